Source: an optimization exercise on an open RTL-to-GDS flow (aim: small area, a short achievable clock period and few clock cycles per item). Production flows keep margins and buffers that such runs may drop.
Where RTL was checked, it was by simulation tests only, not by an equivalence proof against the original.
The runs stand in the order in which they began. Some may have run side by side, so a run need not build on the results above it, and the first need not be the original design.
Not every run is shown, and edits may drop behaviour that the tests do not exercise.
The RTL of run 2 was laid out without a check of its function.

### design/flow/config.mk
export PLATFORM = sky130hd
export DESIGN_NAME = thumb_load_store_unit
export DESIGN_NICKNAME = thumb_load_store_unit
export VERILOG_FILES = /design/flow/design.v
export SDC_FILE = /design/flow/constraint.sdc
export NUM_CORES = 4
export LEC_CHECK = 0
export CAP_MARGIN = 20
export CORE_MARGIN = 2
export CORE_UTILIZATION = 40
export SLEW_MARGIN = 20
### design/flow/constraint.sdc
create_clock -name core_clock -period 5.5 [get_ports {clk}]
set_input_delay 1.1000 -clock core_clock [delete_from_list [all_inputs] [get_ports {clk}]]
set_output_delay 1.1000 -clock core_clock [all_outputs]
set_load 0.01 [all_outputs]
### design/flow/design.v
package tlsu_pkg;
  localparam logic [1:0] CMD_EXEC  = 2'd0;
  localparam logic [1:0] CMD_RET   = 2'd1;
  localparam logic [1:0] CMD_WRREG = 2'd2;
  localparam logic [1:0] CMD_RDREG = 2'd3;
  localparam logic [1:0] KIND_WRITE  = 2'd0;
  localparam logic [1:0] KIND_READ   = 2'd1;
  localparam logic [1:0] KIND_REPORT = 2'd2;
  localparam logic [1:0] KIND_ERROR  = 2'd3;
  localparam logic [3:0] REG_SP = 4'd13;
  localparam logic [3:0] REG_LR = 4'd14;
  localparam logic [3:0] REG_PC = 4'd15;
  localparam int unsigned PEND_DEPTH = 9;
  typedef struct packed {
    logic [1:0]  command;
    logic [15:0] instr;
    logic [3:0]  reg_index;
    logic [31:0] data;
  } in_item_t;
  typedef struct packed {
    logic [1:0]  kind;
    logic [31:0] address;
    logic [31:0] write_data;
    logic        byte_write;
    logic        branched;
    logic        thumb_state;
    logic        last;
  } out_item_t;
endpackage
module tlsu_fifo (
  input  logic               clk,
  input  logic               rst,
  input  logic               push,
  input  tlsu_pkg::in_item_t din,
  output logic               full,
  input  logic               pop,
  output logic               empty,
  output tlsu_pkg::in_item_t dout
);
  logic [53:0] slots [2];   
  logic       wr_ptr, rd_ptr;
  logic [1:0] count;
  assign full  = (count == 2'd2);
  assign empty = (count == 2'd0);
  assign dout  = slots[rd_ptr];
  always_ff @(posedge clk) begin
    if (push && !full) begin
      slots[wr_ptr] <= din;
    end
    if (rst) begin
      wr_ptr <= 1'b0;
      rd_ptr <= 1'b0;
      count  <= 2'd0;
    end else begin
      if (push && !full) wr_ptr <= ~wr_ptr;
      if (pop && !empty) rd_ptr <= ~rd_ptr;
      count <= count + 2'((push && !full) ? 1 : 0) - 2'((pop && !empty) ? 1 : 0);
    end
  end
endmodule
module tlsu_exec (
  input  logic                clk,
  input  logic                rst,
  input  logic                in_valid,
  input  tlsu_pkg::in_item_t  item,
  output logic                in_take,
  output logic                out_valid,
  output tlsu_pkg::out_item_t result,
  input  logic                out_pop
);
  typedef enum logic [1:0] {S_IDLE, S_PUSH, S_POP} state_t;
  state_t      state;
  logic [31:0] low_regs [8];
  logic [31:0] sp, lr, pc;
  logic        tbit;
  logic [5:0]  pend [tlsu_pkg::PEND_DEPTH];
  logic [3:0]  pend_count;
  logic [8:0]  list;       
  logic [31:0] msp;
  logic        stall;
  assign stall   = out_valid && !out_pop;
  assign in_take = (state == S_IDLE) && in_valid && !stall;
  logic [15:0] ins;
  logic [31:0] a_imm4, a_imm1, a_sp, a_pc, rot_v;
  logic [31:0] base;
  logic [3:0]  lo_list_idx, hi_list_idx;
  logic [8:0]  list_lo_mask;
  logic [5:0]  head;
  logic        is_pushpop;
  assign ins    = item.instr;
  assign base   = low_regs[ins[5:3]];
  assign a_imm4 = base + {25'd0, ins[10:6], 2'b00};
  assign a_imm1 = base + {27'd0, ins[10:6]};
  assign a_sp   = sp + {22'd0, ins[7:0], 2'b00};
  assign a_pc   = pc + {22'd0, ins[7:0], 2'b00};
  assign head   = pend[0];
  assign is_pushpop = (ins[15:12] == 4'hB) && (ins[10:9] == 2'd2);
  always_comb begin
    case (head[5:4])
      2'd1:    rot_v = {item.data[7:0], item.data[31:8]};
      2'd2:    rot_v = {item.data[15:0], item.data[31:16]};
      2'd3:    rot_v = {item.data[23:0], item.data[31:24]};
      default: rot_v = item.data;
    endcase
  end
  always_comb begin
    lo_list_idx = 4'd0;
    hi_list_idx = 4'd0;
    for (int i = 8; i >= 0; i--) if (list[i]) lo_list_idx = 4'(i);
    for (int i = 0; i <= 8; i++) if (list[i]) hi_list_idx = 4'(i);
    list_lo_mask = list & (list - 9'd1);
  end
  function automatic tlsu_pkg::out_item_t mk(logic [1:0] k, logic [31:0] a, logic [31:0] w,
                                   logic bw, logic br, logic t, logic l);
    mk = {k, a, w, bw, br, t, l};
  endfunction
  always_ff @(posedge clk) begin
    if (rst) begin
      state      <= S_IDLE;
      out_valid  <= 1'b0;
      for (int i = 0; i < 8; i++) low_regs[i] <= '0;
      sp         <= '0;
      lr         <= '0;
      pc         <= '0;
      tbit       <= 1'b1;
      pend_count <= '0;
      list       <= '0;
      msp        <= '0;
    end else begin
      if (out_valid && out_pop) out_valid <= 1'b0;
      case (state)
        S_IDLE: begin
          if (in_take) begin
            out_valid <= 1'b1;
            result    <= mk(tlsu_pkg::KIND_ERROR, '0, '0, 1'b0, 1'b0, tbit, 1'b1);
            case (item.command)
              tlsu_pkg::CMD_EXEC: begin
                if (pend_count != 4'd0) begin
                end else if (ins[15:11] == 5'b01001) begin
                  result <= mk(tlsu_pkg::KIND_READ, a_pc, '0, 1'b0, 1'b0, tbit, 1'b1);
                  pend[0] <= {2'd0, 1'b0, ins[10:8]};
                  pend_count <= 4'd1;
                end else if (ins[15:13] == 3'b011) begin
                  case (ins[12:11])
                    2'd0: result <= mk(tlsu_pkg::KIND_WRITE, {a_imm4[31:2], 2'b00}, low_regs[ins[2:0]],
                                       1'b0, 1'b0, tbit, 1'b1);
                    2'd1: begin
                      result <= mk(tlsu_pkg::KIND_READ, {a_imm4[31:2], 2'b00}, '0, 1'b0, 1'b0, tbit, 1'b1);
                      pend[0] <= {a_imm4[1:0], 1'b0, ins[2:0]};
                      pend_count <= 4'd1;
                    end
                    2'd2: result <= mk(tlsu_pkg::KIND_WRITE, a_imm1, {24'd0, low_regs[ins[2:0]][7:0]},
                                       1'b1, 1'b0, tbit, 1'b1);
                    default: ;
                  endcase
                end else if (ins[15:12] == 4'h9) begin
                  if (ins[11]) begin
                    result <= mk(tlsu_pkg::KIND_READ, {a_sp[31:2], 2'b00}, '0, 1'b0, 1'b0, tbit, 1'b1);
                    pend[0] <= {a_sp[1:0], 1'b0, ins[10:8]};
                    pend_count <= 4'd1;
                  end else begin
                    result <= mk(tlsu_pkg::KIND_WRITE, {a_sp[31:2], 2'b00}, low_regs[ins[10:8]],
                                 1'b0, 1'b0, tbit, 1'b1);
                  end
                end else if (is_pushpop) begin
                  out_valid <= 1'b0;
                  if (ins[8:0] != 9'd0) begin
                    list  <= ins[8:0];
                    msp   <= sp;
                    state <= ins[11] ? S_POP : S_PUSH;
                  end
                end
              end
              tlsu_pkg::CMD_RET: begin
                if (pend_count != 4'd0) begin
                  for (int i = 0; i < tlsu_pkg::PEND_DEPTH - 1; i++) pend[i] <= pend[i + 1];
                  pend_count <= pend_count - 4'd1;
                  if (head[3:0] == tlsu_pkg::REG_PC) begin
                    tbit <= rot_v[0];
                    pc   <= {rot_v[31:1], 1'b0};
                    result <= mk(tlsu_pkg::KIND_REPORT, 32'(tlsu_pkg::REG_PC), {rot_v[31:1], 1'b0},
                                 1'b0, 1'b1, rot_v[0], 1'b1);
                  end else begin
                    low_regs[head[2:0]] <= rot_v;
                    result <= mk(tlsu_pkg::KIND_REPORT, {28'd0, head[3:0]}, rot_v,
                                 1'b0, 1'b0, tbit, 1'b1);
                  end
                end
              end
              default: begin
                logic [31:0] v;
                logic ok;
                ok = 1'b1;
                v  = item.data;
                if (item.reg_index[3] == 1'b0) begin
                  if (item.command == tlsu_pkg::CMD_WRREG) low_regs[item.reg_index[2:0]] <= item.data;
                  else v = low_regs[item.reg_index[2:0]];
                end else if (item.reg_index == tlsu_pkg::REG_SP) begin
                  if (item.command == tlsu_pkg::CMD_WRREG) sp <= item.data; else v = sp;
                end else if (item.reg_index == tlsu_pkg::REG_LR) begin
                  if (item.command == tlsu_pkg::CMD_WRREG) lr <= item.data; else v = lr;
                end else if (item.reg_index == tlsu_pkg::REG_PC) begin
                  if (item.command == tlsu_pkg::CMD_WRREG) pc <= item.data; else v = pc;
                end else begin
                  ok = 1'b0;
                end
                if (ok) result <= mk(tlsu_pkg::KIND_REPORT, {28'd0, item.reg_index}, v,
                                     1'b0, 1'b0, tbit, 1'b1);
              end
            endcase
          end
        end
        S_POP: begin
          if (!stall) begin
            out_valid <= 1'b1;
            result <= mk(tlsu_pkg::KIND_READ, {msp[31:2], 2'b00}, '0, 1'b0, 1'b0, tbit,
                         list_lo_mask == 9'd0);
            pend[pend_count] <= {2'd0, (lo_list_idx == 4'd8) ? tlsu_pkg::REG_PC : lo_list_idx};
            pend_count <= pend_count + 4'd1;
            msp  <= msp + 32'd4;
            list <= list_lo_mask;
            if (list_lo_mask == 9'd0) begin
              sp    <= msp + 32'd4;
              state <= S_IDLE;
            end
          end
        end
        S_PUSH: begin
          if (!stall) begin
            out_valid <= 1'b1;
            result <= mk(tlsu_pkg::KIND_WRITE, {msp[31:2] - 30'd1, 2'b00},
                         (hi_list_idx == 4'd8) ? lr : low_regs[hi_list_idx[2:0]],
                         1'b0, 1'b0, tbit, (list & ~(9'd1 << hi_list_idx)) == 9'd0);
            msp  <= msp - 32'd4;
            list <= list & ~(9'd1 << hi_list_idx);
            if ((list & ~(9'd1 << hi_list_idx)) == 9'd0) begin
              sp    <= msp - 32'd4;
              state <= S_IDLE;
            end
          end
        end
        default: state <= S_IDLE;
      endcase
    end
  end
endmodule
module thumb_load_store_unit (
  input  logic        clk,
  input  logic        rst,
  input  logic        push,
  input  logic [53:0] item,
  output logic        full,
  output logic        empty,
  input  logic        pop,
  output logic [69:0] result
);
  logic      q_empty, q_take, out_valid;
  tlsu_pkg::in_item_t  q_item;
  tlsu_pkg::out_item_t r_item;
  tlsu_fifo u_fifo (
    .clk(clk), .rst(rst), .push(push), .din(tlsu_pkg::in_item_t'(item)), .full(full),
    .pop(q_take), .empty(q_empty), .dout(q_item)
  );
  tlsu_exec u_exec (
    .clk(clk), .rst(rst), .in_valid(!q_empty), .item(q_item), .in_take(q_take),
    .out_valid(out_valid), .result(r_item), .out_pop(pop)
  );
  assign result = r_item;
  assign empty  = !out_valid;
endmodule
### design/flow/run.sh
#!/bin/bash
# synth_recipe.tcl (not shown) runs the flow's synth.tcl, then flattens the netlist and writes it again
# the make line also repeats each setting of config.mk as NAME=value (left out here)
make -C /OpenROAD-flow-scripts/flow DESIGN_CONFIG=/design/flow/config.mk WORK_HOME=/design/flow/orfs CLKGATE_MAP_FILE= SYNTH_SCRIPT=/design/flow/synth_recipe.tcl finish
==> notes.md, run 1 <==
The flow ran to the end and the layout has no timing, DRC or antenna violations. By area the synthesized netlist is led by edfxtp_1 (32%), nand2_1 (9.6%), dfxtp_1 (6.9%). The tools report the global-route congestion overflow total as 0.

Yosys mapped a number of flops with a built-in enable equal to 470. The worst setup path is captured at a flip-flop. For the global router's overall resource usage, the log shows 39.0%.

In this run, the number of DRC markers left after iteration 0 of detailed routing was 7985. The effective utilization at floorplan was 40.2%; the net total in the final layout was 5424. The depth of the worst register-to-register path came out at 15.

Summed over all nets, the half-perimeter wirelength after detailed placement is 156 mm. The initial antenna violation count is 24. The number of pins exceeding their max-slew limit in the final report was 0; the final cell utilization of the core was 45.7%.

Data arrives at the worst endpoint at 5170 ps. The final period utilization came out at 86.3%. The clock passes through at most 3 buffers. The Yosys step of the flow raised 2 warnings. Measured along the y axis, the die boundary spans 337 um. After detailed routing, the total wire length is 228 mm. Setup repair after global routing left no endpoint under its margin. Maximum net fanout on the critical path: 25. TritonCTS built the clock tree. The worst hold path terminates at u_exec.msp[1]$_SDFFE_PP0P_. Between clock sinks in the finished design, the worst skew comes to 40.9 ps.

Static timing analysis puts the maximum clock frequency at 0.211 GHz. The area share of the largest cell type after synthesis was 31.8%; the number of cell rows was 122. The H-tree was split into 3 levels. Max-cap violations in this run came to 0. Averaged over all synthesized cells, the footprint is 8.26 um2. The routed design could run at a clock period as short as 4740 ps.

For the clock latency on the worst-skew pair, the log shows 700 ps. The primary flip-flop cell chosen by synthesis mapping is edfxtp_1. The run gives 760 ps as the slack of the worst reg-to-reg path.

The post-CTS repair timing setup buffer count came out at 0. The logs give 46887 for the routed via count and 38.7% for the post-synthesis sequential area ratio. The CTS root buffer was clkbuf_16. The weighted congestion reported at the end of routability-driven placement was 1.08. Port buffering added 129 buffers. For this run, design rule violations remaining after detail routing come to 0. The number of global-route vias before repair came out at 41976. The tools report the beginning of the worst hold path as u_exec.msp[1]$_SDFFE_PP0P_. The total of cells resized after clock tree synthesis is 0. The number of primary I/O pins was 130; the maximum number of pins on one net before global-route repair was 129. The tools report the placeable core region as 0.110 mm2.

Synthesis produced a netlist whose cell count is 5377. The post-synth design cell area is 0.0444 mm2, and the worst hold path stage count is 2. The first TritonRoute pass finished after 10 iterations.

The share of flip-flops with an asynchronous set or reset after synthesis is 0%, and the clock transition at the registers of the reported paths is 60 ps. The ratio of routed vias to standard cells came out at 6.81. The worst setup path is launched from a flip-flop. The first global-routing pass estimated 318 mm of wire.

The min-delay analysis places its worst path in the category reg2reg. The run gives 5920 ps as the data required time of the critical path. In this run the critical register-to-register path is captured at u_exec.result[62]$_DFFE_PP_.

Setup violations remaining at the end of the flow were counted as 0. By startpoint and endpoint, the worst setup path is classified as reg2reg. The sink count of the clock tree came out at 622. The tightest slew margin relative to the limit came out at 12.3%. The flip-flop and latch count after synthesis was 622; the total count of hold-check failures in the final report was 0. Dividing the detail-routed wire length by the instance count gives 33.1 um. Quantity of hold-fixing buffers added after cts: 0.

In the final layout, the share of cells above drive strength 1 is 10.1%. The worst-margin pin slew is 1280 ps, and the sum of negative setup slack is 0 ps. The floorplan die area is 0.114 mm2. The library cell with the largest summed area after synthesis was edfxtp_1. From left edge to right edge, the die measures 337 um. Counting the buffers created by CTS gives 76. For the number of distinct library cell variants in the gate-level netlist after synthesis, the log shows 102.

In this run the remaining antenna-violating nets after routing total 0. The post-synthesis to final-layout area growth came out at 13.6%. The number of nets handed over by synthesis was 5480.
[through the flow]
step | hold WS, ps | instances | cell area (um2) | worst slack [ps]
after floorplan | 449 | 5377 | 44400 | 346
after global placement | 464 | 6730 | 47800 | 814
after detailed placement | 465 | 6730 | 47800 | 861
after CTS | 473 | 6870 | 50400 | 844
after global routing | 518 | 6874 | 50400 | 499
final | 479 | 6881 | 50400 | 755
[registers in the layout, summed over array words and instances (netlist names), named ones only]
name,flops
u_exec.low_regs,256
u_fifo.slots,108
u_exec.result,70
u_exec.pend,38
u_exec.lr,32
u_exec.msp,32
u_exec.pc,32
u_exec.sp,32
u_exec.list,9
u_exec.pend_count,4
u_exec.state,2
u_fifo.count,2
u_exec.out_valid,1
u_exec.tbit,1
u_fifo.rd_ptr,1
u_fifo.wr_ptr,1
[Yosys cell counts (16+ instances only)]
master,instances
nor3_1,43
a31oi_1,93
clkbuf_1,359
o31ai_1,19
a22o_1,23
nand2_1,1138
a21oi_1,220
and3_1,134
buf_2,50
nand3_1,185
buf_1,48
a211oi_1,133
mux2_2,43
edfxtp_1,470
mux4_2,39
mux2i_1,170
a21o_1,16
nor4_1,17
inv_1,55
nand2b_1,45
o211ai_1,26
o22ai_1,85
o221ai_1,53
nand4_1,18
nor2b_1,19
xnor2_1,74
o311a_1,17
and2_1,24
o32ai_1,32
a311oi_1,113
a221oi_1,68
xor2_1,49
a22oi_1,55
dfxtp_1,152
o21ai_1,49
o2bb2ai_1,31
ha_1,41
nor2_1,540
o21ai_0,431
[critical path: stages (launching register included)]
cell       delay (ps)
dfxtp_4           500
mux2i_4           290
buf_4             300
buf_4             440
o21ai_1           150
o2bb2ai_2         410
inv_1             100
ha_1              350
a21o_1            160
a21oi_1           160
nor4_2            530
nand3_1           280
nor3_1            230
xor2_1             90
a221oi_1          340
o21ai_1           110
[routing by layer]
metal	track usage, %	routed length (um)	vias to the layer above
met5	0	244	-
met4	26.3	18600	27
met3	13.6	32900	892
met2	55.7	92700	3783
met1	49.5	83400	22356
li1	-	-	19829
[final cells by class]
cell class | instances | area [um2]
antenna | 10 | 25.0
clock buffer | 95 | 1990
tap | 1488 | 1860
sequential | 622 | 17200
inverter | 60 | 233
fill | 10681 | 59900
timing repair buffer | 337 | 3130
multi-input combinational | 4224 | 25500
clock inverter | 45 | 574
[how the worst max path moves through the flow]
stage               depth (start not counted)                     endpoint
CTS                                        14  u_exec.result[54]$_DFFE_PP_
detailed placement                         14  u_exec.result[54]$_DFFE_PP_
global route                               14  u_exec.result[54]$_DFFE_PP_
global placement                           15  u_exec.result[66]$_DFFE_PP_
finish                                     15  u_exec.result[62]$_DFFE_PP_
floorplan                                   5   u_exec.result[0]$_DFFE_PP_
[cells in the final DEF (no fill, tap or decap), types with 19 or more instances in the layout]
cell             Yosys  final
o31ai_1             19     19
edfxtp_1           470    470
a211oi_1           133    133
nand2_1           1138   1135
buf_4                6    187
mux4_2              39     39
o221ai_1            53     53
a221oi_1            68     68
buf_12               0     22
nor2_1             540    530
and2_1              24     23
and3_1             134    132
o22ai_1             85     85
o32ai_1             32     32
a31oi_1             93     92
o21ai_1             49     49
xnor2_1             74     74
inv_1               55     50
a22oi_1             55     55
a22o_1              23     23
clkbuf_16            0     77
a311oi_1           113    113
a21oi_1            220    220
nand2b_1            45     37
o21ai_0            431    430
o2bb2ai_1           31     31
xor2_1              49     49
mux2i_1            170    151
mux2_2              43     42
ha_1                41     40
clkdlybuf4s50_1      0    128
o211ai_1            26     26
dfxtp_1            152    148
nor3_1              43     43
nand3_1            185    184
[cells by family (layout without fill, tap and decap cells)]
logic type,after synthesis,count (layout),synth area share [%]
compound gates,1564,1564,23.8
xor+xnor,123,123,2.43
fa+ha+maj,45,45,1.34
buf+inv,531,537,4.82
flops,622,622,38.7
mux,253,253,6.95
other cells,0,10,0
simple gates,2239,2239,22.1
Testbench counts, summed over its fixed seeds: cycles 7,747, items 4,194.
Power of run 1 is not shown: the default activity estimate is doubtful for this run.
==> inputs of run 2 (changes only) <==
==> design/flow/design.v (replaced) <==
package tlsu_pkg;
  localparam logic [1:0] CMD_EXEC  = 2'd0;
  localparam logic [1:0] CMD_RET   = 2'd1;
  localparam logic [1:0] CMD_WRREG = 2'd2;
  localparam logic [1:0] CMD_RDREG = 2'd3;
  localparam logic [1:0] KIND_WRITE  = 2'd0;
  localparam logic [1:0] KIND_READ   = 2'd1;
  localparam logic [1:0] KIND_REPORT = 2'd2;
  localparam logic [1:0] KIND_ERROR  = 2'd3;
  localparam logic [3:0] REG_SP = 4'd13;
  localparam logic [3:0] REG_LR = 4'd14;
  localparam logic [3:0] REG_PC = 4'd15;
  localparam int unsigned PEND_DEPTH = 9;
  typedef struct packed {
    logic [1:0]  command;
    logic [15:0] instr;
    logic [3:0]  reg_index;
    logic [31:0] data;
  } in_item_t;
  typedef struct packed {
    logic [1:0]  kind;
    logic [31:0] address;
    logic [31:0] write_data;
    logic        byte_write;
    logic        branched;
    logic        thumb_state;
    logic        last;
  } out_item_t;
endpackage
module thumb_load_store_unit (
  input  logic        clk,
  input  logic        rst,
  input  logic        push,
  input  logic [53:0] item,
  output logic        full,
  output logic        empty,
  input  logic        pop,
  output logic [69:0] result
);
  logic [31:0] r [8];
  logic [31:0] sp, lr, pc;
  logic        tbit;
  logic [8:0]  pmask;    
  logic [1:0]  poff;     
  logic        v;
  logic [1:0]  cmd;
  logic [3:0]  idx;
  logic [31:0] d;
  logic [15:0] ins;
  assign ins = d[15:0];
  wire pend = |pmask;
  wire c_exec = (cmd == tlsu_pkg::CMD_EXEC);
  wire c_ret  = (cmd == tlsu_pkg::CMD_RET);
  wire c_wr   = (cmd == tlsu_pkg::CMD_WRREG);
  wire c_rd   = (cmd == tlsu_pkg::CMD_RDREG);
  wire e_ldrpc = (ins[15:11] == 5'b01001);
  wire e_str   = (ins[15:11] == 5'b01100);
  wire e_ldr   = (ins[15:11] == 5'b01101);
  wire e_strb  = (ins[15:11] == 5'b01110);
  wire e_strsp = (ins[15:11] == 5'b10010);
  wire e_ldrsp = (ins[15:11] == 5'b10011);
  wire e_pp    = (ins[15:12] == 4'hB) && (ins[10:9] == 2'd2);
  wire e_pop   = e_pp & ins[11];
  wire e_push  = e_pp & ~ins[11];
  wire [8:0] list = ins[8:0];
  wire x_exec = v & c_exec & (~pend | d[16]);    
  wire x_ldr  = x_exec & (e_ldrpc | e_ldr | e_ldrsp);
  wire x_st   = x_exec & (e_str | e_strb | e_strsp);
  wire x_pop  = x_exec & e_pop & (list != 9'd0);
  wire x_push = x_exec & e_push & (list != 9'd0);
  wire x_none = x_exec & e_pp & (list == 9'd0);   
  wire x_ret  = v & c_ret & pend;
  wire reg_ok = ~idx[3] | (idx == 4'd13) | (idx == 4'd14) | (idx == 4'd15);
  wire x_wr   = v & c_wr & reg_ok;
  wire x_rd   = v & c_rd & reg_ok;
  logic [3:0] lo_i, hi_i;
  always_comb begin
    lo_i = 4'd0;
    hi_i = 4'd0;
    for (int i = 8; i >= 0; i--) if (list[i]) lo_i = 4'(i);
    for (int i = 0; i <= 8; i++) if (list[i]) hi_i = 4'(i);
  end
  wire [8:0] list_lo_cleared = list & (list - 9'd1);
  wire [8:0] list_hi_cleared = list & ~(9'd1 << hi_i);
  wire [8:0] list_next = ins[11] ? list_lo_cleared : list_hi_cleared;
  wire       pp_last   = (list_next == 9'd0);
  logic [3:0] ph;
  always_comb begin
    ph = 4'd0;
    for (int i = 8; i >= 0; i--) if (pmask[i]) ph = 4'(i);
  end
  wire       ret_pc = (ph == 4'd8);
  wire [8:0] pmask_next = pmask & (pmask - 9'd1);
  logic [31:0] wv;
  always_comb begin
    case (c_ret ? poff : 2'd0)
      2'd1:    wv = {d[7:0], d[31:8]};
      2'd2:    wv = {d[15:0], d[31:16]};
      2'd3:    wv = {d[23:0], d[31:24]};
      default: wv = d;
    endcase
  end
  wire [31:0] base = e_ldrpc ? pc : ins[15] ? sp : r[ins[5:3]];
  wire [9:0]  off  = e_strb ? {5'd0, ins[10:6]} : ins[15] | e_ldrpc ? {ins[7:0], 2'b00}
                                                                     : {3'd0, ins[10:6], 2'b00};
  wire [31:0] sum  = base + {22'd0, off};
  wire [29:0] spn  = ins[11] ? sp[31:2] + 30'd1 : sp[31:2] - 30'd1;
  logic [31:0] addr;
  always_comb begin
    if (e_pp) addr = {ins[11] ? sp[31:2] : spn, 2'b00};
    else if (e_strb | e_ldrpc) addr = sum;
    else addr = {sum[31:2], 2'b00};
  end
  logic [3:0]  rsel;
  logic [31:0] rv;
  always_comb begin
    if (c_exec) begin
      if (e_pp) rsel = (hi_i == 4'd8) ? 4'd14 : hi_i;
      else if (ins[15]) rsel = {1'b0, ins[10:8]};
      else rsel = {1'b0, ins[2:0]};
    end else rsel = idx;
    case (rsel)
      4'd13: rv = sp;
      4'd14: rv = lr;
      4'd15: rv = pc;
      default: rv = r[rsel[2:0]];
    endcase
  end
  logic [1:0]  kind;
  logic [31:0] raddr, rwd;
  logic        rbw, rbr, rt, rlast;
  always_comb begin
    kind  = tlsu_pkg::KIND_ERROR;
    raddr = '0;
    rwd   = '0;
    rbw   = 1'b0;
    rbr   = 1'b0;
    rt    = tbit;
    rlast = 1'b1;
    if (x_ldr | x_pop) begin
      kind  = tlsu_pkg::KIND_READ;
      raddr = addr;
      rlast = ~x_pop | pp_last;
    end else if (x_st | x_push) begin
      kind  = tlsu_pkg::KIND_WRITE;
      raddr = addr;
      rwd   = e_strb ? {24'd0, rv[7:0]} : rv;
      rbw   = e_strb;
      rlast = ~x_push | pp_last;
    end else if (x_ret) begin
      kind  = tlsu_pkg::KIND_REPORT;
      raddr = {28'd0, ret_pc ? 4'd15 : ph};
      rwd   = {wv[31:1], wv[0] & ~ret_pc};
      rbr   = ret_pc;
      rt    = ret_pc ? wv[0] : tbit;
    end else if (x_wr | x_rd) begin
      kind  = tlsu_pkg::KIND_REPORT;
      raddr = {28'd0, idx};
      rwd   = x_wr ? d : rv;
    end
  end
  wire has_res = v & ~x_none;
  wire step    = has_res & pop;                  
  wire retire  = x_none | (step & rlast);        
  wire take    = push & (~v | retire);
  assign full   = v & ~retire;
  assign empty  = ~has_res;
  assign result = {kind, raddr, rwd, rbw, rbr, rt, rlast};
  always_ff @(posedge clk) begin
    if (take) begin
      cmd <= item[53:52];
      idx <= item[35:32];
      d   <= (item[53:52] == tlsu_pkg::CMD_EXEC) ? {16'd0, item[51:36]} : item[31:0];
    end else if (step & (x_pop | x_push)) begin
      d[8:0] <= list_next;
      d[16]  <= 1'b1;
    end
    if (rst) begin
      v     <= 1'b0;
      for (int i = 0; i < 8; i++) r[i] <= '0;
      sp    <= '0;
      lr    <= '0;
      pc    <= '0;
      tbit  <= 1'b1;
      pmask <= '0;
      poff  <= '0;
    end else begin
      v <= take | (v & ~retire);
      if (step) begin
        if (x_ldr) begin
          pmask <= 9'd1 << (e_ldrpc | ins[15] ? ins[10:8] : ins[2:0]);
          poff  <= e_ldrpc ? 2'd0 : sum[1:0];
        end
        if (x_pop) begin
          pmask <= pmask | (9'd1 << lo_i);
          poff  <= 2'd0;
        end
        if (x_pop | x_push) sp <= {spn, sp[1:0]};
        if (x_ret) begin
          pmask <= pmask_next;
          if (ret_pc) begin
            pc   <= {wv[31:1], 1'b0};
            tbit <= wv[0];
          end else r[ph[2:0]] <= wv;
        end
        if (x_wr) begin
          if (!idx[3]) r[idx[2:0]] <= d;
          else if (idx == 4'd13) sp <= d;
          else if (idx == 4'd14) lr <= d;
          else pc <= d;
        end
      end
    end
  end
endmodule
==> run 2 against run 1 <==
Compared with the run above: the layout now fails its checks (negative setup slack); clock skew shrank 26 ps; hold slack lost 22 ps; utilization grew 4.0 points; first-iteration DRC count shrank 51%; critical path depth grew 1; cell count shrank 43%; sequential cell count shrank 216; design area shrank 35%; non-clock buffer count grew 103.
==> notes.md, run 2 <==
Series of cell instances along the critical path: buf_6 > mux4_2 > mux2i_2 > buf_4 > o21ai_4 > ha_4 > and3_1 > a2111oi_4 > o41ai_4 > nand4_1 > nor3_4 > buf_6 > nand2_4 > xor2_2 > a221oi_2 > buf_2 (was mux2i_4 > buf_4 > buf_4 > o21ai_1 > o2bb2ai_2 > inv_1 > ha_1 > a21o_1 > a21oi_1 > nor4_2 > nand3_1 > nor3_1 > xor2_1 > a221oi_1 > o21ai_1). The leading cell type by number of instances after synthesis is nor2_1 (was nand2_1). The tools report the placeable core region as 0.0655 mm2 (was 0.110 mm2). The run gives 45.0% (was 49.5%) as the met1 usage in global routing. The global routing met2 resource utilization is 51.5% (was 55.7%), and the share of flip-flops with an asynchronous set or reset after synthesis is 0% (unchanged).

Counting stages on the worst path, the most repeated cell is buf_6. Setup repair after global routing could not meet its margin everywhere. Leading cell types in the layout, fill and taps excluded: nor2_1 (434), edfxtp_1 (294), nand2_1 (277), buf_4 (267), a21oi_1 (139) (was nand2_1 (1135), nor2_1 (530), edfxtp_1 (470), o21ai_0 (430), a21oi_1 (220)). The flow ran to the end, but the layout failed its checks.

Leading cell type in the layout, fill and taps excluded: nor2_1 (was nand2_1). The sink count of the clock tree was 406 (was 622). For the H-tree level count, the log shows 2 (was 3). TritonCTS built the clock tree. Clock transition at the registers of the reported paths: 60 ps (about the same). The library cell with the largest summed area after synthesis is edfxtp_1 (unchanged). The gate count of the mapped netlist is 2807 (was 5377), and the area share of the largest cell type after synthesis is 33.5% (was 31.8%). The logs give 2906 (was 5480) for the net count after synthesis and 0 (unchanged) for the number of pins exceeding their max-slew limit in the final report. Final period utilization: 101% (was 86.3%). The number of warnings reported in the yosys synthesis log was 1 (was 2). Category of cells accounting for the largest share of critical-path delay: compound AO/OA/AOI/OAI gates (unchanged). Post-synth top cells: nor2_1 (447), edfxtp_1 (294), nand2_1 (282) (was nand2_1 (1138), nor2_1 (540), edfxtp_1 (470)). Number of flops mapped to enable cells by yosys: 294 (was 470).

The worst setup path category is reg2out (was reg2reg). The tools report the CTS root buffer as clkbuf_16 (unchanged). The maximum number of pins on one net before global-route repair is 84 (was 129), and the post-synthesis to final-layout area growth is 23.6% (was 13.6%). The post-detailed-routing wire length was 118 mm (was 228 mm); the minimum clock period was 5570 ps (was 4740 ps).

The routed via count came out at 25851 (was 46887). The average cell area after synthesis was 9.38 um2 (was 8.26 um2); the global-route congestion overflow total was 0 (unchanged). Tightest slew margin relative to the limit: 21.1% (was 12.3%).

For the global router's overall resource usage, the log shows 33.9% (was 39.0%). The highest attainable clock frequency was 0.179 GHz (was 0.211 GHz); the floorplan die area was 0.0679 mm2 (was 0.114 mm2). The DRC violation count after routing is 0 (unchanged), and the net total in the final layout is 3132 (was 5424). The run gives 0 (unchanged) as the quantity of hold-fixing buffers added after cts. The cell with the biggest individual delay on the critical path is mux4_2 (was nor4_2). The run gives 94 (was 122) as the number of cell rows. The primary flip-flop cell chosen by synthesis mapping is edfxtp_1 (unchanged). Number of buffers inserted by port buffering: 129 (unchanged). The path category of the worst min-delay check was reg2reg (unchanged). The detailed router's first-iteration violation count was 3903 (was 7985); the least setup slack across all paths after layout was -71.7 ps (was 755 ps).

The flip-flop and latch count after synthesis works out to 406 (was 622). The routing usage on met3 was 8.20% (was 13.6%). For the final non-filler cell total, the log shows 3935 (was 6881). The run gives 7 (was 24) as the initial antenna violation count. Total buffers and inverters traversed by the critical path: 4 (was 3).

The half-perimeter wire length after detailed placement is 82.8 mm (was 156 mm), and the number of iterations in the first detailed-routing pass is 9 (was 10). The largest stage delay on the critical path is 510 ps (was 530 ps). The logs give 46 (was 76) for the CTS buffer count and 24632 (was 41976) for the number of global-route vias before repair. The reasons given for failing layout checks are negative setup slack.

Clock latency on the worst-skew pair: 620 ps (was 700 ps). The horizontal extent of the die was 261 um (was 337 um); the cell count after placement was 3807 (was 6730). Number of routed nets with antenna violations: 0 (unchanged). The logs give 1.06 (was 1.08) for the weighted congestion reported at the end of routability-driven placement and 4470 ps (was 5170 ps) for the worst path arrival time. The tools report the max-capacitance violation count as 0 (unchanged). The global-route wire length before repair is 169 mm (was 318 mm), and the ratio of routed vias to standard cells is 6.57 (was 6.81).

Endpoint type of the worst setup path: an output pin (was a flip-flop). The maximum net fanout on the critical path was 4 (was 25). For the post-synth design cell area, the log shows 0.0263 mm2 (was 0.0444 mm2). Leading cell types by total area after synthesis: edfxtp_1 (34%), dfxtp_1 (8.5%), nor2_1 (6.4%) (was edfxtp_1 (32%), nand2_1 (9.6%), dfxtp_1 (6.9%)). The worst-margin pin slew is 1180 ps (was 1280 ps), and the number of flip-flops in the largest register is 256 (unchanged). Final clock skew: 14.9 ps (was 40.9 ps). Layer carrying the most global-route usage: met2 (unchanged). The post-synthesis sequential area ratio was 42.0% (was 38.7%). The total count of hold-check failures in the final report was 0 (unchanged); the fill cell instance count of the final layout was 6048 (was 10681). The maximum buffer depth of the clock tree was 3 (unchanged); the data required time of the critical path was 4400 ps (was 5920 ps). Number of failing setup endpoints in the final timing report: 5 (was 0).

The startpoint type of the worst setup path is a flip-flop (unchanged). For the number of primary I/O pins, the log shows 130 (unchanged). The average wire per cell in the routed design works out to 29.9 um (was 33.1 um). The register with the most flip-flops is r (was u_exec.low_regs).

The tools report the number of distinct library cell variants in the gate-level netlist after synthesis as 88 (was 102). The fraction of layout cells with a size suffix above 1 was 22.1% (was 10.1%). The effective utilization at floorplan was 40.2% (about the same). The height of the die was 261 um (was 337 um).
-- run 2: cell count changes after synthesis, sizes merged, moves of 55 or more --
| cell | delta |
|---|---|
| a21oi | -71 |
| nand3 | -132 |
| a211oi | -55 |
| nand2 | -856 |
| nor2 | -98 |
| mux2i | -62 |
| a311oi | -104 |
| o21ai | -311 |
| edfxtp | -176 |
| a31oi | -74 |
| and3 | -119 |
| clkbuf | -171 |
-- run 2: final cells by class --
type | instances | area (um2) | share of cell area, %
multi-input cells | 2103 | 14600 | 44.9
inverters | 36 | 139 | 0.427
clock buffers | 54 | 1210 | 3.72
clock inverters | 30 | 359 | 1.10
flip-flops and latches | 406 | 11100 | 34.0
repair buffers | 440 | 4060 | 12.5
diodes | 2 | 5.00 | 0.0154
well taps | 864 | 1080 | 3.32
-- run 2: per-layer routing --
layer,wire (um),share of wire [%]
met1,45500,39
met2,51300,44
met3,13600,12
met4,7120,6.1
met5,23,0.020
-- run 2: logic make-up (layout without fill, tap and decap cells) --
logic type / after synthesis / after routing / share of synthesized area, %
other: 0 / 2 / 0
DFF: 406 / 406 / 42.0
AOI/OAI and AO/OA: 770 / 770 / 19.9
and+or+nand+nor: 988 / 988 / 16.5
xor gates and xnor gates: 56 / 56 / 1.86
buffers and inverters: 298 / 560 / 4.74
adders and majority gates: 41 / 41 / 2.01
muxes: 248 / 248 / 12.9
-- run 2: path summary, 6_finish.rpt --
path / slack, ps / start / depth (start not counted) / endpoint
hold reg to reg: 460 / lr[10]$_SDFFE_PP0P_ / 2 / lr[10]$_SDFFE_PP0P_
hold / removal: 460 / lr[10]$_SDFFE_PP0P_ / 2 / lr[10]$_SDFFE_PP0P_
setup / recovery: -70 / flip-flop / 16 / result[66]
setup reg to reg: 970 / cmd[0]$_DFFE_PN_ / 9 / r[2][5]$_SDFFCE_PN0P_
-- run 2: worst min-delay path, stage by stage (launching register included) --
cell,delay (ps)
dfxtp_1,310
nand2_1,50
a21oi_1,50
-- run 2: what timing repair did --
action	CTS	global route
gates resized for setup	146	105
setup buffers	24	17
setup endpoints to repair	60	58
gates cloned	4	2
pin swaps	23	40
-- run 2: stage by stage --
stage | TNS, ps | setup slack, ps | cell area, um2 | util [%] | hold slack (ps)
floorplan | 0 | 2.91 | 26300 | - | 434
global placement | -889 | -194 | 29900 | 45.7 | 442
detailed placement | -1270 | -209 | 29900 | 45.7 | 448
CTS | -460 | -156 | 32100 | 49.0 | 456
global route | -1750 | -248 | 32500 | 49.7 | 476
finish | -162 | -71.7 | 32500 | 49.7 | 458
Power of run 2 is not shown: the default activity estimate is doubtful for this run.
==> inputs of run 3 (changes only) <==
--- a/design/flow/design.v
+++ b/design/flow/design.v
@@ -44,9 +44,14 @@
   logic [1:0]  poff;     
-  logic        v;
-  logic [1:0]  cmd;
-  logic [3:0]  idx;
-  logic [31:0] d;
-  logic [15:0] ins;
-  assign ins = d[15:0];
-  wire pend = |pmask;
+  logic        ov;
+  logic [69:0] res;
+  logic [8:0]  plist;    
+  logic        pmode;    
+  wire busy = |plist;
+  wire acc  = push & ~full;
+  wire step = busy & (~ov | pop);
+  wire [1:0]  cmd = busy ? tlsu_pkg::CMD_EXEC : item[53:52];
+  wire [15:0] ins = busy ? {4'hB, pmode, 2'b10, plist} : item[51:36];
+  wire [3:0]  idx = item[35:32];
+  wire [31:0] d   = item[31:0];
+  wire pend   = |pmask;
   wire c_exec = (cmd == tlsu_pkg::CMD_EXEC);
@@ -62,20 +67,16 @@
   wire e_pp    = (ins[15:12] == 4'hB) && (ins[10:9] == 2'd2);
-  wire e_pop   = e_pp & ins[11];
-  wire e_push  = e_pp & ~ins[11];
   wire [8:0] list = ins[8:0];
-  wire x_exec = v & c_exec & (~pend | d[16]);    
+  wire x_exec = c_exec & (~pend | busy);    
   wire x_ldr  = x_exec & (e_ldrpc | e_ldr | e_ldrsp);
   wire x_st   = x_exec & (e_str | e_strb | e_strsp);
-  wire x_pop  = x_exec & e_pop & (list != 9'd0);
-  wire x_push = x_exec & e_push & (list != 9'd0);
+  wire x_pop  = x_exec & e_pp & ins[11] & (list != 9'd0);
+  wire x_push = x_exec & e_pp & ~ins[11] & (list != 9'd0);
   wire x_none = x_exec & e_pp & (list == 9'd0);   
-  wire x_ret  = v & c_ret & pend;
+  wire x_ret  = c_ret & pend;
   wire reg_ok = ~idx[3] | (idx == 4'd13) | (idx == 4'd14) | (idx == 4'd15);
-  wire x_wr   = v & c_wr & reg_ok;
-  wire x_rd   = v & c_rd & reg_ok;
-  logic [3:0] lo_i, hi_i;
-  always_comb begin
-    lo_i = 4'd0;
+  wire x_wr   = c_wr & reg_ok;
+  wire x_rd   = c_rd & reg_ok;
+  logic [3:0] hi_i;
+  always_comb begin
     hi_i = 4'd0;
-    for (int i = 8; i >= 0; i--) if (list[i]) lo_i = 4'(i);
     for (int i = 0; i <= 8; i++) if (list[i]) hi_i = 4'(i);
@@ -91,3 +92,3 @@
   end
-  wire       ret_pc = (ph == 4'd8);
+  wire       ret_pc = pmask[8] & (pmask[7:0] == 8'd0);
   wire [8:0] pmask_next = pmask & (pmask - 9'd1);
@@ -161,20 +162,12 @@
   end
-  wire has_res = v & ~x_none;
-  wire step    = has_res & pop;                  
-  wire retire  = x_none | (step & rlast);        
-  wire take    = push & (~v | retire);
-  assign full   = v & ~retire;
-  assign empty  = ~has_res;
-  assign result = {kind, raddr, rwd, rbw, rbr, rt, rlast};
+  wire go = acc | step;    
+  assign full   = busy | (ov & ~pop);
+  assign empty  = ~ov;
+  assign result = res;
   always_ff @(posedge clk) begin
-    if (take) begin
-      cmd <= item[53:52];
-      idx <= item[35:32];
-      d   <= (item[53:52] == tlsu_pkg::CMD_EXEC) ? {16'd0, item[51:36]} : item[31:0];
-    end else if (step & (x_pop | x_push)) begin
-      d[8:0] <= list_next;
-      d[16]  <= 1'b1;
-    end
+    if (go & ~x_none) res <= {kind, raddr, rwd, rbw, rbr, rt, rlast};
     if (rst) begin
-      v     <= 1'b0;
+      ov    <= 1'b0;
+      plist <= '0;
+      pmode <= 1'b0;
       for (int i = 0; i < 8; i++) r[i] <= '0;
@@ -187,4 +180,5 @@
     end else begin
-      v <= take | (v & ~retire);
-      if (step) begin
+      if (go) ov <= ~x_none;
+      else if (pop) ov <= 1'b0;
+      if (go) begin
         if (x_ldr) begin
@@ -193,7 +187,11 @@
         end
-        if (x_pop) begin
-          pmask <= pmask | (9'd1 << lo_i);
+        if (x_pop & ~busy) begin
+          pmask <= list;
           poff  <= 2'd0;
         end
-        if (x_pop | x_push) sp <= {spn, sp[1:0]};
+        if (x_pop | x_push) begin
+          sp    <= {spn, sp[1:0]};
+          plist <= list_next;
+          pmode <= ins[11];
+        end
         if (x_ret) begin
==> run 3 against run 2 <==
Compared with the run above: clock-buffer cell count increased by 10; setup slack improved by 440 ps; register-to-register slack got worse by 600 ps; first-iteration DRC count increased by 11%; critical path depth increased by 3; synthesized cell count increased by 12%; now clean on timing, DRC and antenna; non-clock buffer count increased by 9; global-route usage increased by 2.2 points.
==> notes.md, run 3 <==
The ratio of routed vias to standard cells works out to 6.59 (was 6.57). The tools report the endpoint type of the worst setup path as a flip-flop (was an output pin). The largest registers in the layout are r (256), res (70). The startpoint type of the worst setup path is a flip-flop (unchanged).

The number of flip-flops in the largest register is 256 (unchanged). The area share of the largest cell type after synthesis was 35.7% (was 33.5%). The post-synthesis sequential area ratio was 44.4% (was 42.0%). The fraction of layout cells with a size suffix above 1 came out at 15.6% (was 22.1%). Library cell with the largest summed area after synthesis: edfxtp_1 (unchanged). Post-detailed-routing wire length: 130 mm (was 118 mm).

The gate count of the mapped netlist is 3147 (was 2807). The max-capacitance violation count is 0 (unchanged). The cell with the biggest individual delay on the critical path is nor2_1 (was mux4_2). The routed metal-1 wire length was 50.8 mm (was 45.5 mm). The number of flops mapped to enable cells by yosys was 326 (was 294). The minimum clock period works out to 5130 ps (was 5570 ps). The worst hold path stage count works out to 2 (unchanged). The primary flip-flop cell chosen by synthesis mapping is edfxtp_1 (unchanged). The worst setup path category is reg2reg (was reg2out). The met2 wire length came out at 54.9 mm (was 51.3 mm).

Category of cells accounting for the largest share of critical-path delay: simple AND/OR/NAND/NOR gates (was compound AO/OA/AOI/OAI gates). The endpoint with the worst hold slack was lr[27]$_SDFFE_PP0P_ (was lr[10]$_SDFFE_PP0P_). The logs give 0.195 GHz (was 0.179 GHz) for the highest attainable clock frequency and 0.0706 mm2 (was 0.0679 mm2) for the floorplan die area. The number of iterations in the first detailed-routing pass came out at 6 (was 9). Placeable core region: 0.0675 mm2 (was 0.0655 mm2). Number of distinct library cell variants in the gate-level netlist after synthesis: 107 (was 88). Series of cell instances along the critical path: nor2_1 > nand3_1 > buf_4 > nor4_1 > buf_4 > nor3_1 > a21oi_1 > o22ai_1 > ha_1 > nand4_1 > nand4_1 > a31o_2 > a21o_1 > a21oi_1 > buf_4 > nor4b_4 > nor4b_4 > xor2_1 > o22ai_1 (was buf_6 > mux4_2 > mux2i_2 > buf_4 > o21ai_4 > ha_4 > and3_1 > a2111oi_4 > o41ai_4 > nand4_1 > nor3_4 > buf_6 > nand2_4 > xor2_2 > a221oi_2 > buf_2). The tools report the number of warnings reported in the yosys synthesis log as 1 (unchanged). The number of pins exceeding their max-slew limit in the final report came out at 0 (unchanged). The global-route congestion overflow total was 0 (unchanged).

The CTS root buffer was clkbuf_16 (unchanged). End of the worst register-to-register path: res[67]$_DFFE_PP_ (was r[2][5]$_SDFFCE_PN0P_). Final period utilization: 93.3% (was 101%). The beginning of the worst hold path was lr[27]$_SDFFE_PP0P_ (was lr[10]$_SDFFE_PP0P_).

The post-synthesis to final-layout area growth is 20.9% (was 23.6%), and the height of the die is 266 um (was 261 um). The worst-margin pin slew works out to 1190 ps (was 1180 ps). The depth of the worst register-to-register path is 19 (was 9). The logs give 130 (unchanged) for the number of primary I/O pins and 0 (was 2) for the final antenna diode count. The dominant cell type by count on the critical path is buf_4 (was buf_6). The global-route wire length before repair came out at 186 mm (was 169 mm). The logs give 1.03 (was 1.06) for the weighted congestion reported at the end of routability-driven placement and 49.1% (was 49.7%) for the final cell utilization of the core.

Leading cell types in the layout, fill and taps excluded: nor2_1 (519), nand2_1 (434), edfxtp_1 (326), buf_4 (306), a21oi_1 (247) (was nor2_1 (434), edfxtp_1 (294), nand2_1 (277), buf_4 (267), a21oi_1 (139)). The DRC violation count after routing was 0 (unchanged). The worst path arrival time came out at 5520 ps (was 4470 ps). The total of cells resized after clock tree synthesis was 0 (was 146); the share of flip-flops with an asynchronous set or reset after synthesis was 0% (unchanged). The tools report the net count after synthesis as 3218 (was 2906).

The flow ran to the end and the layout has no timing, DRC or antenna violations. The tools report the slack of the worst reg-to-reg path as 370 ps (was 970 ps). The post-synth design cell area was 0.0274 mm2 (was 0.0263 mm2). Clock transition at the registers of the reported paths: 60 ps (about the same).

The horizontal extent of the die was 266 um (was 261 um). The CTS buffer count was 52 (was 46); the average wire per cell in the routed design was 30.4 um (was 29.9 um). For the number of failing setup endpoints in the final timing report, the log shows 0 (was 5).

Initial antenna violation count: 1 (was 7). TritonCTS built the clock tree. The tools report the post-CTS repair timing setup buffer count as 0 (was 24). The leading cell type by number of instances after synthesis is nor2_1 (unchanged). The total buffers and inverters traversed by the critical path was 3 (was 4); the maximum buffer depth of the clock tree was 3 (unchanged). The number of routed nets with antenna violations is 0 (unchanged), and the data required time of the critical path is 5880 ps (was 4400 ps).

The logs give 28169 (was 25851) for the routed via count and 454 ps (was 458 ps) for the worst hold margin. The largest stage delay on the critical path was 530 ps (was 510 ps). The maximum net fanout on the critical path works out to 12 (was 4). The path category of the worst min-delay check is reg2reg (unchanged).

The H-tree level count came out at 2 (unchanged). Leading cell types by total area after synthesis: edfxtp_1 (36%), dfxtp_1 (8.7%), nor2_1 (7.1%) (was edfxtp_1 (34%), dfxtp_1 (8.5%), nor2_1 (6.4%)). The logs give 33.6 ps (was 14.9 ps) for the final clock skew and 3434 (was 3132) for the net total in the final layout. Average cell area after synthesis: 8.71 um2 (was 9.38 um2). The sink count of the clock tree was 445 (was 406). The quantity of hold-fixing buffers added after cts was 0 (unchanged); the total count of hold-check failures in the final report was 0 (unchanged).

The clock latency on the worst-skew pair came out at 660 ps (was 620 ps). Post-synth top cells: nor2_1 (521), nand2_1 (435), edfxtp_1 (326) (was nor2_1 (447), edfxtp_1 (294), nand2_1 (282)). The run gives 36.1% (was 33.9%) as the global router's overall resource usage. The logs give 4350 (was 3903) for the detailed router's first-iteration violation count and 95 (was 94) for the number of cell rows. Half-perimeter wire length after detailed placement: 92.4 mm (was 82.8 mm). The tools report the tightest slew margin relative to the limit as 20.6% (was 21.1%). Register with the most flip-flops: r (unchanged). Number of buffers inserted by port buffering: 129 (unchanged). The maximum number of pins on one net before global-route repair was 64 (was 84). Number of global-route vias before repair: 26218 (was 24632).

Setup repair after global routing left no endpoint under its margin. The flip-flop and latch count after synthesis works out to 445 (was 406). Effective utilization at floorplan: 40.6% (was 40.2%). Top layer reached by signal wires: met4 (was met5). The run gives 17.1 mm (was 13.6 mm) as the met3 wire length. Leading cell type in the layout, fill and taps excluded: nor2_1 (unchanged). The tools report the launch point of the worst reg-to-reg path as plist[4]$_SDFFE_PP0P_ (was cmd[0]$_DFFE_PN_).
==> run 3: cell count changes after synthesis, sizes merged, moves of 35 or more <==
cell    change
o221ai     +35
mux2       -36
a21oi     +101
mux4       -44
nor2       +74
a221o      -40
nor3       +46
nand2     +154
==> run 3: cell type report <==
cell class | count | area, um2
clock buffers | 64 | 1370
clock inverters | 31 | 517
fillers | 6339 | 34400
inverters | 37 | 140
multi-input cells | 2378 | 14000
flip-flops and latches | 445 | 12200
well taps | 873 | 1090
repair buffers | 449 | 3870
==> run 3: how the worst max path moves through the flow <==
stage	to	cells past startpoint	startpoint
final	res[67]$_DFFE_PP_	19	plist[4]$_SDFFE_PP0P_
after global routing	res[67]$_DFFE_PP_	25	item[39]
after CTS	res[67]$_DFFE_PP_	16	item[39]
after global placement	res[64]$_DFFE_PP_	19	item[39]
after detailed placement	res[67]$_DFFE_PP_	25	item[39]
after floorplan	res[66]$_DFFE_PP_	25	item[39]
==> run 3: logic make-up (layout without fill, tap and decap cells) <==
| logic type | count (synthesis) | count (layout) | share of synthesized area, % |
|---|---|---|---|
| adder cells (fa/ha/maj) | 13 | 13 | 0.621 |
| buffers and inverters | 324 | 581 | 5.26 |
| XOR/XNOR | 57 | 57 | 1.82 |
| AND/OR/NAND/NOR | 1310 | 1310 | 21.2 |
| AO/OA/AOI/OAI | 852 | 852 | 20.1 |
| multiplexers | 146 | 146 | 6.49 |
| flip-flops | 445 | 445 | 44.4 |
==> run 3: worst min-delay path: cells and delay by family (launching register included) <==
| family | cells | cell delay, ps |
|---|---|---|
| flops | 1 | 300 |
| compound gates | 1 | 50 |
| simple gates | 1 | 50 |
==> run 3: through the flow <==
step                      instances  setup slack (ps)  setup TNS, ps  area [um2]
after global routing           4277               111              0       33100
after floorplan                3147              27.3              0       27400
final                          4277               366              0       33100
after detailed placement       4182              -323          -4490       31200
after global placement         4181              -213          -2630       31200
after CTS                      4277               288              0       33100
==> run 3: per-layer routing <==
layer	up-vias	global-route usage, %
met5	-	0
met4	0	17.2
met3	407	9.63
met2	2214	53.0
met1	13573	49.5
li1	11975	-
Testbench counts for the RTL of run 3, summed over its fixed seeds: cycles 6,017, items 4,194.
Power of run 3 is not shown: the default activity estimate is doubtful for this run.
==> inputs of run 4 (changes only) <==
--- a/design/flow/design.v
+++ b/design/flow/design.v
@@ -46,9 +46,9 @@
   logic [69:0] res;
+  logic        pb;       
   logic [8:0]  plist;    
   logic        pmode;    
-  wire busy = |plist;
   wire acc  = push & ~full;
-  wire step = busy & (~ov | pop);
-  wire [1:0]  cmd = busy ? tlsu_pkg::CMD_EXEC : item[53:52];
-  wire [15:0] ins = busy ? {4'hB, pmode, 2'b10, plist} : item[51:36];
+  wire step = pb & (~ov | pop);
+  wire [1:0]  cmd = item[53:52];
+  wire [15:0] ins = item[51:36];
   wire [3:0]  idx = item[35:32];
@@ -67,9 +67,8 @@
   wire e_pp    = (ins[15:12] == 4'hB) && (ins[10:9] == 2'd2);
-  wire [8:0] list = ins[8:0];
-  wire x_exec = c_exec & (~pend | busy);    
+  wire x_exec = c_exec & ~pend;    
   wire x_ldr  = x_exec & (e_ldrpc | e_ldr | e_ldrsp);
   wire x_st   = x_exec & (e_str | e_strb | e_strsp);
-  wire x_pop  = x_exec & e_pp & ins[11] & (list != 9'd0);
-  wire x_push = x_exec & e_pp & ~ins[11] & (list != 9'd0);
-  wire x_none = x_exec & e_pp & (list == 9'd0);   
+  wire x_pop  = x_exec & e_pp & ins[11] & (ins[8:0] != 9'd0);
+  wire x_push = x_exec & e_pp & ~ins[11] & (ins[8:0] != 9'd0);
+  wire x_none = x_exec & e_pp & (ins[8:0] == 9'd0);   
   wire x_ret  = c_ret & pend;
@@ -78,2 +77,4 @@
   wire x_rd   = c_rd & reg_ok;
+  wire [8:0] list = pb ? plist : ins[8:0];
+  wire       mode = pb ? pmode : ins[11];
   logic [3:0] hi_i;
@@ -85,4 +86,6 @@
   wire [8:0] list_hi_cleared = list & ~(9'd1 << hi_i);
-  wire [8:0] list_next = ins[11] ? list_lo_cleared : list_hi_cleared;
+  wire [8:0] list_next = mode ? list_lo_cleared : list_hi_cleared;
   wire       pp_last   = (list_next == 9'd0);
+  wire [29:0] spn = mode ? sp[31:2] + 30'd1 : sp[31:2] - 30'd1;
+  wire [31:0] pp_addr = {mode ? sp[31:2] : spn, 2'b00};
   logic [3:0] ph;
@@ -107,6 +110,5 @@
   wire [31:0] sum  = base + {22'd0, off};
-  wire [29:0] spn  = ins[11] ? sp[31:2] + 30'd1 : sp[31:2] - 30'd1;
   logic [31:0] addr;
   always_comb begin
-    if (e_pp) addr = {ins[11] ? sp[31:2] : spn, 2'b00};
+    if (e_pp) addr = pp_addr;
     else if (e_strb | e_ldrpc) addr = sum;
@@ -117,7 +119,5 @@
   always_comb begin
-    if (c_exec) begin
-      if (e_pp) rsel = (hi_i == 4'd8) ? 4'd14 : hi_i;
-      else if (ins[15]) rsel = {1'b0, ins[10:8]};
-      else rsel = {1'b0, ins[2:0]};
-    end else rsel = idx;
+    if (pb | c_exec & e_pp) rsel = (hi_i == 4'd8) ? 4'd14 : hi_i;
+    else if (c_exec) rsel = ins[15] ? {1'b0, ins[10:8]} : {1'b0, ins[2:0]};
+    else rsel = idx;
     case (rsel)
@@ -162,4 +162,5 @@
   end
-  wire go = acc | step;    
-  assign full   = busy | (ov & ~pop);
+  wire [69:0] cres = {pmode ? tlsu_pkg::KIND_READ : tlsu_pkg::KIND_WRITE, pp_addr,
+                      pmode ? 32'd0 : rv, 1'b0, 1'b0, tbit, pp_last};
+  assign full   = pb | (ov & ~pop);
   assign empty  = ~ov;
@@ -167,5 +168,7 @@
   always_ff @(posedge clk) begin
-    if (go & ~x_none) res <= {kind, raddr, rwd, rbw, rbr, rt, rlast};
+    if (step) res <= cres;
+    else if (acc & ~x_none) res <= {kind, raddr, rwd, rbw, rbr, rt, rlast};
     if (rst) begin
       ov    <= 1'b0;
+      pb    <= 1'b0;
       plist <= '0;
@@ -180,5 +183,10 @@
     end else begin
-      if (go) ov <= ~x_none;
+      if (step) ov <= 1'b1;
+      else if (acc) ov <= ~x_none;
       else if (pop) ov <= 1'b0;
-      if (go) begin
+      if (step) begin
+        sp    <= {spn, sp[1:0]};
+        plist <= list_next;
+        pb    <= ~pp_last;
+      end else if (acc) begin
         if (x_ldr) begin
@@ -187,4 +195,4 @@
         end
-        if (x_pop & ~busy) begin
-          pmask <= list;
+        if (x_pop) begin
+          pmask <= ins[8:0];
           poff  <= 2'd0;
@@ -195,2 +203,3 @@
           pmode <= ins[11];
+          pb    <= ~pp_last;
         end
--- a/design/flow/config.mk
+++ b/design/flow/config.mk
@@ -9,3 +9,3 @@
 export CORE_MARGIN = 2
-export CORE_UTILIZATION = 40
+export CORE_UTILIZATION = 60
 export SLEW_MARGIN = 20
==> run 4 against run 3 <==
Compared with the run above: wire length fell by 19%; critical path depth fell by 8; die area fell by 33%; via count fell by 6.5%; sequential share of layout area rose by 2.0 points.
==> notes.md, run 4 <==
The run gives 88 (was 107) as the number of distinct library cell variants in the gate-level netlist after synthesis. Leading registers by flop count: r (256), res (70) (unchanged). TritonCTS built the clock tree.

The final clock skew was 34.3 ps (was 33.6 ps). The ratio of routed vias to standard cells is 7.19 (was 6.59). The run gives 24931 (was 26218) as the number of global-route vias before repair. The area taken by flip-flops and latches was 0.0122 mm2 (about the same); the fill cell instance count of the final layout was 3548 (was 6339). The flip-flop and latch count after synthesis is 446 (was 445). The final period utilization is 85.3% (was 93.3%). The number of flops mapped to enable cells by yosys was 322 (was 326). The tools report the number of cell rows as 78 (was 95).

Primary flip-flop cell chosen by synthesis mapping: edfxtp_1 (unchanged). The post-synth design cell area was 0.0275 mm2 (was 0.0274 mm2). The maximum net fanout on the critical path was 32 (was 12).

The CTS buffer count is 47 (was 52), and the data required time of the critical path is 5800 ps (was 5880 ps). The average cell area after synthesis came out at 9.31 um2 (was 8.71 um2). The CTS root buffer was clkbuf_16 (unchanged). The maximum number of pins on one net before global-route repair came out at 76 (was 64). The global router's overall resource usage was 43.8% (was 36.1%).

Worst slack after detailed placement: 363 ps (was -323 ps). The sink count of the clock tree is 446 (was 445), and the sum of negative setup slack is 0 ps (unchanged). The tools report the maximum buffer depth of the clock tree as 3 (unchanged). The portion of netlist area occupied by mux cells was 11.2% (was 6.49%).

The half-perimeter wire length after detailed placement was 72.4 mm (was 92.4 mm); the number of pins exceeding their max-slew limit in the final report was 0 (unchanged). The clock transition at the registers of the reported paths is 60 ps (about the same), and the net total in the final layout is 3126 (was 3434). The fraction of layout cells with a size suffix above 1 is 13.4% (was 15.6%).

The logs give 620 ps (was 660 ps) for the clock latency on the worst-skew pair and 44.1% (was 44.4%) for the post-synthesis sequential area ratio. The number of buffers inserted by port buffering was 129 (unchanged). The endpoint type of the worst setup path was a flip-flop (unchanged). Post-synthesis to final-layout area growth: 13.8% (was 20.9%). Leading cell types by total area after synthesis: edfxtp_1 (35%), dfxtp_1 (9.0%), nor2_1 (7.6%) (was edfxtp_1 (36%), dfxtp_1 (8.7%), nor2_1 (7.1%)). The logs give 0.0143 mm2 (was 0.0140 mm2) for the multi-input logic area and 1 (unchanged) for the number of warnings reported in the yosys synthesis log. The number of primary I/O pins came out at 130 (unchanged).

The floorplan die area is 0.0476 mm2 (was 0.0706 mm2), and the least setup slack across all paths after layout is 811 ps (was 366 ps). Leading cell types in the layout, fill and taps excluded: nor2_1 (554), edfxtp_1 (322), nand2_1 (319), a21oi_1 (264), buf_4 (152) (was nor2_1 (519), nand2_1 (434), edfxtp_1 (326), buf_4 (306), a21oi_1 (247)). The post-CTS repair timing setup buffer count was 0 (unchanged). For the max-capacitance violation count, the log shows 0 (unchanged).

The tools report the startpoint type of the worst setup path as a primary input (was a flip-flop). The post-detailed-routing wire length was 106 mm (was 130 mm). The number of failing setup endpoints in the final timing report was 0 (unchanged); the net count after synthesis was 3057 (was 3218). Gate count of the mapped netlist: 2958 (was 3147). The tools report the number of iterations in the first detailed-routing pass as 7 (was 6). The post-synthesis compound-gate area fraction is 20.3% (was 20.1%). The area share of the largest cell type after synthesis is 35.1% (was 35.7%), and the number of routed nets with antenna violations is 0 (unchanged).

The global-route wire length before repair was 155 mm (was 186 mm). Post-synthesis xor/xnor area fraction: 1.56% (was 1.82%). Leading cell type by number of instances after synthesis: nor2_1 (unchanged).

The run finished with no timing, DRC or antenna violations. For the initial antenna violation count, the log shows 2 (was 1). The DRC violation count after routing was 0 (unchanged); the routed via count was 26352 (was 28169).

Register with the most flip-flops: r (unchanged). Worst-margin pin slew: 1060 ps (was 1190 ps). Leading cell type in the layout, fill and taps excluded: nor2_1 (unchanged).

The simple-gate share of the synthesized area was 16.7% (was 21.2%); the effective utilization at floorplan was 60.7% (was 40.6%). The share of flip-flops with an asynchronous set or reset after synthesis works out to 0% (unchanged). The tools report the weighted congestion reported at the end of routability-driven placement as 0.981 (was 1.03).

The highest attainable clock frequency is 0.213 GHz (was 0.195 GHz), and the number of flip-flops in the largest register is 256 (unchanged). The run gives 0 (unchanged) as the global-route congestion overflow total. The main combinational cell family by area after synthesis is compound AO/OA/AOI/OAI gates (was simple AND/OR/NAND/NOR gates). The run gives 0 (unchanged) as the quantity of hold-fixing buffers added after cts. The worst setup path category was in2reg (was reg2reg).

The run gives 0 (unchanged) as the total of cells resized after clock tree synthesis. Setup repair after global routing left no endpoint under its margin. Detailed router's first-iteration violation count: 4479 (was 4350). The library cell with the largest summed area after synthesis is edfxtp_1 (unchanged).

The horizontal extent of the die is 218 um (was 266 um), and the minimum clock period is 4690 ps (was 5130 ps). The worst path arrival time was 4990 ps (was 5520 ps). The H-tree level count is 2 (unchanged), and the average wire per cell in the routed design is 28.8 um (was 30.4 um). Tightest slew margin relative to the limit: 29.2% (was 20.6%). The height of the die came out at 218 um (was 266 um). Adder and majority cell fraction of the synthesized area: 1.92% (was 0.621%).

The path category of the worst min-delay check was reg2reg (unchanged). Placeable core region: 0.0454 mm2 (was 0.0675 mm2). Post-synth top cells: nor2_1 (555), edfxtp_1 (322), nand2_1 (320) (was nor2_1 (521), nand2_1 (435), edfxtp_1 (326)). Total count of hold-check failures in the final report: 0 (unchanged).
[run 4: worst paths after layout]
| kind | startpoint | cells past startpoint | slack, ps | to |
|---|---|---|---|---|
| hold / removal | lr[25]$_SDFFE_PP0P_ | 2 | 460 | lr[25]$_SDFFE_PP0P_ |
| hold reg to reg | lr[25]$_SDFFE_PP0P_ | 2 | 460 | lr[25]$_SDFFE_PP0P_ |
| setup reg to reg | pmask[0]$_SDFFE_PP0P_ | 8 | 1010 | res[25]$_DFFE_PP_ |
| setup / recovery | item[45] | 11 | 810 | res[25]$_DFFE_PP_ |
[run 4: cell families after synthesis]
group / Yosys count
and+or+nand+nor: 1083
AOI/OAI and AO/OA: 823
DFF: 446
buffers and inverters: 296
muxes: 220
xor gates and xnor gates: 49
adders and majority gates: 41
[run 4: layout make-up]
class | instances | share of cell area [%]
multi-input cells | 2216 | 45.6
flip-flops and latches | 446 | 38.8
clock inverters | 20 | 0.754
repair buffers | 284 | 7.97
diodes | 2 | 0.0160
well taps | 600 | 2.39
clock buffers | 66 | 4.11
inverters | 32 | 0.383
[run 4: worst max-delay path, cell delays in order]
cell and delay [ps]:
clkdlybuf4s50_1 550, nor4bb_1 550, and3_1 360, o32ai_1 280, a21o_2 450, nand2_2 200, buf_12 220, o22ai_1 120
a21oi_1 150, o22ai_1 180, o32ai_1 790
[run 4: through the flow]
stage | util [%] | cells | hold slack (ps) | instance area (um2)
after global routing | 69.1 | 3664 | 475 | 31300
after floorplan | - | 2958 | 432 | 27500
final | 69.1 | 3666 | 460 | 31400
after detailed placement | 65.7 | 3578 | 448 | 29800
after global placement | 65.7 | 3578 | 442 | 29800
after CTS | 69.1 | 3664 | 457 | 31300
[run 4: metal layers]
layer  up-vias  track usage, %  part of all wire [%]
met5         -               0                     0
met1     12571            57.0                    35
met4         0            21.0                   5.2
li1      11174               -                     -
met3       455            13.2                    15
met2      2152            66.9                    44
Testbench counts for the RTL of run 4, summed over its fixed seeds: cycles 6,017, items 4,194.
Power of run 4 is not shown: the default activity estimate is doubtful for this run.
==> inputs of run 5 (changes only) <==
--- a/design/flow/design.v
+++ b/design/flow/design.v
@@ -45,3 +45,7 @@
   logic        ov;
-  logic [69:0] res;
+  logic [1:0]  res_k;
+  logic [21:0] res_ah;
+  logic [9:0]  res_al;
+  logic        res_c, res_bw, res_br, res_l;
+  logic [10:0] rws;
   logic        pb;       
@@ -79,29 +83,26 @@
   wire       mode = pb ? pmode : ins[11];
-  logic [3:0] hi_i;
-  always_comb begin
-    hi_i = 4'd0;
-    for (int i = 0; i <= 8; i++) if (list[i]) hi_i = 4'(i);
+  logic [8:0] hi_1h;     
+  always_comb begin
+    hi_1h = 9'd0;
+    for (int i = 0; i <= 8; i++) if (list[i]) hi_1h = 9'd1 << i;
   end
   wire [8:0] list_lo_cleared = list & (list - 9'd1);
-  wire [8:0] list_hi_cleared = list & ~(9'd1 << hi_i);
+  wire [8:0] list_hi_cleared = list & ~hi_1h;
   wire [8:0] list_next = mode ? list_lo_cleared : list_hi_cleared;
   wire       pp_last   = (list_next == 9'd0);
-  wire [29:0] spn = mode ? sp[31:2] + 30'd1 : sp[31:2] - 30'd1;
-  wire [31:0] pp_addr = {mode ? sp[31:2] : spn, 2'b00};
-  logic [3:0] ph;
-  always_comb begin
-    ph = 4'd0;
-    for (int i = 8; i >= 0; i--) if (pmask[i]) ph = 4'(i);
-  end
-  wire       ret_pc = pmask[8] & (pmask[7:0] == 8'd0);
-  wire [8:0] pmask_next = pmask & (pmask - 9'd1);
-  logic [31:0] wv;
-  always_comb begin
-    case (c_ret ? poff : 2'd0)
-      2'd1:    wv = {d[7:0], d[31:8]};
-      2'd2:    wv = {d[15:0], d[31:16]};
-      2'd3:    wv = {d[23:0], d[31:24]};
-      default: wv = d;
-    endcase
-  end
+  wire [29:0] sp_inc = sp[31:2] + 30'd1;
+  wire [29:0] sp_dec = sp[31:2] - 30'd1;
+  wire [31:0] pp_addr = {mode ? sp[31:2] : sp_dec, 2'b00};
+  wire [31:0] pp_sp   = {mode ? sp_inc : sp_dec, sp[1:0]};
+  wire [10:0] push_ws = {1'b0, hi_1h[8], 1'b0, hi_1h[7:0]};   
+  logic [8:0] ph_1h;
+  always_comb begin
+    ph_1h = 9'd0;
+    for (int i = 8; i >= 0; i--) if (pmask[i]) ph_1h = 9'd1 << i;
+  end
+  wire       ret_pc = ph_1h[8];
+  wire [8:0] pmask_next = pmask & ~ph_1h;
+  wire [1:0]  rot = poff & {2{c_ret}};
+  wire [31:0] wv8 = rot[0] ? {d[7:0], d[31:8]} : d;
+  wire [31:0] wv  = rot[1] ? {wv8[15:0], wv8[31:16]} : wv8;
   wire [31:0] base = e_ldrpc ? pc : ins[15] ? sp : r[ins[5:3]];
@@ -109,25 +110,17 @@
                                                                      : {3'd0, ins[10:6], 2'b00};
-  wire [31:0] sum  = base + {22'd0, off};
-  logic [31:0] addr;
-  always_comb begin
-    if (e_pp) addr = pp_addr;
-    else if (e_strb | e_ldrpc) addr = sum;
-    else addr = {sum[31:2], 2'b00};
-  end
-  logic [3:0]  rsel;
-  logic [31:0] rv;
-  always_comb begin
-    if (pb | c_exec & e_pp) rsel = (hi_i == 4'd8) ? 4'd14 : hi_i;
-    else if (c_exec) rsel = ins[15] ? {1'b0, ins[10:8]} : {1'b0, ins[2:0]};
-    else rsel = idx;
-    case (rsel)
-      4'd13: rv = sp;
-      4'd14: rv = lr;
-      4'd15: rv = pc;
-      default: rv = r[rsel[2:0]];
-    endcase
+  wire [10:0] sum  = {1'b0, base[9:0]} + {1'b0, off};
+  wire [9:0]  alo  = (e_strb | e_ldrpc) ? sum[9:0] : {sum[9:2], 2'b00};
+  wire [7:0]  st_1h  = 8'd1 << (ins[15] ? ins[10:8] : ins[2:0]);
+  logic [10:0] idx_ws;
+  always_comb begin
+    idx_ws = 11'd0;
+    if (!idx[3]) idx_ws[idx[2:0]] = 1'b1;
+    else if (idx == 4'd13) idx_ws[8] = 1'b1;
+    else if (idx == 4'd14) idx_ws[9] = 1'b1;
+    else if (idx == 4'd15) idx_ws[10] = 1'b1;
   end
   logic [1:0]  kind;
-  logic [31:0] raddr, rwd;
-  logic        rbw, rbr, rt, rlast;
+  logic [31:0] raddr;
+  logic [10:0] rsel;
+  logic        rbw, rbr, rlast, rcy;
   always_comb begin
@@ -135,10 +128,14 @@
     raddr = '0;
-    rwd   = '0;
+    rsel  = '0;
     rbw   = 1'b0;
     rbr   = 1'b0;
-    rt    = tbit;
     rlast = 1'b1;
+    rcy   = 1'b0;
+    if (x_ldr | x_st) begin
+      raddr = {base[31:10], alo};
+      rcy   = sum[10];
+    end
+    if (x_pop | x_push) raddr = pp_addr;
     if (x_ldr | x_pop) begin
       kind  = tlsu_pkg::KIND_READ;
-      raddr = addr;
       rlast = ~x_pop | pp_last;
@@ -146,4 +143,3 @@
       kind  = tlsu_pkg::KIND_WRITE;
-      raddr = addr;
-      rwd   = e_strb ? {24'd0, rv[7:0]} : rv;
+      rsel  = x_push ? push_ws : {3'd0, st_1h};
       rbw   = e_strb;
@@ -152,6 +148,7 @@
       kind  = tlsu_pkg::KIND_REPORT;
-      raddr = {28'd0, ret_pc ? 4'd15 : ph};
-      rwd   = {wv[31:1], wv[0] & ~ret_pc};
+      raddr = {28'd0, ret_pc, ph_1h[4] | ph_1h[5] | ph_1h[6] | ph_1h[7] | ret_pc,
+               ph_1h[2] | ph_1h[3] | ph_1h[6] | ph_1h[7] | ret_pc,
+               ph_1h[1] | ph_1h[3] | ph_1h[5] | ph_1h[7] | ret_pc};
+      rsel  = {ph_1h[8], 2'd0, ph_1h[7:0]};
       rbr   = ret_pc;
-      rt    = ret_pc ? wv[0] : tbit;
     end else if (x_wr | x_rd) begin
@@ -159,13 +156,42 @@
       raddr = {28'd0, idx};
-      rwd   = x_wr ? d : rv;
-    end
-  end
-  wire [69:0] cres = {pmode ? tlsu_pkg::KIND_READ : tlsu_pkg::KIND_WRITE, pp_addr,
-                      pmode ? 32'd0 : rv, 1'b0, 1'b0, tbit, pp_last};
+      rsel  = idx_ws;
+    end
+  end
+  logic [31:0] rv;
+  always_comb begin
+    rv = (rws[8] ? sp : 32'd0) | (rws[9] ? lr : 32'd0) | (rws[10] ? pc : 32'd0);
+    for (int i = 0; i < 8; i++) rv = rv | (rws[i] ? r[i] : 32'd0);
+  end
   assign full   = pb | (ov & ~pop);
   assign empty  = ~ov;
-  assign result = res;
+  assign result = {res_k, res_ah + {21'd0, res_c}, res_al,
+                   res_bw ? {24'd0, rv[7:0]} : rv, res_bw, res_br, tbit, res_l};
+  wire [7:0] we_r  = {8{acc & c_wr & ~idx[3]}} & (8'd1 << idx[2:0])
+                   | {8{acc & c_ret}} & ph_1h[7:0];
+  wire       we_pc = acc & (c_wr & (idx == 4'd15) | c_ret & ph_1h[8]);
+  wire       we_t  = acc & c_ret & ph_1h[8];
+  wire       we_lr = acc & c_wr & (idx == 4'd14);
+  wire       we_sp = acc & c_wr & (idx == 4'd13);
+  wire       pp_go = step | acc & (x_pop | x_push);
+  wire       rload = ~ov | pop;
   always_ff @(posedge clk) begin
-    if (step) res <= cres;
-    else if (acc & ~x_none) res <= {kind, raddr, rwd, rbw, rbr, rt, rlast};
+    if (rload) begin
+      if (pb) begin
+        res_k  <= pmode ? tlsu_pkg::KIND_READ : tlsu_pkg::KIND_WRITE;
+        {res_ah, res_al} <= pp_addr;
+        res_c  <= 1'b0;
+        rws    <= pmode ? 11'd0 : push_ws;
+        res_bw <= 1'b0;
+        res_br <= 1'b0;
+        res_l  <= pp_last;
+      end else begin
+        res_k  <= kind;
+        {res_ah, res_al} <= raddr;
+        res_c  <= rcy;
+        rws    <= rsel;
+        res_bw <= rbw;
+        res_br <= rbr;
+        res_l  <= rlast;
+      end
+    end
     if (rst) begin
@@ -183,12 +209,17 @@
     end else begin
-      if (step) ov <= 1'b1;
-      else if (acc) ov <= ~x_none;
-      else if (pop) ov <= 1'b0;
-      if (step) begin
-        sp    <= {spn, sp[1:0]};
+      if (rload) ov <= pb | push & ~x_none;
+      for (int i = 0; i < 8; i++) if (we_r[i]) r[i] <= wv;
+      if (we_pc) pc <= {wv[31:1], wv[0] & ~c_ret};
+      if (we_t) tbit <= wv[0];
+      if (we_lr) lr <= d;
+      if (we_sp) sp <= d;
+      else if (pp_go) sp <= pp_sp;
+      if (pp_go) begin
         plist <= list_next;
         pb    <= ~pp_last;
-      end else if (acc) begin
+      end
+      if (acc) begin
+        if (x_pop | x_push) pmode <= ins[11];
         if (x_ldr) begin
-          pmask <= 9'd1 << (e_ldrpc | ins[15] ? ins[10:8] : ins[2:0]);
+          pmask <= {1'b0, st_1h & {8{~e_ldrpc}} | (8'd1 << ins[10:8]) & {8{e_ldrpc}}};
           poff  <= e_ldrpc ? 2'd0 : sum[1:0];
@@ -199,21 +230,3 @@
         end
-        if (x_pop | x_push) begin
-          sp    <= {spn, sp[1:0]};
-          plist <= list_next;
-          pmode <= ins[11];
-          pb    <= ~pp_last;
-        end
-        if (x_ret) begin
-          pmask <= pmask_next;
-          if (ret_pc) begin
-            pc   <= {wv[31:1], 1'b0};
-            tbit <= wv[0];
-          end else r[ph[2:0]] <= wv;
-        end
-        if (x_wr) begin
-          if (!idx[3]) r[idx[2:0]] <= d;
-          else if (idx == 4'd13) sp <= d;
-          else if (idx == 4'd14) lr <= d;
-          else pc <= d;
-        end
+        if (x_ret) pmask <= pmask_next;
       end
==> design/flow/flow/run.sh (new file) <==
#!/bin/bash
# The standard layout (standard.sh, unchanged synthesis and steps), with one change: the
# buffers that buffer_ports puts on every input and output port are sky130_fd_sc_hd__buf_2
# instead of the resizer's default pick (a slow delay buffer, clkdlybuf4s50_1).
# make's full output goes to standard.log in this folder; ORFS's per-step logs stay under orfs/logs.
set -euo pipefail
bash standard.sh "BUFFER_PORTS_ARGS=-buffer_cell sky130_fd_sc_hd__buf_2" finish > standard.log 2>&1
==> design/flow/standard.sh (new file) <==
#!/bin/bash
# synth_recipe.tcl (not shown) runs the flow's synth.tcl, then flattens the netlist and writes it again
# the make line also repeats each setting of config.mk as NAME=value (left out here)
make -C /OpenROAD-flow-scripts/flow DESIGN_CONFIG=/design/flow/config.mk WORK_HOME=/design/flow/orfs CLKGATE_MAP_FILE= SYNTH_SCRIPT=/design/flow/synth_recipe.tcl "${@:-finish}"
--- a/design/flow/config.mk
+++ b/design/flow/config.mk
@@ -10,2 +10,3 @@
 export CORE_UTILIZATION = 60
+export SETUP_SLACK_MARGIN = 2.0
 export SLEW_MARGIN = 20
removed: design/flow/run.sh
==> run 5 against run 4 <==
Compared with the run above: global-route usage up 6.2 points; synthesized area down 12%; register-to-register slack better by 1100 ps; sequential share of layout area down 6.0 points; still clean on timing, DRC and antenna; hold slack better by 1.8 ps; sequential cell count down 21; largest cell class unchanged; via count up 1.4%; design area down 12%; maximum frequency up 31%; critical path type is now reg2out.
==> notes.md, run 5 <==
The fill cell instance count of the final layout came out at 3285 (was 3548). The average wire per cell in the routed design was 29.9 um (was 28.8 um). The number of warnings reported in the yosys synthesis log is 2 (was 1). The CTS buffer count came out at 46 (was 47). Leading cell type in the layout, fill and taps excluded: nand2_1 (was nor2_1).

The net total in the final layout is 3104 (was 3126), and the minimum clock period is 3570 ps (was 4690 ps). Total cell area at the placement stage: 0.0254 mm2 (was 0.0298 mm2). The data required time of the critical path was 4400 ps (was 5800 ps); the net count after synthesis was 3085 (was 3057).

The primary flip-flop cell chosen by synthesis mapping is dfxtp_1 (was edfxtp_1). TritonCTS built the clock tree. The run gives 0 (unchanged) as the DRC violation count after routing.

The run gives 0 (unchanged) as the number of pins exceeding their max-slew limit in the final report. The tools report the sink count of the clock tree as 425 (was 446). Number of global-route vias before repair: 24926 (was 24931).

The tools report the sum of negative setup slack as 0 ps (unchanged). The floorplan die area was 0.0422 mm2 (was 0.0476 mm2); the fraction of layout cells with a size suffix above 1 was 14.6% (was 13.4%). Register with the most flip-flops: r (unchanged). The number of flops mapped to enable cells by yosys came out at 49 (was 322). Final period utilization: 65.0% (was 85.3%). For the maximum buffer depth of the clock tree, the log shows 3 (unchanged). For the clock latency on the worst-skew pair, the log shows 610 ps (was 620 ps). The tools report the maximum number of pins on one net before global-route repair as 143 (was 76). The H-tree level count is 2 (unchanged), and the worst hold margin is 462 ps (was 460 ps). The tools report the post-synth design cell area as 0.0243 mm2 (was 0.0275 mm2). The endpoint type of the worst setup path is an output pin (was a flip-flop). The worst hold path stage count is 2 (unchanged), and the number of cell rows is 73 (was 78).

The depth of the worst register-to-register path is 8 (unchanged). The highest attainable clock frequency came out at 0.280 GHz (was 0.213 GHz). For the worst path arrival time, the log shows 2470 ps (was 4990 ps).

The tools report the startpoint type of the worst setup path as a flip-flop (was a primary input). The slack of the worst reg-to-reg path is 2120 ps (was 1010 ps), and the ratio of routed vias to standard cells is 7.45 (was 7.19). The post-synthesis sequential area ratio is 37.0% (was 44.1%), and the height of the die is 205 um (was 218 um).

Tightest slew margin relative to the limit: 22.4% (was 29.2%). The number of buffers inserted by port buffering is 129 (unchanged). The logs give 3004 (was 2958) for the gate count of the mapped netlist and 70.1 mm (was 72.4 mm) for the half-perimeter wire length after detailed placement. The area share of the largest cell type after synthesis came out at 30.9% (was 35.1%).

For the number of failing setup endpoints in the final timing report, the log shows 0 (unchanged). The logs give 0.0274 mm2 (was 0.0314 mm2) for the cell area after layout and 4645 (was 4479) for the detailed router's first-iteration violation count. Post-synth top cells: nand2_1 (577), dfxtp_1 (376), a21oi_1 (330) (was nor2_1 (555), edfxtp_1 (322), nand2_1 (320)).

The path category of the worst min-delay check was reg2reg (unchanged). The average cell area after synthesis is 8.10 um2 (was 9.31 um2). The clock transition at the registers of the reported paths works out to 60 ps (about the same).

Leading cell types by total area after synthesis: dfxtp_1 (31%), nand2_1 (8.9%), mux2i_1 (7.0%) (was edfxtp_1 (35%), dfxtp_1 (9.0%), nor2_1 (7.6%)). For the number of primary I/O pins, the log shows 130 (unchanged). The number of flip-flops in the largest register is 256 (unchanged), and the number of iterations in the first detailed-routing pass is 10 (was 7). The share of flip-flops with an asynchronous set or reset after synthesis works out to 0% (unchanged). Total count of hold-check failures in the final report: 0 (unchanged). For the weighted congestion reported at the end of routability-driven placement, the log shows 1.02 (was 0.981).

The flow ran to the end and the layout has no timing, DRC or antenna violations. The worst setup path category is reg2out (was in2reg). The effective utilization at floorplan came out at 61.0% (was 60.7%). The placeable core region was 0.0399 mm2 (was 0.0454 mm2). The library cell with the largest summed area after synthesis was dfxtp_1 (was edfxtp_1). Setup repair after global routing could not meet its margin everywhere. For the global-route wire length before repair, the log shows 157 mm (was 155 mm). The horizontal extent of the die was 205 um (was 218 um). The post-synthesis to final-layout area growth came out at 12.8% (was 13.8%).

The leading cell type by number of instances after synthesis is nand2_1 (was nor2_1). The initial antenna violation count is 8 (was 2), and the final clock skew is 22.3 ps (was 34.3 ps). For the number of distinct library cell variants in the gate-level netlist after synthesis, the log shows 79 (was 88). The maximum net fanout on the critical path is 17 (was 32), and the global-route congestion overflow total is 0 (unchanged). The routed via count is 26729 (was 26352).

The CTS root buffer was clkbuf_16 (unchanged). The tools report the post-detailed-routing wire length as 107 mm (was 106 mm). Leading cell types in the layout, fill and taps excluded: nand2_1 (572), dfxtp_1 (376), a21oi_1 (326), nor2_1 (208), mux2i_1 (171) (was nor2_1 (554), edfxtp_1 (322), nand2_1 (319), a21oi_1 (264), buf_4 (152)). The flip-flop and latch count after synthesis came out at 425 (was 446). The logs give 0 (unchanged) for the number of routed nets with antenna violations and 0 (unchanged) for the max-capacitance violation count. The global router's overall resource usage is 49.9% (was 43.8%), and the worst-margin pin slew is 1160 ps (was 1060 ps).
run 5: final timing paths:
path | startpoint | end
worst max-delay path | res_bw$_SDFFCE_PP0N_ | result[17]
worst max register to register | pb$_SDFFE_PP0P_ | r[5][21]$_SDFFE_PP0P_
worst min-delay path | lr[14]$_SDFFE_PP0P_ | lr[14]$_SDFFE_PP0P_
worst min register to register | lr[14]$_SDFFE_PP0P_ | lr[14]$_SDFFE_PP0P_
run 5: through the flow:
| step | setup slack, ps | util, % | instances |
|---|---|---|---|
| final | 1930 | 68.8 | 3590 |
| after global routing | 1940 | 68.7 | 3586 |
| after CTS | 1980 | 68.0 | 3576 |
| after global placement | 967 | 63.6 | 3468 |
| after detailed placement | 906 | 63.6 | 3468 |
| after floorplan | 1710 | - | 3004 |
run 5: worst max-delay path, stage by stage, from the launching register on:
cell and delay, ps:
edfxtp_1 720, buf_4 400, a31oi_1 500, buf_2 250
run 5: layer usage:
metal | routed length [um] | track usage (%) | vias up
met3 | 18400 | 20.0 | 681
met5 | 132 | 0.833 | -
met1 | 37500 | 63.0 | 12476
li1 | - | - | 11115
met4 | 8230 | 33.3 | 8
met2 | 43200 | 69.9 | 2449
run 5: area by class of cell:
type / instances / area, um2 / area share [%]
antenna: 4 / 10.0 / 0.0365
clock buffer: 68 / 1310 / 4.75
clock inverter: 18 / 181 / 0.661
inverter: 39 / 169 / 0.615
multi-input combinational: 2275 / 14500 / 52.8
sequential: 425 / 9000 / 32.8
tap: 525 / 657 / 2.39
timing repair buffer: 236 / 1620 / 5.91
run 5: kinds of logic (layout without fill, tap and decap cells):
group | Yosys count | in the layout | synth area share [%]
mux | 222 | 222 | 11.0
xor+xnor | 35 | 35 | 1.26
fa+ha+maj | 23 | 23 | 1.21
flops | 425 | 425 | 37.0
compound gates | 895 | 895 | 24.8
simple gates | 1100 | 1100 | 19.9
buf+inv | 304 | 361 | 4.86
other cells | 0 | 4 | 0
run 5: what timing repair did:
| item | 4_1_cts | 5_1_grt |
|---|---|---|
| hold buffers | 0 | 0 |
| setup buffers | 22 | 10 |
| setup endpoints to repair | 64 | 84 |
| pin swaps | 5 | 22 |
| gates resized for setup | 32 | 48 |
Testbench counts for the RTL of run 5, summed over its fixed seeds: cycles 6,017, items 4,194.
Power of run 5 is not shown: the default activity estimate is doubtful for this run.
==> inputs of run 6 (changes only) <==
==> design/flow/run.sh (new file) <==
#!/bin/bash
# synth_recipe.tcl (not shown) runs the flow's synth.tcl, then flattens the netlist and writes it again
# the make line also repeats each setting of config.mk as NAME=value (left out here)
make -C /OpenROAD-flow-scripts/flow DESIGN_CONFIG=/design/flow/config.mk WORK_HOME=/design/flow/orfs CLKGATE_MAP_FILE= SYNTH_SCRIPT=/design/flow/synth_recipe.tcl finish
removed: design/flow/flow/run.sh
removed: design/flow/standard.sh
==> run 6 against run 5 <==
Compared with the run above: non-clock buffer count increased by 59; sequential cell count unchanged; cell count increased by 1.6%; still clean; setup slack got worse by 52 ps.
==> notes.md, run 6 <==
Ratio of routed vias to standard cells: 7.61 (was 7.45). The data required time of the critical path was 4400 ps (about the same). The tools report the endpoint type of the worst setup path as an output pin (unchanged). The placeable core region was 0.0399 mm2 (unchanged). Library cell with the largest summed area after synthesis: dfxtp_1 (unchanged). The tools report the CTS root buffer as clkbuf_16 (unchanged).

The height of the die works out to 205 um (unchanged). Area share of the largest cell type after synthesis: 30.9% (unchanged). The run finished with no timing, DRC or antenna violations. The routed via count was 27762 (was 26729).

The number of buffers inserted by port buffering is 129 (unchanged), and the DRC violation count after routing is 0 (unchanged). Setup repair after global routing could not meet its margin everywhere. For the number of iterations in the first detailed-routing pass, the log shows 12 (was 10). The primary flip-flop cell chosen by synthesis mapping is dfxtp_1 (unchanged). The number of flip-flops in the largest register is 256 (unchanged), and the number of routed nets with antenna violations is 0 (unchanged). The run gives 725 ps (was 906 ps) as the worst slack after detailed placement. The CTS buffer count is 46 (unchanged), and the tightest slew margin relative to the limit is 14.1% (was 22.4%). Worst setup path category: reg2out (unchanged).

The number of pins exceeding their max-slew limit in the final report is 0 (unchanged), and the number of distinct library cell variants in the gate-level netlist after synthesis is 79 (unchanged). The global router's overall resource usage was 51.6% (was 49.9%). The tools report the maximum number of pins on one net before global-route repair as 141 (was 143). The register with the most flip-flops is r (unchanged). The run gives 2974 (was 3285) as the fill cell instance count of the final layout. The layer carrying the most global-route usage was met2 (unchanged).

The flip-flop and latch count after synthesis was 425 (unchanged). The leading cell type in the layout, fill and taps excluded is nand2_1 (unchanged). The initial antenna violation count was 9 (was 8); the half-perimeter wire length after detailed placement was 71.1 mm (was 70.1 mm). The logs give 37.0% (unchanged) for the post-synthesis sequential area ratio and 71.2% (was 69.9%) for the global routing met2 resource utilization. Post-synth top cells: nand2_1 (577), dfxtp_1 (376), a21oi_1 (330) (unchanged). Multi-input logic area: 0.0149 mm2 (was 0.0145 mm2). The sum of negative setup slack is 0 ps (unchanged), and the maximum net fanout on the critical path is 4 (was 17). The final period utilization came out at 65.9% (was 65.0%).

The logs give 113 mm (was 107 mm) for the post-detailed-routing wire length and 5735 (was 4645) for the detailed router's first-iteration violation count. Quantity of hold-fixing buffers added after cts: 0 (unchanged). The highest attainable clock frequency was 0.276 GHz (was 0.280 GHz). The worst-margin pin slew came out at 1280 ps (was 1160 ps).

The number of global-route vias before repair was 25610 (was 24926); the max-capacitance violation count was 0 (unchanged). The tools report the number of primary I/O pins as 130 (unchanged). For the total cell area at the placement stage, the log shows 0.0261 mm2 (was 0.0254 mm2). The average wire per cell in the routed design came out at 31.0 um (was 29.9 um). The effective utilization at floorplan was 61.0% (unchanged).

Leading cell types by total area after synthesis: dfxtp_1 (31%), nand2_1 (8.9%), mux2i_1 (7.0%) (unchanged). Startpoint type of the worst setup path: a flip-flop (unchanged). The net count after synthesis was 3085 (unchanged); the share of flip-flops with an asynchronous set or reset after synthesis was 0% (unchanged). The clock transition at the registers of the reported paths came out at 70 ps (was 60 ps). The logs give 2530 ps (was 2470 ps) for the worst path arrival time and 0.00900 mm2 (unchanged) for the area taken by flip-flops and latches. The maximum buffer depth of the clock tree is 3 (unchanged), and the gate count of the mapped netlist is 3004 (unchanged).

The average cell area after synthesis was 8.10 um2 (unchanged). The least setup slack across all paths after layout is 1870 ps (was 1930 ps), and the minimum clock period is 3630 ps (was 3570 ps). The logs give 1.03 (was 1.02) for the weighted congestion reported at the end of routability-driven placement and 0 (unchanged) for the global-route congestion overflow total.

The post-synth design cell area is 0.0243 mm2 (unchanged), and the cell area after layout is 0.0291 mm2 (was 0.0274 mm2). The run gives 2 (unchanged) as the H-tree level count. The number of flops mapped to enable cells by yosys was 49 (unchanged).

The leading cell type by number of instances after synthesis is nand2_1 (unchanged). The run gives 73 (unchanged) as the number of cell rows. Total count of hold-check failures in the final report: 0 (unchanged). The horizontal extent of the die is 205 um (unchanged).

The path category of the worst min-delay check is reg2reg (unchanged). The global-route wire length before repair was 162 mm (was 157 mm); the number of warnings reported in the yosys synthesis log was 2 (unchanged). For the routing usage on met3, the log shows 23.6% (was 20.0%). The run gives 425 (unchanged) as the sink count of the clock tree. The tools report the met1 usage in global routing as 63.7% (was 63.0%). The logs give 620 ps (was 610 ps) for the clock latency on the worst-skew pair and 3164 (was 3104) for the net total in the final layout. The number of failing setup endpoints in the final timing report was 0 (unchanged); the final clock skew was 15.7 ps (was 22.3 ps). TritonCTS built the clock tree. The tools report the floorplan die area as 0.0422 mm2 (unchanged). Leading cell types in the layout, fill and taps excluded: nand2_1 (572), dfxtp_1 (376), a21oi_1 (324), nor2_1 (203), mux2i_1 (171) (was nand2_1 (572), dfxtp_1 (376), a21oi_1 (326), nor2_1 (208), mux2i_1 (171)).

Fraction of layout cells with a size suffix above 1: 15.0% (was 14.6%). Post-synthesis to final-layout area growth: 19.6% (was 12.8%).
-- run 6: cell counts after synthesis --
No cell type changed its count.
-- run 6: timing repair --
action                                 4_1_cts  5_1_grt
pin swaps                                   26       34
endpoints found under the hold margin        0        0
setup buffers                               54       18
gates cloned                                 6        2
resized for setup                          171      129
setup endpoints to repair                   85      201
-- run 6: routing by layer --
| metal | share of wire (%) | wire length [um] |
|---|---|---|
| met3 | 18 | 20500 |
| met1 | 34 | 37900 |
| met4 | 8.8 | 9990 |
| met5 | 0.28 | 315 |
| met2 | 39 | 44200 |
-- run 6: worst paths after layout --
check,from,endpoint,slack (ps),cells after the start
hold reg to reg,lr[23]$_SDFFE_PP0P_,lr[23]$_SDFFE_PP0P_,460,2
setup / recovery,res_c$_SDFFCE_PP0N_,result[64],1870,11
hold / removal,lr[23]$_SDFFE_PP0P_,lr[23]$_SDFFE_PP0P_,460,2
setup reg to reg,pb$_SDFFE_PP0P_,res_ah[14]$_DFFE_PN_,2170,7
-- run 6: cells by family (layout without fill, tap and decap cells) --
group / count (synthesis) / after routing / synth area share (%)
xor gates and xnor gates: 35 / 35 / 1.26
buffers and inverters: 304 / 418 / 4.86
AOI/OAI and AO/OA: 895 / 896 / 24.8
muxes: 222 / 222 / 11.0
other: 0 / 3 / 0
DFF: 425 / 425 / 37.0
and+or+nand+nor: 1100 / 1100 / 19.9
adders and majority gates: 23 / 23 / 1.21
-- run 6: critical path: stages, from the launching register on --
cell,delay (ps)
edfxtp_1,450
ha_4,180
buf_6,100
ha_4,140
inv_4,40
nor2_4,100
nand4_1,170
nor2_2,170
buf_4,140
nand2_1,70
xnor2_1,180
buf_2,160
-- run 6: stage by stage --
step,std cells,utilization [%],hold slack (ps)
2_1_floorplan,3004,-,432
5_1_grt,3644,72.9,476
6_report,3647,72.9,460
3_5_place_dp,3480,65.5,451
3_3_place_gp,3478,65.4,441
4_1_cts,3624,71.8,459
-- run 6: final cells by class --
class | count | area share (%)
Antenna cell | 3 | 0.0258
Clock buffer | 60 | 4.35
Clock inverter | 24 | 1.12
Inverter | 39 | 0.581
Multi-Input combinational cell | 2276 | 51.1
Sequential cell | 425 | 30.9
Tap cell | 525 | 2.26
Timing Repair Buffer | 295 | 9.65
Power of run 6 is not shown: the default activity estimate is doubtful for this run.
==> inputs of run 7 (changes only) <==
--- a/design/flow/design.v
+++ b/design/flow/design.v
@@ -49,3 +49,3 @@
   logic        res_c, res_bw, res_br, res_l;
-  logic [10:0] rws;
+  logic [10:0] rws, rwh;    
   logic        pb;       
@@ -161,4 +161,9 @@
   always_comb begin
-    rv = (rws[8] ? sp : 32'd0) | (rws[9] ? lr : 32'd0) | (rws[10] ? pc : 32'd0);
-    for (int i = 0; i < 8; i++) rv = rv | (rws[i] ? r[i] : 32'd0);
+    rv[7:0]  = (rws[8] ? sp[7:0] : 8'd0) | (rws[9] ? lr[7:0] : 8'd0) | (rws[10] ? pc[7:0] : 8'd0);
+    rv[31:8] = (rwh[8] ? sp[31:8] : 24'd0) | (rwh[9] ? lr[31:8] : 24'd0)
+             | (rwh[10] ? pc[31:8] : 24'd0);
+    for (int i = 0; i < 8; i++) begin
+      rv[7:0]  = rv[7:0] | (rws[i] ? r[i][7:0] : 8'd0);
+      rv[31:8] = rv[31:8] | (rwh[i] ? r[i][31:8] : 24'd0);
+    end
   end
@@ -167,3 +172,3 @@
   assign result = {res_k, res_ah + {21'd0, res_c}, res_al,
-                   res_bw ? {24'd0, rv[7:0]} : rv, res_bw, res_br, tbit, res_l};
+                   rv, res_bw, res_br, tbit, res_l};
   wire [7:0] we_r  = {8{acc & c_wr & ~idx[3]}} & (8'd1 << idx[2:0])
@@ -183,2 +188,3 @@
         rws    <= pmode ? 11'd0 : push_ws;
+        rwh    <= pmode ? 11'd0 : push_ws;
         res_bw <= 1'b0;
@@ -191,2 +197,3 @@
         rws    <= rsel;
+        rwh    <= rbw ? 11'd0 : rsel;
         res_bw <= rbw;
==> design/flow/flow/run.sh (new file) <==
#!/bin/bash
# The standard layout (standard.sh, unchanged synthesis and steps), with one change: the
# buffers that buffer_ports puts on every input and output port are sky130_fd_sc_hd__buf_2
# instead of the resizer's default pick (a slow delay buffer, clkdlybuf4s50_1).
# make's full output goes to standard.log in this folder; ORFS's per-step logs stay under orfs/logs.
set -euo pipefail
bash standard.sh "BUFFER_PORTS_ARGS=-buffer_cell sky130_fd_sc_hd__buf_2" finish > standard.log 2>&1
==> design/flow/standard.sh (new file) <==
#!/bin/bash
# synth_recipe.tcl (not shown) runs the flow's synth.tcl, then flattens the netlist and writes it again
# the make line also repeats each setting of config.mk as NAME=value (left out here)
make -C /OpenROAD-flow-scripts/flow DESIGN_CONFIG=/design/flow/config.mk WORK_HOME=/design/flow/orfs CLKGATE_MAP_FILE= SYNTH_SCRIPT=/design/flow/synth_recipe.tcl "${@:-finish}"
--- a/design/flow/config.mk
+++ b/design/flow/config.mk
@@ -10,3 +10,3 @@
 export CORE_UTILIZATION = 60
-export SETUP_SLACK_MARGIN = 2.0
+export SETUP_SLACK_MARGIN = 2.2
 export SLEW_MARGIN = 20
removed: design/flow/run.sh
==> run 7 against run 6 <==
Compared with the run above: cell count decreased by 1.5%; maximum frequency increased by 5.8%; sequential share of layout area increased by 2.7 points; via count decreased by 5.0%; critical endpoint is now result[22].
==> notes.md, run 7 <==
The number of global-route vias before repair is 24510 (was 25610), and the clock transition at the registers of the reported paths is 60 ps (was 70 ps). For the number of distinct library cell variants in the gate-level netlist after synthesis, the log shows 75 (was 79). The maximum net fanout on the critical path works out to 24 (was 4). The final clock skew was 24.1 ps (was 15.7 ps); the total buffers and inverters traversed by the critical path was 2 (was 4). The global-route wire length before repair was 155 mm (was 162 mm). Leading cell type by number of instances after synthesis: nand2_1 (unchanged). The number of pins exceeding their max-slew limit in the final report was 0 (unchanged). The number of failing setup endpoints in the final timing report is 0 (unchanged). The tools report the met3 wire length as 18.9 mm (was 20.5 mm).

The horizontal extent of the die is 206 um (was 205 um). The tools report the highest attainable clock frequency as 0.292 GHz (was 0.276 GHz). The quantity of hold-fixing buffers added after cts is 0 (unchanged), and the number of primary I/O pins is 130 (unchanged).

The gate count of the mapped netlist came out at 3003 (was 3004). The startpoint type of the worst setup path is a flip-flop (unchanged). Leading cell types in the layout, fill and taps excluded: nand2_1 (647), dfxtp_1 (375), a21oi_1 (351), nor2_1 (200), buf_2 (123) (was nand2_1 (572), dfxtp_1 (376), a21oi_1 (324), nor2_1 (203), mux2i_1 (171)). The post-synth design cell area was 0.0244 mm2 (was 0.0243 mm2); the flip-flop and latch count after synthesis was 436 (was 425). The leading cell type in the layout, fill and taps excluded is nand2_1 (unchanged). The routed metal-1 wire length is 38.3 mm (was 37.9 mm). The DRC violation count after routing was 0 (unchanged). The run gives 0.0399 mm2 (unchanged) as the placeable core region. The largest stage delay on the critical path is 410 ps (was 450 ps). The run gives 2 (unchanged) as the H-tree level count. The minimum clock period was 3430 ps (was 3630 ps); the number of flops mapped to enable cells by yosys was 60 (was 49). The tools report the post-synthesis sequential area ratio as 38.3% (was 37.0%).

The flow ran to the end and the layout has no timing, DRC or antenna violations. The global router's overall resource usage was 49.8% (was 51.6%). The initial antenna violation count came out at 9 (unchanged). The weighted congestion reported at the end of routability-driven placement is 1.03 (about the same). Series of cell instances along the critical path: buf_12 > a22o_1 > a221oi_1 > nand3_1 > buf_2 (was ha_4 > buf_6 > ha_4 > inv_4 > nor2_4 > nand4_1 > nor2_2 > buf_4 > nand2_1 > xnor2_1 > buf_2). The run gives 0 (unchanged) as the max-capacitance violation count. TritonCTS built the clock tree. The run gives 27.0% (was 14.1%) as the tightest slew margin relative to the limit.

The worst slack after detailed placement was 1130 ps (was 725 ps); the met2 wire length was 43.0 mm (was 44.2 mm). The number of buffers inserted by port buffering is 129 (unchanged). The worst setup path category was reg2out (unchanged). The CTS buffer count was 47 (was 46); the ratio of routed vias to standard cells was 7.34 (was 7.61). The area share of the largest cell type after synthesis works out to 30.9% (about the same). The number of flip-flops in the largest register works out to 256 (unchanged). The least setup slack across all paths after layout was 2070 ps (was 1870 ps); the half-perimeter wire length after detailed placement was 68.8 mm (was 71.1 mm). The tools report the sum of negative setup slack as 0 ps (unchanged).

The run gives 179 (was 141) as the maximum number of pins on one net before global-route repair. Leading cell types by total area after synthesis: dfxtp_1 (31%), nand2_1 (10%), edfxtp_1 (7.4%) (was dfxtp_1 (31%), nand2_1 (8.9%), mux2i_1 (7.0%)). The height of the die came out at 206 um (was 205 um). The maximum buffer depth of the clock tree came out at 3 (unchanged). The register with the most flip-flops is r (unchanged).

The share of flip-flops with an asynchronous set or reset after synthesis was 0% (unchanged); the area taken by flip-flops and latches was 0.00933 mm2 (was 0.00900 mm2). Post-synth top cells: nand2_1 (652), dfxtp_1 (376), a21oi_1 (357) (was nand2_1 (577), dfxtp_1 (376), a21oi_1 (330)). The fraction of layout cells with a size suffix above 1 was 15.7% (was 15.0%). The floorplan die area was 0.0422 mm2 (about the same).

The worst hold margin is 461 ps (was 460 ps), and the routed via count is 26374 (was 27762). The final period utilization came out at 62.3% (was 65.9%). The number of routed nets with antenna violations was 0 (unchanged); the post-detailed-routing wire length was 108 mm (was 113 mm). The global-route congestion overflow total is 0 (unchanged). The top layer reached by signal wires is met5 (unchanged). The number of warnings reported in the yosys synthesis log came out at 2 (unchanged). The tools report the number of cell rows as 73 (unchanged).

Cell with the biggest individual delay on the critical path: edfxtp_1 (unchanged). The tools report the net total in the final layout as 3106 (was 3164). The library cell with the largest summed area after synthesis is dfxtp_1 (unchanged). The total count of hold-check failures in the final report is 0 (unchanged).

The primary flip-flop cell chosen by synthesis mapping was dfxtp_1 (unchanged). The post-synthesis to final-layout area growth works out to 14.0% (was 19.6%). Setup repair after global routing could not meet its margin everywhere.

The average wire per cell in the routed design was 30.1 um (was 31.0 um). Worst path arrival time: 2330 ps (was 2530 ps). The endpoint type of the worst setup path is an output pin (unchanged).

The clock latency on the worst-skew pair is 620 ps (about the same). The sink count of the clock tree is 436 (was 425), and the average cell area after synthesis is 8.11 um2 (was 8.10 um2). Worst-margin pin slew: 1060 ps (was 1280 ps).

The CTS root buffer was clkbuf_16 (unchanged). The logs give 3084 (was 3085) for the net count after synthesis and 4814 (was 5735) for the detailed router's first-iteration violation count. Path category of the worst min-delay check: reg2reg (unchanged). The tools report the fill cell instance count of the final layout as 3278 (was 2974). The data required time of the critical path is 4400 ps (about the same). The run gives 61.0% (about the same) as the effective utilization at floorplan.

The number of iterations in the first detailed-routing pass came out at 10 (was 12). The multi-input logic area came out at 0.0143 mm2 (was 0.0149 mm2). Category of cells accounting for the largest share of critical-path delay: compound AO/OA/AOI/OAI gates (was simple AND/OR/NAND/NOR gates).
-- run 7: changes by cell type in the layout (fill, tap and decap cells not counted), moves of 14 or more --
cell / delta
clkdlybuf4s50_1: -70
a21oi_1: +27
clkbuf_2: -18
mux2i_1: -55
a221oi_2: -21
xnor2_1: +14
buf_2: +110
o211ai_1: -23
a31oi_1: -25
o22ai_1: +32
nand2_1: +75
buf_4: -49
xor2_1: +14
-- run 7: timing repair --
item,in CTS,in global routing
setup buffers,18,26
gates cloned,0,2
endpoints found under the setup margin,139,196
pin swaps,9,24
gates resized for setup,66,72
hold endpoints to repair,0,0
-- run 7: final timing paths --
kind | startpoint | endpoint | slack (ps) | depth (start not counted)
worst min-delay path | lr[11]$_SDFFE_PP0P_ | lr[11]$_SDFFE_PP0P_ | 460 | 2
worst min register to register | lr[11]$_SDFFE_PP0P_ | lr[11]$_SDFFE_PP0P_ | 460 | 2
worst max-delay path | rwh[8]$_SDFFCE_PP0N_ | result[22] | 2070 | 5
worst max register to register | pmask[0]$_SDFFE_PP0P_ | res_ah[11]$_DFFE_PN_ | 2310 | 6
-- run 7: cells by family after synthesis --
logic type / count (synthesis) / share of synthesized area, %
compound gates: 859 / 23.3
simple gates: 1127 / 19.8
flops: 436 / 38.3
fa+ha+maj: 23 / 1.21
mux: 186 / 9.91
xor+xnor: 63 / 2.26
buf+inv: 309 / 5.23
-- run 7: layout make-up --
| cell class | count | area share [%] |
|---|---|---|
| Multi-Input combinational cell | 2258 | 51.6 |
| Sequential cell | 436 | 33.6 |
| Timing Repair Buffer | 235 | 6.14 |
| Clock buffer | 70 | 5.02 |
| Tap cell | 525 | 2.37 |
| Inverter | 47 | 0.662 |
| Clock inverter | 14 | 0.586 |
| Antenna cell | 6 | 0.0541 |
-- run 7: per-layer routing --
| layer | vias up | track usage, % |
|---|---|---|
| met3 | 636 | 21.9 |
| met5 | - | 0 |
| met2 | 2386 | 69.5 |
| met1 | 12373 | 62.8 |
| met4 | 10 | 30.4 |
| li1 | 10969 | - |
-- run 7: through the flow --
| step | util (%) | std cells | instance area [um2] |
|---|---|---|---|
| final | 69.6 | 3591 | 27800 |
| after global routing | 69.5 | 3585 | 27700 |
| after CTS | 68.1 | 3557 | 27200 |
| after detailed placement | 63.0 | 3455 | 25200 |
| after global placement | 63.0 | 3455 | 25200 |
| after floorplan | - | 3003 | 24600 |
-- run 7: worst reg2reg max path: stages (launching register included) --
cell	delay, ps
dfxtp_1	450
nor4_2	580
nand4_4	350
or2_2	610
a211oi_1	750
nand2_1	130
o21ai_0	140
Testbench counts for the RTL of run 7, summed over its fixed seeds: cycles 6,017, items 4,194.
Power of run 7 is not shown: the default activity estimate is doubtful for this run.
==> inputs of run 8 (changes only) <==
--- a/design/flow/config.mk
+++ b/design/flow/config.mk
@@ -9,3 +9,3 @@
 export CORE_MARGIN = 2
-export CORE_UTILIZATION = 60
+export CORE_UTILIZATION = 50
 export SETUP_SLACK_MARGIN = 2.2
==> run 8 against run 7 <==
Compared with the run above: cell count up 3.0%; clock skew is 6.3 ps lower; critical path depth is the same; first-iteration DRC count decreased by 14%; global-route usage down 6.0 points; wire length increased by 5.0%; sequential share of layout area decreased by 0.62 points; synthesized area stayed put; hold slack got worse by 0.66 ps; synthesized cell count is the same; register-to-register slack worse by 120 ps; die area increased by 20%; critical path type unchanged; critical endpoint is now result[34]; largest cell class unchanged.
==> notes.md, run 8 <==
The weighted congestion reported at the end of routability-driven placement is 0.984 (was 1.03), and the initial antenna violation count is 1 (was 9). The post-synthesis compound-gate area fraction is 23.3% (unchanged). The beginning of the worst hold path was lr[13]$_SDFFE_PP0P_ (was lr[11]$_SDFFE_PP0P_).

The run gives 3003 (unchanged) as the gate count of the mapped netlist. TritonCTS built the clock tree. The largest stage delay on the critical path is 570 ps (was 410 ps), and the sum of negative setup slack is 0 ps (unchanged). The horizontal extent of the die is 225 um (was 206 um). The maximum net fanout on the critical path works out to 8 (was 24). The tools report the startpoint type of the worst setup path as a flip-flop (unchanged). The highest attainable clock frequency is 0.301 GHz (was 0.292 GHz).

The half-perimeter wire length after detailed placement came out at 72.8 mm (was 68.8 mm). Main combinational cell family by area after synthesis: compound AO/OA/AOI/OAI gates (unchanged). The logs give 80 (was 73) for the number of cell rows and 4325 (was 3278) for the fill cell instance count of the final layout. The final period utilization is 60.4% (was 62.3%). The maximum buffer depth of the clock tree is 3 (unchanged).

The post-synthesis xor/xnor area fraction is 2.26% (unchanged), and the floorplan die area is 0.0505 mm2 (was 0.0422 mm2). The number of distinct library cell variants in the gate-level netlist after synthesis was 75 (unchanged); the minimum clock period was 3320 ps (was 3430 ps). Number of iterations in the first detailed-routing pass: 9 (was 10).

The clock latency on the worst-skew pair came out at 630 ps (was 620 ps). The post-synthesis to final-layout area growth was 16.1% (was 14.0%). The tools report the launching element of the worst setup path as rwh[5]$_DFFE_PN_ (was rwh[8]$_SDFFCE_PP0N_).

The average wire per cell in the routed design is 30.7 um (was 30.1 um). Library cell with the largest summed area after synthesis: dfxtp_1 (unchanged). The global-route congestion overflow total came out at 0 (unchanged). The flip-flop and latch count after synthesis works out to 436 (unchanged). The number of flops mapped to enable cells by yosys was 60 (unchanged); the number of primary I/O pins was 130 (unchanged). Post-synth top cells: nand2_1 (652), dfxtp_1 (376), a21oi_1 (357) (unchanged). The logs give 0 (unchanged) for the number of failing setup endpoints in the final timing report and 1140 ps (was 1130 ps) for the worst slack after detailed placement.

The quantity of hold-fixing buffers added after cts was 0 (unchanged); the area taken by flip-flops and latches was 0.00933 mm2 (about the same). The CTS root buffer was clkbuf_16 (unchanged). The tools report the CTS buffer count as 49 (was 47). The tools report the worst path arrival time as 2220 ps (was 2330 ps). The adder and majority cell fraction of the synthesized area was 1.21% (unchanged); the net count after synthesis was 3084 (unchanged). The total cell area at the placement stage was 0.0253 mm2 (was 0.0252 mm2). The clock transition at the registers of the reported paths works out to 60 ps (about the same). For the cell area after layout, the log shows 0.0283 mm2 (was 0.0278 mm2).

The number of buffers inserted by port buffering works out to 129 (unchanged). The path category of the worst min-delay check is reg2reg (unchanged). The fraction of layout cells with a size suffix above 1 was 16.9% (was 15.7%); the DRC violation count after routing was 0 (unchanged). Total buffers and inverters traversed by the critical path: 3 (was 2). The cell with the biggest individual delay on the critical path was edfxtp_1 (unchanged).

For the data required time of the critical path, the log shows 4400 ps (about the same). The register with the most flip-flops was r (unchanged). The height of the die was 225 um (was 206 um). The effective utilization at floorplan was 50.8% (was 61.0%).

The maximum number of pins on one net before global-route repair is 225 (was 179). The number of global-route vias before repair is 23849 (was 24510). Series of cell instances along the critical path: buf_6 > buf_12 > a222oi_1 > nand3_1 > buf_2 (was buf_12 > a22o_1 > a221oi_1 > nand3_1 > buf_2).

Leading cell types in the layout, fill and taps excluded: nand2_1 (646), dfxtp_1 (375), a21oi_1 (352), nor2_1 (201), buf_2 (121) (was nand2_1 (647), dfxtp_1 (375), a21oi_1 (351), nor2_1 (200), buf_2 (123)). The sink count of the clock tree was 436 (unchanged); the post-detailed-routing wire length was 114 mm (was 108 mm). The logs give 2 (unchanged) for the H-tree level count and 3126 (was 3106) for the net total in the final layout.

The max-capacitance violation count was 0 (unchanged). The simple-gate share of the synthesized area is 19.8% (unchanged). For the detailed router's first-iteration violation count, the log shows 4149 (was 4814). Category of cells accounting for the largest share of critical-path delay: flip-flops (was compound AO/OA/AOI/OAI gates).

Launch point of the worst reg-to-reg path: pmask[4]$_SDFFE_PP0P_ (was pmask[0]$_SDFFE_PP0P_). The area share of the largest cell type after synthesis works out to 30.9% (unchanged). The flow ran to the end and the layout has no timing, DRC or antenna violations. For the final cell utilization of the core, the log shows 59.0% (was 69.6%).

Multi-input logic area: 0.0144 mm2 (was 0.0143 mm2). Leading cell types by total area after synthesis: dfxtp_1 (31%), nand2_1 (10%), edfxtp_1 (7.4%) (unchanged). The run gives 43.7% (was 49.8%) as the global router's overall resource usage. The leading cell type by number of instances after synthesis is nand2_1 (unchanged).

The post-synthesis sequential area ratio is 38.3% (unchanged), and the post-synth design cell area is 0.0244 mm2 (unchanged). The worst setup path category was reg2out (unchanged). The logs give 162 mm (was 155 mm) for the global-route wire length before repair and 0.0479 mm2 (was 0.0399 mm2) for the placeable core region. The endpoint type of the worst setup path is an output pin (unchanged). The number of routed nets with antenna violations came out at 0 (unchanged). Primary flip-flop cell chosen by synthesis mapping: dfxtp_1 (unchanged).

The least setup slack across all paths after layout was 2180 ps (was 2070 ps). The tightest slew margin relative to the limit is 19.4% (was 27.0%). The run gives 0 (unchanged) as the total count of hold-check failures in the final report. The final clock skew was 17.8 ps (was 24.1 ps). Leading cell type in the layout, fill and taps excluded: nand2_1 (unchanged). Setup repair after global routing could not meet its margin everywhere.

The number of pins exceeding their max-slew limit in the final report was 0 (unchanged); the portion of netlist area occupied by mux cells was 9.91% (unchanged). The routed via count is 25951 (was 26374), and the share of flip-flops with an asynchronous set or reset after synthesis is 0% (unchanged). The number of flip-flops in the largest register is 256 (unchanged), and the average cell area after synthesis is 8.11 um2 (unchanged). The ratio of routed vias to standard cells is 7.02 (was 7.34), and the worst-margin pin slew is 1210 ps (was 1060 ps). The tools report the number of warnings reported in the yosys synthesis log as 2 (unchanged).
==> run 8: cell types whose count changed in the layout (fill, tap and decap cells not counted), moves of 4 or more <==
| cell | previous run | this run |
|---|---|---|
| mux2i_1 | 116 | 112 |
| nand3_1 | 71 | 66 |
| a221oi_1 | 71 | 57 |
| a31oi_1 | 11 | 15 |
| a221oi_2 | 7 | 21 |
| diode_2 | 6 | 1 |
| buf_4 | 82 | 94 |
| nand3_2 | 3 | 8 |
==> run 8: logic make-up after synthesis <==
| family | Yosys count |
|---|---|
| and+or+nand+nor | 1127 |
| AOI/OAI and AO/OA | 859 |
| DFF | 436 |
| buffers and inverters | 309 |
| muxes | 186 |
| xor gates and xnor gates | 63 |
| adders and majority gates | 23 |
==> run 8: timing repair <==
action	4_1_cts	5_1_grt
pin swaps	12	25
setup buffers	25	29
cloned	2	1
resized for setup	72	87
setup endpoints to repair	322	106
hold endpoints to repair	0	0
==> run 8: path summary, 6_finish.rpt <==
check	to	slack, ps	cells past startpoint
worst min register to register	lr[13]$_SDFFE_PP0P_	460	2
worst min-delay path	lr[13]$_SDFFE_PP0P_	460	2
worst max register to register	res_ah[2]$_DFFE_PN_	2190	7
worst max-delay path	result[34]	2180	5
==> run 8: worst min-delay path, cell delays in order (launching register included) <==
cell and delay [ps]:
dfxtp_1 310, nand2_1 50, a21oi_1 50
==> run 8: area by class of cell <==
class / count / area share, %
multi-input cells: 2260 / 51.0
flip-flops and latches: 436 / 33.0
repair buffers: 251 / 6.60
clock buffers: 70 / 5.11
well taps: 615 / 2.72
clock inverters: 19 / 0.960
inverters: 47 / 0.650
diodes: 1 / 0.00884
==> run 8: routing by layer <==
metal	vias to the layer above	share of wire [%]	global-route usage, %
met1	12416	37	58.0
met2	2082	41	62.8
met4	6	5.9	23.5
met3	447	15	14.5
li1	11000	-	-
met5	-	0.13	0
==> run 8: metrics by stage <==
stage               hold slack (ps)  cells
floorplan                       436   3003
global placement                443   3552
detailed placement              452   3552
CTS                             459   3668
global route                    483   3698
finish                          461   3699
Power of run 8 is not shown: the default activity estimate is doubtful for this run.

[what the ideal ports hide]
Ports are ideal in the flow. The routed layouts listed here were re-timed in OpenROAD.
Step 1 sets driving cells, clkbuf_16 on the clock port and buf_2 on the other inputs (assumed; they add their load-dependent delay and slew).
Step 2 times the ports against the registers' clock, not the clock port: input delays grow and output delays shrink by t, the midpoint of the rising clock arrivals with the driver on.
Three values: ideal ports, drivers, drivers and shift; two values: the first two.
run	t, ns	setup WS [ns]	latest minus earliest clock arrival (ns)	slew at the worst register clock pin (ns)
run 1	0.756	0.755 / 0.755 / 0.755	0.043 / 0.043	0.07 / 0.07
run 2	0.673	-0.072 / -0.132 / 0.541	0.015 / 0.015	0.07 / 0.07
run 3	0.703	0.366 / 0.366 / -0.323	0.033 / 0.034	0.07 / 0.07
run 4	0.667	0.811 / 0.849 / 0.182	0.034 / 0.035	0.07 / 0.07
run 5	0.660	1.927 / 1.869 / 1.340	0.024 / 0.024	0.07 / 0.07
run 6	0.677	1.874 / 1.811 / 1.237	0.017 / 0.017	0.07 / 0.07
run 7	0.668	2.072 / 2.012 / 1.460	0.024 / 0.024	0.07 / 0.07
run 8	0.679	2.181 / 2.109 / 1.430	0.019 / 0.020	0.07 / 0.07
With both steps, setup timing fails in run 3, where it was met with ideal ports. For run 8, which loses most, drivers alone change the setup slack by -0.072 ns; drivers and shift together by -0.751 ns.
